This is an optimization exercise on Yosys and OpenROAD, whose aim is small area, not a production implementation.
At most, simulation tests tie the RTL to the original design; equivalence was not proved.
Runs are listed by start time; runs that overlapped did not see each other's results, and the first one shown may already differ from the original design.
The series may have gaps, and a smaller design here may also do less where the tests do not look.
Only the layout flow was run in runs 2 to 4; the RTL was not checked for function there.
Power and IR drop assume default switching activity.

## flow/constraint.sdc

```tcl
create_clock -name core_clock -period 12.0 [get_ports {clk}]
set_input_delay 2.4000 -clock core_clock [delete_from_list [all_inputs] [get_ports {clk}]]
set_output_delay 2.4000 -clock core_clock [all_outputs]
set_load 0.01 [all_outputs]
```

## flow/design.v

```verilog
package x86_exec_pkg;
  typedef logic [32-1:0] word_t;
  typedef logic [32-1:0] eflags_t;
  typedef logic [3:0]             ilen_t;
  typedef enum logic [6:0] {
    cmd_nop,
    cmd_add, cmd_adc, cmd_inc, cmd_sub, cmd_sbb, cmd_dec, cmd_cmp,
    cmd_and, cmd_test, cmd_or, cmd_xor, cmd_not,
    cmd_shl, cmd_shr, cmd_rol, cmd_ror,
    cmd_push, cmd_pop, cmd_callr, cmd_calli, cmd_ret,
    cmd_loop, cmd_loope, cmd_loopne,
    cmd_mov, cmd_lea, cmd_movsx, cmd_movzx, cmd_xchg,
    cmd_stc, cmd_clc, cmd_std, cmd_cld, cmd_lahf, cmd_sahf,
    cmd_jmp, cmd_jz, cmd_jnz, cmd_jecxz
  } cmd_e;
  typedef struct packed {
    logic df;
    logic af;
    logic cf;
    logic pf;
    logic zf;
    logic sf;
    logic of;
  } status_t;
  typedef enum logic [3:0] {
    alu_add, alu_sub, alu_and, alu_or, alu_xor,
    alu_shl, alu_shr, alu_rol, alu_ror, alu_none
  } alu_op_e;
  typedef struct packed {
    alu_op_e op;
    logic    src_inv;      
    logic    use_carry;    
    logic    keep_cf;      
    logic    no_flags;     
    logic    clear_cf_of;  
  } alu_cntl_t;
  typedef struct packed {
    cmd_e  opc;
    word_t opnd0;
    word_t opnd1;
    word_t opnd2;
    ilen_t instr_len;
    logic  ecx_is_zero;
  } exec_req_t;
  typedef struct packed {
    word_t   opnd0_w;
    word_t   opnd1_w;
    eflags_t eflags;
    word_t   next_eip;
  } exec_res_t;
endpackage
`timescale 1ns/100ps
module alu (
  input  x86_exec_pkg::alu_cntl_t cntl,
  input  x86_exec_pkg::status_t   status_in,
  input  x86_exec_pkg::word_t     opnd0,
  input  x86_exec_pkg::word_t     opnd1,
  output x86_exec_pkg::word_t     result,
  output x86_exec_pkg::status_t   status_out
);
  x86_exec_pkg::word_t                opnd_b;
  logic                 is_sub;
  logic                 carry_in;
  logic [32:0] sum;
  logic                 carry4;
  logic [4:0]           shamt;
  logic [5:0]           shamt_inv;
  logic [32:0] shl_ext;
  logic [32:0] shr_ext;
  x86_exec_pkg::word_t                rol_res;
  x86_exec_pkg::word_t                ror_res;
  logic                 res_zf;
  logic                 res_sf;
  logic                 res_pf;
  assign is_sub = (cntl.op == x86_exec_pkg::alu_sub);
  assign opnd_b = cntl.src_inv ? ~opnd1 : opnd1;
  assign carry_in = is_sub ? ~(cntl.use_carry & status_in.cf)
                           : (cntl.use_carry & status_in.cf);
  assign sum = {1'b0, opnd0} + {1'b0, opnd_b} + {{32{1'b0}}, carry_in};
  assign carry4 = opnd0[4] ^ opnd_b[4] ^ sum[4];
  assign shamt     = opnd1[4:0];
  assign shamt_inv = 6'd32 - {1'b0, shamt};
  assign shl_ext = {1'b0, opnd0} << shamt;
  assign shr_ext = {opnd0, 1'b0} >> shamt;
  assign rol_res = (opnd0 << shamt) | (opnd0 >> shamt_inv);
  assign ror_res = (opnd0 >> shamt) | (opnd0 << shamt_inv);
  always_comb begin
    case (cntl.op)
      x86_exec_pkg::alu_add, x86_exec_pkg::alu_sub: result = sum[32-1:0];
      x86_exec_pkg::alu_and:          result = opnd0 & opnd_b;
      x86_exec_pkg::alu_or:           result = opnd0 | opnd_b;
      x86_exec_pkg::alu_xor:          result = opnd0 ^ opnd_b;
      x86_exec_pkg::alu_shl:          result = shl_ext[32-1:0];
      x86_exec_pkg::alu_shr:          result = shr_ext[32:1];
      x86_exec_pkg::alu_rol:          result = rol_res;
      x86_exec_pkg::alu_ror:          result = ror_res;
      default:          result = opnd0;
    endcase
  end
  assign res_zf = (result == '0);
  assign res_sf = result[32-1];
  assign res_pf = ~^result[7:0];
  always_comb begin
    status_out = status_in;
    if (!cntl.no_flags) begin
      case (cntl.op)
        x86_exec_pkg::alu_add, x86_exec_pkg::alu_sub: begin
          status_out.cf = cntl.keep_cf ? status_in.cf : (is_sub ? ~sum[32] : sum[32]);
          status_out.af = is_sub ? ~carry4 : carry4;
          status_out.of = (opnd0[32-1] == opnd_b[32-1]) &
                          (result[32-1] ^ opnd0[32-1]);
          status_out.zf = res_zf;
          status_out.sf = res_sf;
          status_out.pf = res_pf;
        end
        x86_exec_pkg::alu_and, x86_exec_pkg::alu_or, x86_exec_pkg::alu_xor: begin
          status_out.zf = res_zf;
          status_out.sf = res_sf;
          status_out.pf = res_pf;
          if (cntl.clear_cf_of) begin
            status_out.cf = 1'b0;
            status_out.of = 1'b0;
            status_out.af = 1'b0;
          end
        end
        x86_exec_pkg::alu_shl, x86_exec_pkg::alu_shr: begin
          if (shamt != '0) begin
            status_out.cf = (cntl.op == x86_exec_pkg::alu_shl) ? shl_ext[32] : shr_ext[0];
            status_out.zf = res_zf;
            status_out.sf = res_sf;
            status_out.pf = res_pf;
          end
        end
        x86_exec_pkg::alu_rol: begin
          if (shamt != '0) status_out.cf = rol_res[0];
        end
        x86_exec_pkg::alu_ror: begin
          if (shamt != '0) status_out.cf = ror_res[32-1];
        end
        default: ;
      endcase
    end
  end
endmodule
`timescale 1ns/100ps
module meta_unit (
  input  x86_exec_pkg::cmd_e    opc,
  input  x86_exec_pkg::word_t   opnd,
  input  x86_exec_pkg::status_t status_in,
  output x86_exec_pkg::status_t status_out,
  output x86_exec_pkg::word_t   ah_result
);
  assign ah_result = {opnd[31:16],
                      status_in.sf, status_in.zf, 1'b0, status_in.af,
                      1'b0, status_in.pf, 1'b1, status_in.cf,
                      opnd[7:0]};
  always_comb begin
    status_out = status_in;
    case (opc)
      x86_exec_pkg::cmd_stc: status_out.cf = 1'b1;
      x86_exec_pkg::cmd_clc: status_out.cf = 1'b0;
      x86_exec_pkg::cmd_std: status_out.df = 1'b1;
      x86_exec_pkg::cmd_cld: status_out.df = 1'b0;
      x86_exec_pkg::cmd_sahf: begin
        status_out.sf = opnd[15];
        status_out.zf = opnd[14];
        status_out.af = opnd[12];
        status_out.pf = opnd[10];
        status_out.cf = opnd[8];
      end
      default: ;
    endcase
  end
endmodule
`timescale 1ns/100ps
module cfu (
  input  x86_exec_pkg::cmd_e    opc,
  input  x86_exec_pkg::eflags_t eflags,
  input  x86_exec_pkg::word_t   eip,
  input  x86_exec_pkg::ilen_t   instr_len,
  input  x86_exec_pkg::word_t   target,
  input  logic                  ecx_is_zero,
  output x86_exec_pkg::word_t   next_eip
);
  logic  zf;
  logic  taken;
  x86_exec_pkg::word_t fall_through;
  assign zf = eflags[6];
  always_comb begin
    case (opc)
      x86_exec_pkg::cmd_jmp, x86_exec_pkg::cmd_callr, x86_exec_pkg::cmd_calli, x86_exec_pkg::cmd_ret: taken = 1'b1;
      x86_exec_pkg::cmd_jz:     taken = zf;
      x86_exec_pkg::cmd_jnz:    taken = ~zf;
      x86_exec_pkg::cmd_jecxz:  taken = ecx_is_zero;
      x86_exec_pkg::cmd_loop:   taken = ~ecx_is_zero;
      x86_exec_pkg::cmd_loope:  taken = ~ecx_is_zero & zf;
      x86_exec_pkg::cmd_loopne: taken = ~ecx_is_zero & ~zf;
      default:    taken = 1'b0;
    endcase
  end
  assign fall_through = eip + x86_exec_pkg::word_t'(instr_len);
  assign next_eip = taken ? target : fall_through;
endmodule
`timescale 1ns/100ps
module execute (
  input  x86_exec_pkg::exec_req_t req,
  input  x86_exec_pkg::eflags_t   eflags,
  input  x86_exec_pkg::word_t     eip,
  output x86_exec_pkg::exec_res_t next_res
);
  x86_exec_pkg::alu_cntl_t cntl;
  x86_exec_pkg::status_t   cur_status;
  x86_exec_pkg::status_t   alu_status;
  x86_exec_pkg::status_t   meta_status;
  x86_exec_pkg::word_t     alu_a;
  x86_exec_pkg::word_t     alu_b;
  x86_exec_pkg::word_t     alu_result;
  x86_exec_pkg::word_t     ah_word;
  x86_exec_pkg::word_t     cfu_eip;
  logic      is_loop;
  logic      is_adjust;
  logic      is_alu;
  logic      is_move;
  logic      is_meta;
  logic      no_wr;
  logic      ecx_zero_eff;
  function automatic logic [32-1:0] merge_status(input logic [32-1:0] base,
                                                       input x86_exec_pkg::status_t st);
    logic [32-1:0] f;
    f = base;
    f[0] = st.cf;
    f[2] = st.pf;
    f[4] = st.af;
    f[6] = st.zf;
    f[7] = st.sf;
    f[10] = st.df;
    f[11] = st.of;
    merge_status = f;
  endfunction
  assign cur_status = {eflags[10], eflags[4],
                       eflags[0], eflags[2],
                       eflags[6], eflags[7],
                       eflags[11]};
  assign is_loop   = (req.opc == x86_exec_pkg::cmd_loop || req.opc == x86_exec_pkg::cmd_loope || req.opc == x86_exec_pkg::cmd_loopne);
  assign is_adjust = is_loop || ((req.opc == x86_exec_pkg::cmd_push || req.opc == x86_exec_pkg::cmd_pop || req.opc == x86_exec_pkg::cmd_callr || req.opc == x86_exec_pkg::cmd_calli || req.opc == x86_exec_pkg::cmd_ret));
  assign is_move   = (req.opc == x86_exec_pkg::cmd_mov || req.opc == x86_exec_pkg::cmd_lea || req.opc == x86_exec_pkg::cmd_movsx || req.opc == x86_exec_pkg::cmd_movzx || req.opc == x86_exec_pkg::cmd_xchg);
  assign is_meta   = (req.opc == x86_exec_pkg::cmd_stc || req.opc == x86_exec_pkg::cmd_clc || req.opc == x86_exec_pkg::cmd_std || req.opc == x86_exec_pkg::cmd_cld || req.opc == x86_exec_pkg::cmd_lahf || req.opc == x86_exec_pkg::cmd_sahf);
  assign no_wr     = (req.opc == x86_exec_pkg::cmd_cmp || req.opc == x86_exec_pkg::cmd_test);
  always_comb begin
    case (req.opc)
      x86_exec_pkg::cmd_add, x86_exec_pkg::cmd_adc, x86_exec_pkg::cmd_inc, x86_exec_pkg::cmd_pop, x86_exec_pkg::cmd_ret: cntl.op = x86_exec_pkg::alu_add;
      x86_exec_pkg::cmd_sub, x86_exec_pkg::cmd_sbb, x86_exec_pkg::cmd_dec, x86_exec_pkg::cmd_cmp,
      x86_exec_pkg::cmd_push, x86_exec_pkg::cmd_callr, x86_exec_pkg::cmd_calli,
      x86_exec_pkg::cmd_loop, x86_exec_pkg::cmd_loope, x86_exec_pkg::cmd_loopne:             cntl.op = x86_exec_pkg::alu_sub;
      x86_exec_pkg::cmd_and, x86_exec_pkg::cmd_test:                           cntl.op = x86_exec_pkg::alu_and;
      x86_exec_pkg::cmd_or:                                      cntl.op = x86_exec_pkg::alu_or;
      x86_exec_pkg::cmd_xor, x86_exec_pkg::cmd_not:                            cntl.op = x86_exec_pkg::alu_xor;
      x86_exec_pkg::cmd_shl:                                     cntl.op = x86_exec_pkg::alu_shl;
      x86_exec_pkg::cmd_shr:                                     cntl.op = x86_exec_pkg::alu_shr;
      x86_exec_pkg::cmd_rol:                                     cntl.op = x86_exec_pkg::alu_rol;
      x86_exec_pkg::cmd_ror:                                     cntl.op = x86_exec_pkg::alu_ror;
      default:                                     cntl.op = x86_exec_pkg::alu_none;
    endcase
    cntl.src_inv     = (cntl.op == x86_exec_pkg::alu_sub) || (req.opc == x86_exec_pkg::cmd_not);
    cntl.use_carry   = (req.opc == x86_exec_pkg::cmd_adc || req.opc == x86_exec_pkg::cmd_sbb);
    cntl.keep_cf     = (req.opc == x86_exec_pkg::cmd_inc || req.opc == x86_exec_pkg::cmd_dec);
    cntl.no_flags    = is_adjust || (req.opc == x86_exec_pkg::cmd_not);
    cntl.clear_cf_of = (req.opc == x86_exec_pkg::cmd_and || req.opc == x86_exec_pkg::cmd_test || req.opc == x86_exec_pkg::cmd_or || req.opc == x86_exec_pkg::cmd_xor);
  end
  assign is_alu = (cntl.op != x86_exec_pkg::alu_none) && !is_adjust;
  always_comb begin
    alu_a = is_adjust ? req.opnd1 : req.opnd0;
    if (is_adjust)           alu_b = req.opnd2;
    else if (cntl.keep_cf)   alu_b = x86_exec_pkg::word_t'(1);
    else if (req.opc == x86_exec_pkg::cmd_not) alu_b = '0;
    else                     alu_b = req.opnd1;
  end
  alu alu_i (
    .cntl       (cntl),
    .status_in  (cur_status),
    .opnd0      (alu_a),
    .opnd1      (alu_b),
    .result     (alu_result),
    .status_out (alu_status)
  );
  meta_unit meta_unit_i (
    .opc        (req.opc),
    .opnd       (req.opnd0),
    .status_in  (cur_status),
    .status_out (meta_status),
    .ah_result  (ah_word)
  );
  assign ecx_zero_eff = is_loop ? (alu_result == '0) : req.ecx_is_zero;
  cfu cfu_i (
    .opc         (req.opc),
    .eflags      (eflags),
    .eip         (eip),
    .instr_len   (req.instr_len),
    .target      (req.opnd0),
    .ecx_is_zero (ecx_zero_eff),
    .next_eip    (cfu_eip)
  );
  always_comb begin
    if (is_alu && !no_wr) begin
      next_res.opnd0_w = alu_result;
    end else if (is_move) begin
      case (req.opc)
        x86_exec_pkg::cmd_movsx: next_res.opnd0_w = {{24{req.opnd1[7]}}, req.opnd1[7:0]};
        x86_exec_pkg::cmd_movzx: next_res.opnd0_w = {24'b0, req.opnd1[7:0]};
        default:   next_res.opnd0_w = req.opnd1;
      endcase
    end else if (req.opc == x86_exec_pkg::cmd_lahf) begin
      next_res.opnd0_w = ah_word;
    end else begin
      next_res.opnd0_w = req.opnd0;
    end
    if (is_adjust)                next_res.opnd1_w = alu_result;
    else if (req.opc == x86_exec_pkg::cmd_xchg) next_res.opnd1_w = req.opnd0;
    else                          next_res.opnd1_w = req.opnd1;
    if (is_alu)       next_res.eflags = merge_status(eflags, alu_status);
    else if (is_meta) next_res.eflags = merge_status(eflags, meta_status);
    else              next_res.eflags = eflags;
    next_res.next_eip = cfu_eip;
  end
endmodule
`timescale 1ns/100ps
module arch_state (
  input  logic                    clk,
  input  logic                    arst_n,
  input  logic                    instr_valid,
  input  x86_exec_pkg::exec_res_t next_res,
  output x86_exec_pkg::eflags_t   eflags,
  output x86_exec_pkg::word_t     eip,
  output logic                    res_valid,
  output x86_exec_pkg::exec_res_t res
);
  always_ff @(posedge clk or negedge arst_n) begin
    if (!arst_n) begin
      res_valid <= 1'b0;
    end else begin
      res_valid <= instr_valid;
    end
  end
  always_ff @(posedge clk or negedge arst_n) begin
    if (!arst_n) begin
      eflags <= 32'h0000_0002;
      eip    <= 32'h0000_1000;
    end else if (instr_valid) begin
      eflags <= next_res.eflags;
      eip    <= next_res.next_eip;
    end
  end
  always_ff @(posedge clk or negedge arst_n) begin
    if (!arst_n) begin
      res <= '0;
    end else if (instr_valid) begin
      res <= next_res;
    end
  end
endmodule
`timescale 1ns/100ps
module x86_exec_top (
  input  logic                    clk,
  input  logic                    arst_n,
  input  logic                    instr_valid,
  input  x86_exec_pkg::exec_req_t req,
  output logic                    res_valid,
  output x86_exec_pkg::exec_res_t res,
  output x86_exec_pkg::eflags_t   eflags,
  output x86_exec_pkg::word_t     eip
);
  x86_exec_pkg::eflags_t   cur_eflags;
  x86_exec_pkg::word_t     cur_eip;
  x86_exec_pkg::exec_res_t next_res;
  arch_state arch_state_i (
    .clk         (clk),
    .arst_n      (arst_n),
    .instr_valid (instr_valid),
    .next_res    (next_res),
    .eflags      (cur_eflags),
    .eip         (cur_eip),
    .res_valid   (res_valid),
    .res         (res)
  );
  execute execute_i (
    .req      (req),
    .eflags   (cur_eflags),
    .eip      (cur_eip),
    .next_res (next_res)
  );
  assign eflags = cur_eflags;
  assign eip    = cur_eip;
endmodule
```

## flow/run.sh

```bash
#!/bin/bash
# synth_recipe.tcl (not shown) runs the flow's synth.tcl, then flattens the netlist and writes it again
# the make line also repeats each setting of config.mk as NAME=value (left out here)
make -C /OpenROAD-flow-scripts/flow DESIGN_CONFIG=/design/flow/config.mk WORK_HOME=/design/flow/orfs CLKGATE_MAP_FILE= SYNTH_SCRIPT=/design/flow/synth_recipe.tcl finish
```

## flow/config.mk

```make
export PLATFORM = sky130hd
export DESIGN_NAME = x86_exec_top
export DESIGN_NICKNAME = x86_exec_top
export VERILOG_FILES = /design/flow/design.v
export SDC_FILE = /design/flow/constraint.sdc
export NUM_CORES = 4
export LEC_CHECK = 0
export CAP_MARGIN = 20
export CORE_MARGIN = 2
export CORE_UTILIZATION = 30
export SLEW_MARGIN = 20
```

==> results of run 1 <==
[worst paths after layout]
check                                       startpoint                    end  slack (ps)  depth (start not counted)
worst max register to register  arch_state_i.eflags[0]    arch_state_i.eip[7]        5220                         21
min in group asynchronous                       arst_n  arch_state_i.res[108]        2020                          1
worst min register to register    arch_state_i.res[33]   arch_state_i.res[33]         480                          1
max in group asynchronous                       arst_n   arch_state_i.res[33]        8690                          2
worst min-delay path              arch_state_i.res[33]   arch_state_i.res[33]         480                          1
worst max-delay path                          req[102]    arch_state_i.eip[7]        1370                         25
[flip-flops by register name (all words and copies together), names as in the netlist]
name / cells
arch_state_i.res_valid: 1
arch_state_i.res: 68
arch_state_i.eflags: 6
arch_state_i.eip: 31
[layout make-up]
class,instances,area (sq um)
fill,7696,45810
multi-input combinational,2543,16880
inverter,139,521.8
tap,950,1189
clock buffer,11,242.7
clock inverter,5,47.55
sequential,106,2654
timing repair buffer,409,3756
antenna,6,15.01
[critical path: stages]
cell and delay, ps:
clkdlybuf4s50_1 710, buf_4 340, o21ba_2 230, o211ai_1 470, nand2_1 360, o21ai_4 240, buf_4 480, xnor2_1 270
ha_1 450, a21oi_1 220, o21ai_0 190, a32o_1 300, a311o_1 400, a32oi_1 350, xor2_1 190, nor2_1 100
nor4b_1 530, a32o_1 550, nand2_1 150, or4_4 550, nor4_4 320, buf_12 220, o21ai_1 320, a311oi_1 410
a211oi_1 80
[power breakdown]
group	internal, mW	switching (mW)
clock network	0.151	0.160
logic	0.615	1.13
registers	0.412	0.0790
total	1.18	1.37
[placed cells by master, fill, tap and decap left out, drive strengths merged, types with 14 or more instances in the layout]
cell / n
nor2: 245
o21ai: 209
a21o: 53
conb: 49
nand2: 338
and3: 45
o221ai: 22
mux2: 45
clkdlybuf4s50: 251
a31oi: 60
ha: 75
nand2b: 26
dfrtp: 105
a22oi: 65
o31ai: 32
a221o: 15
o311ai: 17
a311oi: 20
buf: 158
o22ai: 27
a221oi: 25
nand3: 115
a21boi: 20
o211ai: 70
nor2b: 14
a32oi: 27
a211oi: 104
xnor2: 47
nor4: 17
o21a: 21
mux2i: 93
or3: 20
a21oi: 222
nor3: 94
mux4: 36
and2: 22
inv: 141
nand4: 41
[routing by layer]
| metal | global-route usage (%) | wire length, um | vias up |
|---|---|---|---|
| li1 | - | - | 11837 |
| met3 | 10.40 | 19510 | 584 |
| met1 | 50.56 | 56940 | 13809 |
| met4 | 30.32 | 14380 | 6 |
| met2 | 55.83 | 60680 | 2461 |
| met5 | 0 | 46 | - |
[cells by family (layout without fill, tap and decap cells)]
family / count (synthesis) / count (layout)
AOI/OAI and AO/OA: 1151 / 1151
DFF: 106 / 106
muxes: 174 / 174
buffers and inverters: 487 / 564
xor gates and xnor gates: 53 / 53
other: 2 / 55
adders and majority gates: 78 / 78
and+or+nand+nor: 1038 / 1038
[cells in the mapped netlist (all sizes together), types with 32 or more instances]
cell	instances
a22oi	65
xnor2	47
nand4	41
a21oi	222
o21ai	209
mux2	45
o31ai	32
mux2i	93
inv	139
mux4	36
buf	171
o211ai	70
dfrtp	105
a211oi	104
nor2	245
nand2	338
ha	75
a21o	53
and3	45
nand3	115
nor3	94
clkbuf	177
a31oi	60
[through the flow]
stage          instance area (sq um)  hold WS, ps  total power, mW
6_report                       25310        475.0            2.544
5_1_grt                        25290        497.8            2.604
4_1_cts                        25290        478.0            2.457
3_5_place_dp                   25000        456.1            2.140
3_3_place_gp                   24990        459.1            2.157
2_1_floorplan                  21630        509.5            1.399
==> out/results.tsv, run 1 <==
metric	value	unit
antenna_found_initial	11	
nNetsFinal	3397	
synth_xor_xnor_area_share	2.164	%
cts_buffer_depth	2	
clock-root-buffer	clkbuf_16	
synthToLayoutAreaGrowth	17.98	%
synth_edf_count	0	
ys_seq_area_share	12.37	%
yosys.area.top_type_share	12.25	%
muxShareOfSynthArea	10.48	%
final_core_util	35.58	%
cts.sinks	106	
ys_top_cells_by_area	dfrtp_1 12%, nand2_1 5.9%, a21oi_1 5.2%, o21ai_0 4.7%, ha_1 4.4%	
synthFlopType	dfrtp_1	
io_pins	304	
row_count	98	
ys_seq_elements	106	
design.die.area	73650	sq um
drtAntennaViolNets	0	
hold_buffers	0	
path_clk_slew	70	ps
hold_violations	0	
worstPathArrival	10850	ps
grt_max_degree	183	
synth_area	21450	sq um
worstMarginPinSlew	1210	ps
fin_ws	1372	ps
status	timing/DRC/antenna clean	
synth-async-reset-ratio	100.0	%
finalWirelength	151500	um
dp.cells	4147	
fin_cells	4169	
grt_pass1_vias	25815	
htree_levels	3	
post-place-ws	1278	ps
wl_per_cell	36.35	um
die_y	271.4	um
yosys.area_share.adder	4.655	%
synth_comb_area_leader	compound AO/OA/AOI/OAI gates	
required	12220	ps
grt_pass1_wl	207700	um
grtUsageTotal	39.37	%
syn_inst	3089	
rsz0062_at_grt	no	
end_kind	flip-flop	
leakagePower	9.889	nW
synth_top_area_cell	dfrtp_1	
cts_resized	0	
drt_iter0_drc	5185	
period_needed	10630	ps
core_area	71120	sq um
setup_tns	0	ps
tritoncts	built	
hold_path_class	reg -> reg	
dpl.hpwl	119100	um
cts_made_buffers	9	
post-cts-setup-buffers	0	
clkLatencyLatePin	380	ps
path_class	in -> reg	
via_per_inst	6.883	
numPortBuffers	254	
synth_simple_gate_area_share	22.98	%
drtPass1Iterations	9	
drv_slew	0	
overflow	0	
synth.avg_cell_area	6.944	sq um
ys_warn_count	5	
cp-start-kind	input pin	
gp_routability_congestion	1.132	
critical_path.max_fanout	31	
ys_types	98	
fin_skew	8.193	ps
die_w	271.4	um
start_util	30.16	%
setup_viol	0	
via_count	28697	
max_slew_margin	19.33	%
ir_worst_vdd	0.08574	mV
max_cap_viol_count	0	
power_density	100.5	nW/um^2
final_layout_size_suffix_gt1_share	9.960	%
period_share	88.57	%
fmax	94.09	MHz
synth_compound_area_share	36.88	%
drc_errors	0	
==> inputs of run 2 (changes only) <==
==> flow/design.v (replaced) <==
package x86_exec_pkg;
  typedef logic [32-1:0] word_t;
  typedef logic [32-1:0] eflags_t;
  typedef logic [3:0]             ilen_t;
  typedef enum logic [6:0] {
    cmd_nop,
    cmd_add, cmd_adc, cmd_inc, cmd_sub, cmd_sbb, cmd_dec, cmd_cmp,
    cmd_and, cmd_test, cmd_or, cmd_xor, cmd_not,
    cmd_shl, cmd_shr, cmd_rol, cmd_ror,
    cmd_push, cmd_pop, cmd_callr, cmd_calli, cmd_ret,
    cmd_loop, cmd_loope, cmd_loopne,
    cmd_mov, cmd_lea, cmd_movsx, cmd_movzx, cmd_xchg,
    cmd_stc, cmd_clc, cmd_std, cmd_cld, cmd_lahf, cmd_sahf,
    cmd_jmp, cmd_jz, cmd_jnz, cmd_jecxz
  } cmd_e;
  typedef struct packed {
    logic df;
    logic af;
    logic cf;
    logic pf;
    logic zf;
    logic sf;
    logic of;
  } status_t;
  typedef enum logic [3:0] {
    alu_add, alu_sub, alu_and, alu_or, alu_xor,
    alu_shl, alu_shr, alu_rol, alu_ror, alu_none
  } alu_op_e;
  typedef struct packed {
    alu_op_e op;
    logic    src_inv;      
    logic    use_carry;    
    logic    keep_cf;      
    logic    no_flags;     
    logic    clear_cf_of;  
  } alu_cntl_t;
  typedef struct packed {
    cmd_e  opc;
    word_t opnd0;
    word_t opnd1;
    word_t opnd2;
    ilen_t instr_len;
    logic  ecx_is_zero;
  } exec_req_t;
  typedef struct packed {
    word_t   opnd0_w;
    word_t   opnd1_w;
    eflags_t eflags;
    word_t   next_eip;
  } exec_res_t;
endpackage
`timescale 1ns/100ps
module x86_exec_top (
  input  logic                    clk,
  input  logic                    arst_n,
  input  logic                    instr_valid,
  input  x86_exec_pkg::exec_req_t req,
  output logic                    res_valid,
  output x86_exec_pkg::exec_res_t res,
  output x86_exec_pkg::eflags_t   eflags,
  output x86_exec_pkg::word_t     eip
);
  logic [6:0]  opc;
  logic [31:0] a, b, c;
  logic [3:0]  ilen;
  logic        ecxz;
  assign opc  = req[107:101];
  assign a    = req[100:69];
  assign b    = req[68:37];
  assign c    = req[36:5];
  assign ilen = req[4:1];
  assign ecxz = req[0];
  logic        started;              
  logic        f_cf, f_pf, f_af, f_zf, f_sf, f_df, f_of;
  logic [31:0] r_eip;                
  logic [31:0] r_op0, r_op1;
  logic o_add, o_adc, o_inc, o_sub, o_sbb, o_dec, o_cmp;
  logic o_and, o_test, o_or, o_xor, o_not;
  logic o_shl, o_shr, o_rol, o_ror;
  logic o_push, o_pop, o_callr, o_calli, o_ret, o_loop, o_loope, o_loopne;
  logic o_mov, o_lea, o_movsx, o_movzx, o_xchg;
  logic o_stc, o_clc, o_std, o_cld, o_lahf, o_sahf;
  logic o_jmp, o_jz, o_jnz, o_jecxz;
  assign o_add    = opc == 7'd1;
  assign o_adc    = opc == 7'd2;
  assign o_inc    = opc == 7'd3;
  assign o_sub    = opc == 7'd4;
  assign o_sbb    = opc == 7'd5;
  assign o_dec    = opc == 7'd6;
  assign o_cmp    = opc == 7'd7;
  assign o_and    = opc == 7'd8;
  assign o_test   = opc == 7'd9;
  assign o_or     = opc == 7'd10;
  assign o_xor    = opc == 7'd11;
  assign o_not    = opc == 7'd12;
  assign o_shl    = opc == 7'd13;
  assign o_shr    = opc == 7'd14;
  assign o_rol    = opc == 7'd15;
  assign o_ror    = opc == 7'd16;
  assign o_push   = opc == 7'd17;
  assign o_pop    = opc == 7'd18;
  assign o_callr  = opc == 7'd19;
  assign o_calli  = opc == 7'd20;
  assign o_ret    = opc == 7'd21;
  assign o_loop   = opc == 7'd22;
  assign o_loope  = opc == 7'd23;
  assign o_loopne = opc == 7'd24;
  assign o_mov    = opc == 7'd25;
  assign o_lea    = opc == 7'd26;
  assign o_movsx  = opc == 7'd27;
  assign o_movzx  = opc == 7'd28;
  assign o_xchg   = opc == 7'd29;
  assign o_stc    = opc == 7'd30;
  assign o_clc    = opc == 7'd31;
  assign o_std    = opc == 7'd32;
  assign o_cld    = opc == 7'd33;
  assign o_lahf   = opc == 7'd34;
  assign o_sahf   = opc == 7'd35;
  assign o_jmp    = opc == 7'd36;
  assign o_jz     = opc == 7'd37;
  assign o_jnz    = opc == 7'd38;
  assign o_jecxz  = opc == 7'd39;
  logic is_loop, adj_sub, adj_add, is_adj;
  logic ar_add, ar_sub, is_arith, is_logic, is_shift;
  logic a_from_b, a_ext, m_xor, m_and, m_or;
  assign is_loop  = o_loop | o_loope | o_loopne;
  assign adj_sub  = o_push | o_callr | o_calli | is_loop;
  assign adj_add  = o_pop | o_ret;
  assign is_adj   = adj_sub | adj_add;
  assign ar_add   = o_add | o_adc | o_inc;
  assign ar_sub   = o_sub | o_sbb | o_dec | o_cmp;
  assign is_arith = ar_add | ar_sub;
  assign is_logic = o_and | o_test | o_or | o_xor;
  assign is_shift = o_shl | o_shr | o_rol | o_ror;
  assign a_from_b = is_adj | o_mov | o_lea | o_xchg;
  assign a_ext    = o_movsx | o_movzx;
  assign m_xor    = o_xor | o_not;
  assign m_and    = o_and | o_test;
  assign m_or     = o_or;
  logic [31:0] opa, opb, sum, al;
  logic [32:0] cy;   
  logic        b_is_b, b_is_c, b_inv, cin;
  assign b_is_b = is_arith & ~(o_inc | o_dec) | is_logic;
  assign b_is_c = is_adj;
  assign b_inv  = ar_sub | adj_sub | o_not;
  assign cin    = (o_adc & f_cf) | (o_sub | o_cmp) | (o_sbb & ~f_cf) | o_inc | adj_sub;
  always_comb begin
    for (int i = 0; i < 32; i++) begin
      if (i < 8)
        opa[i] = (a[i] & ~(a_from_b | a_ext)) | (b[i] & (a_from_b | a_ext));
      else
        opa[i] = (a[i] & ~(a_from_b | a_ext)) | (b[i] & a_from_b) | (b[7] & o_movsx);
      opb[i] = ((b[i] & b_is_b) | (c[i] & b_is_c)) ^ b_inv;
    end
  end
  logic        kc;
  logic [31:0] cg, fs, fc, pp, fin;
  logic [4:0]  bc;                   
  assign kc = ~(m_xor | m_and | m_or);
  always_comb begin
    for (int i = 0; i < 32; i++) begin
      if (i == 0)             cg[i] = cin;
      else if (i % 8 == 0)    cg[i] = 1'b0;
      else                    cg[i] = fc[i-1] & kc;
      fs[i] = opa[i] ^ opb[i] ^ cg[i];
      fc[i] = (opa[i] & opb[i]) | (opa[i] & cg[i]) | (opb[i] & cg[i]);
      if (i % 8 == 0) pp[i] = 1'b1;
      else            pp[i] = pp[i-1] & fs[i-1];
    end
    bc[0] = 1'b0;
    bc[1] = fc[7] & kc;
    for (int k = 1; k < 4; k++)
      bc[k+1] = (fc[8*k+7] | (bc[k] & pp[8*k+7] & fs[8*k+7])) & (kc | (k == 3));
    for (int i = 0; i < 32; i++)
      fin[i] = fs[i] ^ (bc[i/8] & pp[i]);
  end
  assign sum = fin;
  assign cy[32] = bc[4];
  assign cy[4]  = fc[3];
  always_comb begin
    if (m_and)      al = fc;
    else if (m_or)  al = fin | fc;
    else            al = fin;
  end
  logic [4:0]  n, m;
  logic [31:0] r0, r1, r2, r3, r4, rot, thr, mask, sh;
  logic        sh_right, sh_left, n_nz;
  assign n        = b[4:0];
  assign n_nz     = |n;
  assign sh_right = o_shr | o_ror;
  assign sh_left  = o_shl | o_rol;
  assign m        = is_shift ? (sh_right ? (5'd0 - n) : n) : 5'd0;
  assign r0  = m[0] ? {a[30:0],  a[31]}     : a;
  assign r1  = m[1] ? {r0[29:0], r0[31:30]} : r0;
  assign r2  = m[2] ? {r1[27:0], r1[31:28]} : r1;
  assign r3  = m[3] ? {r2[23:0], r2[31:24]} : r2;
  assign r4  = m[4] ? {r3[15:0], r3[31:16]} : r3;
  assign rot = r4;
  always_comb begin
    for (int i = 0; i < 32; i++) begin
      thr[i] = (5'(i) >= n);
      mask[i] = ~(o_shl | o_shr) | (o_shl & thr[i]) | (o_shr & thr[31-i]);
    end
  end
  assign sh = rot & mask;
  logic        r_zf, r_sf, r_pf, nz;
  logic        c_cf, c_af, c_of;
  assign nz   = |al;
  assign r_zf = is_shift ? ~|sh : ~nz;
  assign r_sf = is_shift ? sh[31] : al[31];
  assign r_pf = is_shift ? ~^sh[7:0] : ~^al[7:0];
  assign c_cf = cy[32] ^ ar_sub;
  assign c_af = cy[4] ^ ar_sub;
  assign c_of = (opa[31] ~^ opb[31]) & (fin[31] ^ opa[31]);
  logic n_cf, n_pf, n_af, n_zf, n_sf, n_df, n_of;
  always_comb begin
    n_cf = f_cf; n_pf = f_pf; n_af = f_af; n_zf = f_zf;
    n_sf = f_sf; n_df = f_df; n_of = f_of;
    if (is_arith) begin
      if (!(o_inc | o_dec)) n_cf = c_cf;
      n_af = c_af;
      n_of = c_of;
      n_zf = r_zf; n_sf = r_sf; n_pf = r_pf;
    end
    if (is_logic) begin
      n_cf = 1'b0; n_af = 1'b0; n_of = 1'b0;
      n_zf = r_zf; n_sf = r_sf; n_pf = r_pf;
    end
    if (is_shift && n_nz) begin
      n_cf = sh_left ? rot[0] : rot[31];
      if (o_shl | o_shr) begin
        n_zf = r_zf; n_sf = r_sf; n_pf = r_pf;
      end
    end
    if (o_stc) n_cf = 1'b1;
    if (o_clc) n_cf = 1'b0;
    if (o_std) n_df = 1'b1;
    if (o_cld) n_df = 1'b0;
    if (o_sahf) begin
      n_sf = a[15]; n_zf = a[14]; n_af = a[12]; n_pf = a[10]; n_cf = a[8];
    end
  end
  logic [31:0] w0, w1;
  logic        w0_al;
  assign w0_al = is_arith & ~o_cmp | o_and | o_or | o_xor | o_not |
                 o_mov | o_lea | a_ext | o_xchg;
  always_comb begin
    w0 = w0_al ? al : sh;
    if (o_lahf) w0[15:8] = {f_sf, f_zf, 1'b0, f_af, 1'b0, f_pf, 1'b1, f_cf};
  end
  assign w1 = is_adj ? sum : (o_xchg ? a : b);
  logic        taken;
  logic [31:0] eip_cur, eip_in, eip_nxt;
  logic [3:0]  len_v;
  always_comb begin
    taken = o_jmp | o_callr | o_calli | o_ret |
            (o_jz & f_zf) | (o_jnz & ~f_zf) | (o_jecxz & ecxz) |
            (o_loop & nz) | (o_loope & nz & f_zf) | (o_loopne & nz & ~f_zf);
  end
  assign eip_cur = {r_eip[31:13], r_eip[12] | ~started, r_eip[11:0]};
  assign eip_in  = {r_eip[31:13], r_eip[12] | (~started & instr_valid), r_eip[11:0]};
  assign len_v   = ilen & {4{instr_valid}};
  logic [32:0] ec;
  logic [31:0] es;
  always_comb begin
    ec[0] = 1'b0;
    for (int i = 0; i < 32; i++) begin
      if (i < 4) begin
        es[i]   = eip_in[i] ^ len_v[i] ^ ec[i];
        ec[i+1] = (eip_in[i] & len_v[i]) | (eip_in[i] & ec[i]) | (len_v[i] & ec[i]);
      end else begin
        es[i]   = eip_in[i] ^ ec[i];
        ec[i+1] = eip_in[i] & ec[i];
      end
    end
  end
  assign eip_nxt = (taken & instr_valid) ? a : es;
  always_ff @(posedge clk or negedge arst_n) begin
    if (!arst_n) begin
      res_valid <= 1'b0;
      started   <= 1'b0;
      r_eip     <= '0;
    end else begin
      res_valid <= instr_valid;
      started   <= started | instr_valid;
      r_eip     <= eip_nxt;
    end
  end
  always_ff @(posedge clk or negedge arst_n) begin
    if (!arst_n) begin
      f_cf <= 1'b0; f_pf <= 1'b0; f_af <= 1'b0; f_zf <= 1'b0;
      f_sf <= 1'b0; f_df <= 1'b0; f_of <= 1'b0;
      r_op0 <= '0;
      r_op1 <= '0;
    end else if (instr_valid) begin
      f_cf <= n_cf; f_pf <= n_pf; f_af <= n_af; f_zf <= n_zf;
      f_sf <= n_sf; f_df <= n_df; f_of <= n_of;
      r_op0 <= w0;
      r_op1 <= w1;
    end
  end
  logic [31:0] fl;
  assign fl = {20'd0, f_of, f_df, 2'b00, f_sf, f_zf, 1'b0, f_af, 1'b0, f_pf, 1'b1, f_cf};
  assign eflags = fl;
  assign eip    = eip_cur;
  assign res    = {r_op0, r_op1, fl[31:2], started, fl[0], r_eip};
endmodule
==> flow/flow/run.sh (new file) <==
#!/bin/bash
# Standard layout, with the smallest buffer on every port
export BUFFER_PORTS_ARGS="-buffer_cell sky130_fd_sc_hd__buf_1"
bash standard.sh > standard.log 2>&1
==> flow/standard.sh (new file) <==
#!/bin/bash
# synth_recipe.tcl (not shown) runs the flow's synth.tcl, then flattens the netlist and writes it again
# the make line also repeats each setting of config.mk as NAME=value (left out here)
make -C /OpenROAD-flow-scripts/flow DESIGN_CONFIG=/design/flow/config.mk WORK_HOME=/design/flow/orfs CLKGATE_MAP_FILE= SYNTH_SCRIPT=/design/flow/synth_recipe.tcl "${@:-finish}"
--- a/flow/config.mk
+++ b/flow/config.mk
@@ -7,5 +7,6 @@
 export LEC_CHECK = 0
+export ABC_AREA = 1
 export CAP_MARGIN = 20
 export CORE_MARGIN = 2
-export CORE_UTILIZATION = 30
+export CORE_UTILIZATION = 55
 export SLEW_MARGIN = 20
removed: flow/run.sh
==> out/results.tsv, run 2 <==
metric	value	unit	change
status	timing/DRC/antenna clean		unchanged
cts_made_buffers	9		unchanged
cts_buffer_depth	2		unchanged
synth-async-reset-ratio	100.0	%	unchanged
drc_errors	0		unchanged
synth_area	12450	sq um	was 21450 sq um
drt_iter0_drc	2066		was 5185
n_antenna_cell	0		was 6
max_cap_viol_count	0		unchanged
p_switching	0.7473	mW	was 1.367 mW
path_clk_slew	90	ps	was 70 ps
clkLatencyLatePin	380	ps	about the same
design.die.area	23850	sq um	was 73650 sq um
required	12300	ps	was 12220 ps
cts.sinks	105		was 106
grt_max_degree	100		was 183
r2r-end	r_eip[25]		was arch_state_i.eip[7]
hold_violations	0		unchanged
drv_slew	0		unchanged
dp.cells	2271		was 4147
row_count	55		was 98
regArea	2628	sq um	was 2654 sq um
cpMostUsedCell	nor2_1		
die_y	154.4	um	was 271.4 um
sw_frac_of_total	47.24	%	was 53.72%
grtUsageTotal	40.71	%	was 39.37%
reg2reg_from	f_cf		was arch_state_i.eflags[0]
worstMarginPinSlew	1065	ps	was 1210 ps
clock-root-buffer	clkbuf_16		unchanged
gp_routability_congestion	1.042		was 1.132
pwr-share-clk	21.1	%	was 12.2%
cp-start-kind	input pin		unchanged
finalWirelength	50140	um	was 151500 um
nNetsFinal	2194		was 3397
final_cell_mix	360 x nand2_1, 316 x nand3_1, 251 x buf_1		was 338 x nand2_1, 251 x clkdlybuf4s50_1, 243 x nor2_1
numPortBuffers	254		unchanged
synth.most_common_cell	nand2_1		unchanged
multiInputGateArea	8190	sq um	was 16880 sq um
ir_worst_vdd	0.06891	mV	was 0.08574 mV
grt_pass1_wl	74400	um	was 207700 um
tritoncts	built		unchanged
syn_inst	1852		was 3089
ys_seq_elements	105		was 106
ys_top_cells_by_count	361 x nand2_1, 317 x nand3_1, 162 x inv_1		was 338 x nand2_1, 245 x nor2_1, 222 x a21oi_1
period_needed	11360	ps	was 10630 ps
synth_edf_count	0		unchanged
holdWs	483.4	ps	was 475.0 ps
synthFlopType	dfrtp_1		unchanged
grt_pass1_vias	12681		was 25815
critical_path.max_fanout	16		was 31
rsz0062_at_grt	no		unchanged
critPathMaxStageDelay	470	ps	was 710 ps
p_comb_share	47.2	%	was 68.5%
path_class	in -> reg		unchanged
final_layout_size_suffix_gt1_share	6.231	%	was 9.960%
fin_cells	2291		was 4169
fillers	2280		was 7696
dpl.hpwl	38340	um	was 119100 um
setup_viol	0		unchanged
synthToLayoutAreaGrowth	7.458	%	was 17.98%
setup_tns	0	ps	unchanged
max_slew_margin	28.98	%	was 19.33%
via_per_inst	6.195		was 6.883
end_kind	flip-flop		unchanged
synth_top_area_cell	dfrtp_1		unchanged
hold_buffers	0		unchanged
reg2regPathDepth	58		was 21
leakagePower	6.391	nW	was 9.889 nW
ys_warn_count	1		was 5
synth.avg_cell_area	6.721	sq um	was 6.944 sq um
ys_types	54		was 98
io_pins	304		unchanged
fin_skew	15.72	ps	was 8.193 ps
whs_endpoint	r_op1[16]		was arch_state_i.res[33]
ys_top_cells_by_area	dfrtp_1 21%, nand3_1 13%, nand2_1 11%, buf_4 6.0%, fa_1 5.1%		was dfrtp_1 12%, nand2_1 5.9%, a21oi_1 5.2%, o21ai_0 4.7%, ha_1 4.4%
worstPathArrival	11660	ps	was 10850 ps
hold_path_class	reg -> reg		unchanged
ys_seq_area_share	21.11	%	was 12.37%
start_util	55.49	%	was 30.16%
fmax	87.99	MHz	was 94.09 MHz
power_density	118.2	nW/um^2	was 100.5 nW/um^2
min_from	r_op1[16]		was arch_state_i.res[33]
hold_path_depth	2		was 1
overflow	0		unchanged
p_int	0.8345	mW	was 1.177 mW
drtPass1Iterations	7		was 9
core_area	22430	sq um	was 71120 sq um
r2r_slack	3430	ps	was 5220 ps
die_w	154.4	um	was 271.4 um
via_count	14192		was 28697
period_share	94.71	%	was 88.57%
final_common_cell	nand2_1		unchanged
yosys.area.top_type_share	21.11	%	was 12.25%
top_regs	r_eip x32, r_op0 x32, r_op1 x32		was arch_state_i.res x68, arch_state_i.eip x31, arch_state_i.eflags x6
wl_per_cell	21.89	um	was 36.35 um
antenna_found_initial	0		was 11
slowest_stage	fa_1		was clkdlybuf4s50_1
drtAntennaViolNets	0		unchanged
htree_levels	3		unchanged
p_seq_share	31.6	%	was 19.3%
## run 2: cell types whose count changed after synthesis, moves of 50 or more
cell and change:
a211oi_1 -100, o21ai_0 -75, clkbuf_1 -119, a31oi_1 -54
a21oi_1 -159, a21o_1 -53, mux2i_1 -93, nor3_1 -82
nand3_1 +202, nor2_1 -131, a22oi_1 -50
## run 2: stage by stage
step	util, %	setup WS [ps]	total power [mW]	cell area, sq um
after CTS	59.26	482.4	1.557	13290
after floorplan	-	1193	1.028	12620
after global placement	57.85	481.0	1.216	12980
final	59.63	635.3	1.582	13380
after detailed placement	57.85	130.0	1.226	12980
after global routing	59.63	7.491	1.674	13380
## run 2: worst max path at each step
stage	slack [ps]	end	cells after the start	from
2_1_floorplan	1190	r_eip[15]	66	req[106]
3_5_place_dp	130	r_eip[31]	66	req[102]
5_1_grt	7	r_eip[25]	66	req[103]
6_report	640	r_eip[25]	66	req[104]
3_3_place_gp	480	r_eip[12]	66	req[102]
4_1_cts	480	r_eip[3]	66	req[102]
## run 2: per-layer routing
metal / track usage, % / share of wire [%]
met1: 56.17 / 40
met2: 60.40 / 42
met3: 7.257 / 12
met4: 22.75 / 6.6
met5: 0 / 0
## run 2: kinds of logic (layout without fill, tap and decap cells)
kind of cell | count (synthesis) | after routing | synth area share, %
buffers and inverters | 381 | 485 | 15.22
other | 2 | 49 | 0.06033
adders and majority gates | 82 | 82 | 10.17
and+or+nand+nor | 863 | 866 | 31.35
AOI/OAI and AO/OA | 369 | 369 | 18.57
DFF | 105 | 105 | 21.11
xor gates and xnor gates | 50 | 50 | 3.518
## run 2: what timing repair did
item                       in CTS  in global routing
setup buffers                   0                  1
setup endpoints to repair       0                 32
resized for setup               0                  6
## run 2: critical path: cells and delay by family
family	cells	cell delay, ps
AND/OR/NAND/NOR	36	3790
adder cells (fa/ha/maj)	11	3740
buffers and inverters	15	1230
AO/OA/AOI/OAI	4	470
## run 2: power groups by stage
stage	clock (mW)	sequential, mW	combinational [mW]
after global placement	0	0.503	0.714
after global routing	0.348	0.509	0.818
final	0.334	0.500	0.747
after floorplan	0	0.524	0.505
after detailed placement	0	0.506	0.720
after CTS	0.332	0.499	0.727
## run 2: layout make-up
type	count	area share (%)
clock buffers	9	1.684
clock inverters	7	0.6828
inverters	184	5.182
multi-input cells	1416	61.23
flip-flops and latches	105	19.64
well taps	285	2.666
repair buffers	285	8.914
==> inputs of run 3 (changes only) <==
--- a/flow/design.v
+++ b/flow/design.v
@@ -158,2 +158,3 @@
   logic [4:0]  bc;                   
+  logic [3:0]  bp;
   assign kc = ~(m_xor | m_and | m_or);
@@ -169,2 +170,3 @@
     end
+    for (int k = 0; k < 4; k++) bp[k] = pp[8*k+7] & fs[8*k+7];
     bc[0] = 1'b0;
@@ -172,3 +174,3 @@
     for (int k = 1; k < 4; k++)
-      bc[k+1] = (fc[8*k+7] | (bc[k] & pp[8*k+7] & fs[8*k+7])) & (kc | (k == 3));
+      bc[k+1] = (fc[8*k+7] | (bc[k] & bp[k])) & (kc | (k == 3));
     for (int i = 0; i < 32; i++)
==> flow/flow/run.sh (replaced) <==
#!/bin/bash
# Standard layout with two changes: the smallest buffer on every port, and
# an area-oriented ABC script for the combinational logic in synthesis
# (registers, flattening and renaming exactly as the standard synthesis).
set -e
here=$(pwd)
export BUFFER_PORTS_ARGS="-buffer_cell sky130_fd_sc_hd__buf_1"
export MY_ABC_SCRIPT="$here/flow/abc_small.script"
sed 's|log_cmd abc {\*}$abc_args|log_cmd abc {*}[lreplace $abc_args 1 1 $::env(MY_ABC_SCRIPT)]|' \
  "$FLOW_HOME/scripts/synth.tcl" > "$here/synth_small.tcl"
grep -q 'MY_ABC_SCRIPT' "$here/synth_small.tcl"
sed "s|source \$::env(SCRIPTS_DIR)/synth.tcl|source $here/synth_small.tcl|" \
  "$here/synth_recipe.tcl" > "$here/synth_recipe_small.tcl"
grep -q 'synth_small.tcl' "$here/synth_recipe_small.tcl"
bash standard.sh SYNTH_SCRIPT="$here/synth_recipe_small.tcl" finish > standard.log 2>&1
==> flow/flow/abc_small.script (new file) <==
strash
balance
rewrite
refactor
balance
rewrite
rewrite -z
balance
refactor -z
rewrite -z
balance
&get -n
&st
&dch
&nf -R 1000
&put
topo
buffer -c
upsize -c
dnsize -c
==> out/results.tsv, run 3 <==
metric	value	unit	change
synth.avg_cell_area	8.383	sq um	was 6.721 sq um
fmax	86.74	MHz	was 87.99 MHz
drv_slew	0		unchanged
status	timing/DRC/antenna clean		unchanged
die_y	150.2	um	was 154.4 um
yosys.area.top_type_share	22.36	%	was 21.11%
max_cap_viol_count	0		unchanged
hold_buffers	0		unchanged
cts_resized	0		unchanged
sw_frac_of_total	43.41	%	was 47.24%
holdWs	486.7	ps	was 483.4 ps
p_int	0.8807	mW	was 0.8345 mW
p_switching	0.6756	mW	was 0.7473 mW
ys_top_cells_by_count	124 x nor2_1, 123 x a21oi_1, 118 x nand2_1		was 361 x nand2_1, 317 x nand3_1, 162 x inv_1
tritoncts	built		unchanged
syn_inst	1402		was 1852
slowest_stage	fa_1		unchanged
hold_path_depth	1		was 2
hold_violations	0		unchanged
period_share	96.07	%	was 94.71%
grtUsageTotal	38.45	%	was 40.71%
synth_top_area_cell	dfrtp_1		unchanged
setup_viol	0		unchanged
ys_top_cells_by_area	dfrtp_1 22%, mux2i_1 9.3%, buf_4 6.5%, fa_1 5.5%, a21oi_1 5.2%		was dfrtp_1 21%, nand3_1 13%, nand2_1 11%, buf_4 6.0%, fa_1 5.1%
p_seq_share	32.1	%	was 31.6%
setup_tns	0	ps	unchanged
grt_pass1_vias	10740		was 12681
grt_pass1_wl	65180	um	was 74400 um
power_density	122.0	nW/um^2	was 118.2 nW/um^2
core_area	21020	sq um	was 22430 sq um
synthToLayoutAreaGrowth	8.570	%	was 7.458%
synth-async-reset-ratio	100.0	%	unchanged
hold_path_class	reg -> reg		unchanged
period_needed	11530	ps	was 11360 ps
post-route-cell-area	12760	sq um	was 13380 sq um
gp_routability_congestion	1.014		was 1.042
final_common_cell	buf_1		was nand2_1
ir_worst_vdd	0.07368	mV	was 0.06891 mV
die_w	150.2	um	was 154.4 um
critPathMaxStageDelay	460	ps	was 470 ps
drtAntennaViolNets	0		unchanged
end_kind	flip-flop		unchanged
ys_warn_count	1		unchanged
rsz0062_at_grt	no		unchanged
htree_levels	3		unchanged
dp.cells	1823		was 2271
worstPathArrival	11780	ps	was 11660 ps
cp-start-kind	input pin		unchanged
ys_seq_elements	105		unchanged
io_pins	304		unchanged
final_cell_mix	252 x buf_1, 123 x nor2_1, 121 x a21oi_1		was 360 x nand2_1, 316 x nand3_1, 251 x buf_1
path_clk_slew	80	ps	was 90 ps
numPortBuffers	254		unchanged
row_count	53		was 55
leakagePower	5.848	nW	was 6.391 nW
cts_buffer_depth	2		unchanged
via_count	11847		was 14192
drc_errors	0		unchanged
cts_made_buffers	9		unchanged
via_per_inst	6.442		was 6.195
post-cts-setup-buffers	0		unchanged
critical_path.max_fanout	25		was 16
grt_max_degree	55		was 100
final_layout_size_suffix_gt1_share	8.824	%	was 6.231%
clkLatencyLatePin	370	ps	was 380 ps
finalWirelength	44430	um	was 50140 um
nNetsFinal	1749		was 2194
synth_area	11750	sq um	was 12450 sq um
clock-root-buffer	clkbuf_16		unchanged
start_util	55.91	%	was 55.49%
cpMostUsedCell	fa_1		was nor2_1
fin_cells	1839		was 2291
drtPass1Iterations	7		unchanged
synthFlopType	dfrtp_1		unchanged
synth_edf_count	0		unchanged
drt_iter0_drc	1297		was 2066
ys_seq_area_share	22.36	%	was 21.11%
required	12260	ps	was 12300 ps
ys_types	66		was 54
path_class	in -> reg		unchanged
synth.most_common_cell	nor2_1		was nand2_1
worstMarginPinSlew	1198	ps	was 1065 ps
overflow	0		unchanged
p_comb_share	48.0	%	was 47.2%
fin_skew	10.13	ps	was 15.72 ps
design.die.area	22550	sq um	was 23850 sq um
placedInstanceArea	12470	sq um	was 12980 sq um
top_regs	r_eip x32, r_op0 x32, r_op1 x32		unchanged
pwr-share-clk	19.9	%	was 21.1%
reg2regPathDepth	38		was 58
wl_per_cell	24.16	um	was 21.89 um
cts.sinks	105		unchanged
antenna_found_initial	0		unchanged
max_slew_margin	20.16	%	was 28.98%
dpl.hpwl	34250	um	was 38340 um
n_antenna_cell	0		unchanged
## run 3: layout make-up
| class | count | area, sq um |
|---|---|---|
| flip-flops and latches | 105 | 2628 |
| fillers | 1959 | 8262 |
| multi-input cells | 1126 | 8135 |
| inverters | 22 | 82.58 |
| well taps | 275 | 344.1 |
| clock buffers | 9 | 225.2 |
| clock inverters | 7 | 66.31 |
| repair buffers | 295 | 1279 |
## run 3: layer usage
layer,up-vias,track usage (%),share of wire [%]
met2,813,58.63,44
li1,5249,-,-
met4,0,18.16,5.2
met5,-,0,0
met3,130,6.273,11
met1,5655,53.29,41
## run 3: power groups by stage
stage                     clock network (mW)  logic, mW  registers (mW)
after floorplan                            0      0.520           0.529
after global placement                     0      0.720           0.504
after detailed placement                   0      0.731           0.506
after CTS                              0.313      0.736           0.500
after global routing                   0.327      0.809           0.512
final                                  0.310      0.746           0.500
## run 3: worst max-delay path: cells and delay by family
kind / cells / cell delay (ps)
buffers and inverters: 5 / 740
adders and majority gates: 9 / 3300
AOI/OAI and AO/OA: 7 / 1050
and+or+nand+nor: 23 / 3890
muxes: 1 / 360
## run 3: through the flow
step | setup WS (ps) | power, mW | util, %
CTS | 632.0 | 1.549 | 60.70
global placement | 388.9 | 1.224 | 59.31
finish | 471.4 | 1.556 | 60.70
detailed placement | 266.9 | 1.237 | 59.31
global route | 16.65 | 1.648 | 60.70
floorplan | 860.0 | 1.050 | -
## run 3: final timing paths
check                      slack [ps]  startpoint         to
max                               470    req[103]   r_eip[0]
min                               490   r_op0[26]  r_op0[26]
max reg2reg                      3210        f_cf   r_eip[0]
min reg2reg                       490   r_op0[26]  r_op0[26]
max in group asynchronous        8690      arst_n  r_op0[20]
min in group asynchronous        2090      arst_n  r_op1[19]
## run 3: logic make-up after synthesis
logic type	count (synthesis)	share of synthesized area, %
flops	105	22.36
xor+xnor	53	3.950
buf+inv	218	10.49
compound gates	428	23.66
fa+ha+maj	79	10.45
mux	160	15.06
other cells	2	0.06390
simple gates	357	13.97
==> inputs of run 4 (changes only) <==
--- a/flow/flow/run.sh
+++ b/flow/flow/run.sh
@@ -7,2 +7,3 @@
 export BUFFER_PORTS_ARGS="-buffer_cell sky130_fd_sc_hd__buf_1"
+export SKIP_REPAIR_TIE_FANOUT=1
 export MY_ABC_SCRIPT="$here/flow/abc_small.script"
==> flow/flow/abc_small.script (replaced) <==
strash
balance -l
rewrite -l
refactor -l
balance -l
rewrite -l
rewrite -z -l
balance -l
refactor -z -l
rewrite -z -l
balance -l
&get -n
&st
&dch
&nf -R 1000
&put
topo
buffer -c
upsize -c
dnsize -c
==> out/results.tsv, run 4 <==
metric	value	unit	change
ir_worst_vdd	0.1040	mV	was 0.07368 mV
antenna_found_initial	0		unchanged
gp_routability_congestion	1.029		was 1.014
max_slew_margin	27.98	%	was 20.16%
critPathMaxStageDelay	430	ps	was 460 ps
dr_wl_met2	19470	um	was 19370 um
critical_path.max_fanout	8		was 25
hold_violations	0		unchanged
die_w	149.8	um	was 150.2 um
wl_met1	17800	um	was 18010 um
yosys.area.top_type_share	22.46	%	was 22.36%
fmax	87.02	MHz	was 86.74 MHz
max_cap_viol_count	0		unchanged
synthToLayoutAreaGrowth	11.91	%	was 8.570%
overflow	0		unchanged
drtPass1Iterations	6		was 7
power	1.553	mW	was 1.556 mW
wl_per_cell	24.46	um	was 24.16 um
status	timing/DRC/antenna clean		unchanged
grt_max_degree	56		was 55
core_area	20960	sq um	was 21020 sq um
clock-root-buffer	clkbuf_16		unchanged
grt_pass1_vias	10745		was 10740
synth.avg_cell_area	8.396	sq um	was 8.383 sq um
drtAntennaViolNets	0		unchanged
p_seq_share	31.6	%	was 32.1%
dpl.hpwl	33960	um	was 34250 um
start_util	55.82	%	was 55.91%
synthFlopType	dfrtp_1		unchanged
final_layout_size_suffix_gt1_share	14.00	%	was 8.824%
ys_warn_count	1		unchanged
ys_types	68		was 66
top_regs	r_eip x32, r_op0 x32, r_op1 x32		unchanged
wl_met3	4184	um	was 4718 um
cts_buffer_depth	2		unchanged
io_pins	304		unchanged
row_count	53		unchanged
via_count	11700		was 11847
final_core_util	62.46	%	was 60.70%
r2r_slack	2820	ps	was 3210 ps
synth_top_area_cell	dfrtp_1		unchanged
synth_edf_count	0		unchanged
drc_errors	0		unchanged
design.die.area	22450	sq um	was 22550 sq um
drv_slew	0		unchanged
sw_frac_of_total	43.54	%	was 43.41%
cts.sinks	105		unchanged
worstPathArrival	11740	ps	was 11780 ps
final_common_cell	buf_1		unchanged
cpMostUsedCell	and2_1		was fa_1
path_clk_slew	80	ps	about the same
die_y	149.8	um	was 150.2 um
clkLatencyLatePin	380	ps	was 370 ps
rsz0062_at_grt	no		unchanged
finalWirelength	44510	um	was 44430 um
cts_made_buffers	9		unchanged
cp-start-kind	input pin		unchanged
p_switching	0.6763	mW	was 0.6756 mW
post-place-ws	-105.7	ps	was 266.9 ps
end_kind	flip-flop		unchanged
leakagePower	5.442	nW	was 5.848 nW
tritoncts	built		unchanged
synth-async-reset-ratio	100.0	%	unchanged
p_int	0.8770	mW	was 0.8807 mW
required	12250	ps	was 12260 ps
hold_buffers	0		unchanged
setup_viol	0		unchanged
fin_skew	17.71	ps	was 10.13 ps
p_comb_share	47.7	%	was 48.0%
slowest_stage	fa_1		unchanged
fillers	1921		was 1959
period_share	95.76	%	was 96.07%
via_per_inst	6.429		was 6.442
ys_top_cells_by_count	150 x nor2_1, 112 x mux2i_1, 106 x a21oi_1		was 124 x nor2_1, 123 x a21oi_1, 118 x nand2_1
hold_path_class	reg -> reg		unchanged
fin_ws	508.5	ps	was 471.4 ps
ys_seq_area_share	22.46	%	was 22.36%
synth_area	11700	sq um	was 11750 sq um
maxUsedRoutingLayer	met4		unchanged
numPortBuffers	254		unchanged
period_needed	11490	ps	was 11530 ps
syn_inst	1393		was 1402
path_class	in -> reg		unchanged
ys_seq_elements	105		unchanged
synth.most_common_cell	nor2_1		unchanged
htree_levels	3		unchanged
grt_pass1_wl	64470	um	was 65180 um
drt_iter0_drc	1080		was 1297
grtUsageTotal	38.52	%	was 38.45%
power_density	118.7	nW/um^2	was 122.0 nW/um^2
worstMarginPinSlew	1080	ps	was 1198 ps
final_cell_mix	245 x buf_1, 147 x nor2_1, 112 x mux2i_1		was 252 x buf_1, 123 x nor2_1, 121 x a21oi_1
ys_top_cells_by_area	dfrtp_1 22%, mux2i_1 9.6%, buf_4 6.2%, fa_1 5.5%, ha_1 5.0%		was dfrtp_1 22%, mux2i_1 9.3%, buf_4 6.5%, fa_1 5.5%, a21oi_1 5.2%
nNetsFinal	1728		was 1749
pwr-share-clk	20.7	%	was 19.9%
-- run 4: cell count changes in the layout (fill, tap and decap cells not counted), sizes merged, moves of 8 or more --
cell and change:
conb -47, buf +32, nand2 -31, nor2 +26
a21oi -15, nand3 -11, o22ai +11, inv -10
nor3 +10, o21a +9, a31oi +8, clkbuf +8
-- run 4: what timing repair did --
| item | in CTS | in global routing |
|---|---|---|
| endpoints found under the setup margin | 0 | 33 |
| setup buffers | 0 | 8 |
| hold endpoints to repair | 0 | 0 |
| gates resized for setup | 0 | 38 |
-- run 4: power by group through the flow --
stage / Clock (mW) / Sequential (mW) / Combinational, mW
2_1_floorplan: 0 / 0.521 / 0.495
3_3_place_gp: 0 / 0.497 / 0.701
3_5_place_dp: 0 / 0.498 / 0.708
4_1_cts: 0.325 / 0.492 / 0.713
5_1_grt: 0.337 / 0.502 / 0.799
6_report: 0.321 / 0.491 / 0.741
-- run 4: per-layer routing --
metal | GRT usage (%) | up-vias
li1 | - | 5245
met1 | 50.56 | 5584
met2 | 59.73 | 715
met3 | 6.524 | 156
met4 | 22.64 | 0
met5 | 0 | -
-- run 4: critical path, delay by kind of cell --
kind | cells | cell delay [ps]
adder cells (fa/ha/maj) | 9 | 2990
buffers and inverters | 4 | 590
XOR/XNOR | 1 | 180
AND/OR/NAND/NOR | 25 | 3730
AO/OA/AOI/OAI | 7 | 1530
multiplexers | 1 | 290
-- run 4: final cells by class --
type | instances | area, sq um | area share, %
inverter | 16 | 60.06 | 0.4588
clock buffer | 9 | 225.2 | 1.721
antenna | 2 | 5.005 | 0.03824
clock inverter | 7 | 91.34 | 0.6978
tap | 275 | 344.1 | 2.629
timing repair buffer | 335 | 1659 | 12.68
sequential | 105 | 2628 | 20.07
multi-input combinational | 1071 | 8077 | 61.71
-- run 4: final timing paths --
check / start / to / cells past startpoint
min in group asynchronous: arst_n / r_op1[17] / 1
max in group asynchronous: arst_n / r_op0[0] / 2
max reg2reg: f_cf / r_eip[13] / 48
min: r_op1[19] / r_op1[19] / 1
max: req[107] / r_eip[13] / 47
min reg2reg: r_op1[19] / r_op1[19] / 1
-- run 4: cell families (layout without fill, tap and decap cells) --
| family | count (synthesis) | count (layout) | share of synthesized area [%] |
|---|---|---|---|
| buffers and inverters | 217 | 367 | 10.25 |
| DFF | 105 | 105 | 22.46 |
| adders and majority gates | 79 | 79 | 10.50 |
| xor gates and xnor gates | 58 | 58 | 4.343 |
| AOI/OAI and AO/OA | 416 | 416 | 22.98 |
| and+or+nand+nor | 359 | 359 | 14.58 |
| muxes | 157 | 157 | 14.82 |
| other | 2 | 4 | 0.06421 |
-- run 4: metrics by stage --
stage / instances / hold WS, ps / instance area, sq um / TNS [ps]
after global placement: 1790 / 461.1 / 12480 / 0
after floorplan: 1393 / 465.0 / 11700 / 0
after detailed placement: 1790 / 470.3 / 12480 / -3024
final: 1820 / 485.1 / 13090 / 0
after CTS: 1806 / 488.1 / 12800 / 0
after global routing: 1818 / 497.7 / 13080 / 0
==> inputs of run 5 (changes only) <==
--- a/flow/design.v
+++ b/flow/design.v
@@ -159,2 +159,3 @@
   logic [3:0]  bp;
+  logic        sum_z;
   assign kc = ~(m_xor | m_and | m_or);
@@ -171,2 +172,4 @@
     for (int k = 0; k < 4; k++) bp[k] = pp[8*k+7] & fs[8*k+7];
+    sum_z = 1'b1;
+    for (int k = 0; k < 4; k++) sum_z &= bc[k] ? bp[k] : ~|fs[8*k +: 8];
     bc[0] = 1'b0;
@@ -259,3 +262,3 @@
             (o_jz & f_zf) | (o_jnz & ~f_zf) | (o_jecxz & ecxz) |
-            (o_loop & nz) | (o_loope & nz & f_zf) | (o_loopne & nz & ~f_zf);
+            (o_loop & ~sum_z) | (o_loope & ~sum_z & f_zf) | (o_loopne & ~sum_z & ~f_zf);
   end
==> flow/flow/abc_small.script (replaced) <==
strash
balance
rewrite
refactor
balance
rewrite
rewrite -z
balance
refactor -z
rewrite -z
balance
&get -n
&st
&dch
&nf -R 1000
&put
topo
buffer -c
upsize -c
dnsize -c
==> out/results.tsv, run 5 <==
metric	value	unit	change
ys_top_cells_by_count	139 x nor2_1, 119 x a21oi_1, 117 x mux2i_1		was 150 x nor2_1, 112 x mux2i_1, 106 x a21oi_1
synthToLayoutAreaGrowth	7.362	%	was 11.91%
grt_max_degree	87		was 56
r2r-end	f_zf		was r_eip[13]
cpMostUsedCell	fa_1		was and2_1
grt_pass1_vias	10963		was 10745
wl_per_cell	25.56	um	was 24.46 um
final_common_cell	buf_1		unchanged
synthFlopType	dfrtp_1		unchanged
core_area	21090	sq um	was 20960 sq um
design.die.area	22730	sq um	was 22450 sq um
fillers	1959		was 1921
nNetsFinal	1696		was 1728
power	1.626	mW	was 1.553 mW
max_cap_viol_count	0		unchanged
cts.sinks	105		unchanged
leakagePower	5.665	nW	was 5.442 nW
grt_pass1_wl	67280	um	was 64470 um
reg2reg_from	f_cf		unchanged
grtUsageTotal	39.69	%	was 38.52%
fmax	88.04	MHz	was 87.02 MHz
die_y	150.8	um	was 149.8 um
die_w	150.8	um	was 149.8 um
path_clk_slew	90	ps	was 80 ps
path_class	in -> reg		unchanged
drtAntennaViolNets	0		unchanged
startpoint	req[101]		was req[107]
via_per_inst	6.616		was 6.429
worstPathArrival	11670	ps	was 11740 ps
synth_top_area_cell	dfrtp_1		unchanged
fin_ws	641.0	ps	was 508.5 ps
synth_area	11850	sq um	was 11700 sq um
cts_made_buffers	9		unchanged
drc_errors	0		unchanged
overflow	0		unchanged
cts_buffer_depth	2		unchanged
status	timing/DRC/antenna clean		unchanged
clkLatencyLatePin	380	ps	about the same
yosys.area.top_type_share	22.18	%	was 22.46%
antenna_found_initial	3		was 0
final_cell_mix	252 x buf_1, 138 x nor2_1, 117 x mux2i_1		was 245 x buf_1, 147 x nor2_1, 112 x mux2i_1
finalWirelength	45680	um	was 44510 um
reg2regPathDepth	43		was 48
ir_worst_vdd	0.07035	mV	was 0.1040 mV
critPathTopFamily	simple AND/OR/NAND/NOR gates		unchanged
synth_edf_count	0		unchanged
cp_num_buf_inv	3		was 4
cp-start-kind	input pin		unchanged
end_kind	flip-flop		unchanged
period_share	94.66	%	was 95.76%
htree_levels	3		unchanged
required	12310	ps	was 12250 ps
worstMarginPinSlew	987.6	ps	was 1080 ps
rsz0062_at_grt	no		unchanged
setup_viol	0		unchanged
fin_cells	1787		was 1820
post-place-ws	442.1	ps	was -105.7 ps
post-cts-setup-buffers	0		unchanged
cp-endpoint	f_zf		was r_eip[13]
via_count	11823		was 11700
power_density	127.9	nW/um^2	was 118.7 nW/um^2
final_layout_size_suffix_gt1_share	8.934	%	was 14.00%
gp_routability_congestion	1.026		was 1.029
top_regs	r_eip x32, r_op0 x32, r_op1 x32		unchanged
max_slew_margin	34.02	%	was 27.98%
hold_buffers	0		unchanged
drtPass1Iterations	7		was 6
dp.cells	1768		was 1790
placedInstanceArea	12340	sq um	was 12480 sq um
tritoncts	built		unchanged
drv_slew	0		unchanged
fin_skew	16.77	ps	was 17.71 ps
critPathMaxStageDelay	550	ps	was 430 ps
final_core_util	60.31	%	was 62.46%
holdWs	486.1	ps	was 485.1 ps
min_from	r_op1[22]		was r_op1[19]
setup_tns	0	ps	unchanged
numPortBuffers	254		unchanged
period_needed	11360	ps	was 11490 ps
io_pins	304		unchanged
dpl.hpwl	34910	um	was 33960 um
ys_top_cells_by_area	dfrtp_1 22%, mux2i_1 9.9%, buf_4 6.0%, fa_1 5.4%, a21oi_1 5.0%		was dfrtp_1 22%, mux2i_1 9.6%, buf_4 6.2%, fa_1 5.5%, ha_1 5.0%
post-route-cell-area	12720	sq um	was 13090 sq um
critical_path.max_fanout	12		was 8
r2r_slack	3380	ps	was 2820 ps
row_count	53		unchanged
ys_seq_elements	105		unchanged
ys_seq_area_share	22.18	%	was 22.46%
syn_inst	1402		was 1393
start_util	56.17	%	was 55.82%
synth.avg_cell_area	8.449	sq um	was 8.396 sq um
hold_violations	0		unchanged
synth-async-reset-ratio	100.0	%	unchanged
synth.most_common_cell	nor2_1		unchanged
drt_iter0_drc	1282		was 1080
slowest_stage	nor2b_1		was fa_1
clock-root-buffer	clkbuf_16		unchanged
cts_resized	0		unchanged
hold_path_class	reg -> reg		unchanged
ys_warn_count	1		unchanged
path_depth	48		was 47
ys_types	76		was 68
==> run 5: logic make-up after synthesis <==
logic type	Yosys count	share of synthesized area, %
compound gates	425	23.39
simple gates	360	14.41
buf+inv	212	10.29
mux	165	15.31
flops	105	22.18
fa+ha+maj	79	10.37
xor+xnor	54	3.993
other cells	2	0.06340
==> run 5: layout make-up <==
class                      count  area (sq um)  area share, %
clock inverter                 7         112.6         0.8855
antenna                        1         2.502        0.01968
inverter                      16         60.06         0.4723
timing repair buffer         289          1271          9.996
tap                          275         344.1          2.706
sequential                   105          2628          20.66
multi-input combinational   1085          8074          63.49
clock buffer                   9         225.2          1.771
==> run 5: worst register-to-register path: cells and delay by family (launching register included) <==
family | cells | cell delay (ps)
flip-flops | 1 | 540
AND/OR/NAND/NOR | 24 | 3470
adder cells (fa/ha/maj) | 9 | 3160
XOR/XNOR | 1 | 190
buffers and inverters | 2 | 110
AO/OA/AOI/OAI | 7 | 1090
==> run 5: worst min path at each step <==
| stage | cells after the start | end | slack (ps) |
|---|---|---|---|
| 2_1_floorplan | 2 | f_of | 470 |
| 3_3_place_gp | 1 | r_op1[21] | 460 |
| 3_5_place_dp | 1 | r_op1[22] | 470 |
| 4_1_cts | 1 | r_op1[22] | 490 |
| 5_1_grt | 1 | r_op1[22] | 510 |
| 6_report | 1 | r_op1[22] | 490 |
==> run 5: power by group <==
part	internal, mW	total, mW	leakage (nW)	switching (mW)
combinational	0.304	0.779	4.25	0.475
clock	0.171	0.345	0.161	0.174
sequential	0.434	0.502	1.25	0.0686
==> run 5: per-layer routing <==
metal,global-route usage (%),wire (um),up-vias
li1,-,-,5215
met1,54.72,18350,5661
met2,60.59,19830,816
met3,7.121,5170,127
met4,18.08,2297,4
met5,0,26,-
==> inputs of run 6 (changes only) <==
--- a/flow/design.v
+++ b/flow/design.v
@@ -124,3 +124,2 @@
   logic ar_add, ar_sub, is_arith, is_logic, is_shift;
-  logic a_from_b, a_ext, m_xor, m_and, m_or;
   assign is_loop  = o_loop | o_loope | o_loopne;
@@ -134,7 +133,2 @@
   assign is_shift = o_shl | o_shr | o_rol | o_ror;
-  assign a_from_b = is_adj | o_mov | o_lea | o_xchg;
-  assign a_ext    = o_movsx | o_movzx;
-  assign m_xor    = o_xor | o_not;
-  assign m_and    = o_and | o_test;
-  assign m_or     = o_or;
   logic [31:0] opa, opb, sum, al;
@@ -142,6 +136,16 @@
   logic        b_is_b, b_is_c, b_inv, cin;
-  assign b_is_b = is_arith & ~(o_inc | o_dec) | is_logic;
-  assign b_is_c = is_adj;
-  assign b_inv  = ar_sub | adj_sub | o_not;
-  assign cin    = (o_adc & f_cf) | (o_sub | o_cmp) | (o_sbb & ~f_cf) | o_inc | adj_sub;
+  logic [3:0] x;
+  logic       hi, hi_b, sx, kc, m_and, m_or, cin_lo;
+  assign hi = opc[4];
+  assign x  = opc[3:0];
+  assign hi_b   = hi & ~(x == 4'd11 | x == 4'd12);
+  assign sx     = hi & (x == 4'd11);
+  assign b_is_b = ~hi & ~(x == 4'd3 | x == 4'd6 | x == 4'd12);
+  assign b_is_c = hi & (~x[3] | x == 4'd8);
+  assign b_inv  = ~hi ? x[2] : (x[3] ? (x == 4'd8) : ((x[2] ^ x[0]) | ~(x[1] ^ x[2])));
+  assign cin_lo = (x == 4'd2) ? f_cf : (x == 4'd5) ? ~f_cf : (x == 4'd3 | x == 4'd4 | x == 4'd7);
+  assign cin    = hi ? b_inv : cin_lo;
+  assign kc     = hi | ~x[3];
+  assign m_and  = ~hi & x[3] & ~x[2] & ~x[1];
+  assign m_or   = ~hi & (x == 4'd10);
   always_comb begin
@@ -149,5 +153,5 @@
       if (i < 8)
-        opa[i] = (a[i] & ~(a_from_b | a_ext)) | (b[i] & (a_from_b | a_ext));
+        opa[i] = hi ? b[i] : a[i];
       else
-        opa[i] = (a[i] & ~(a_from_b | a_ext)) | (b[i] & a_from_b) | (b[7] & o_movsx);
+        opa[i] = (a[i] & ~hi) | (b[i] & hi_b) | (b[7] & sx);
       opb[i] = ((b[i] & b_is_b) | (c[i] & b_is_c)) ^ b_inv;
@@ -155,3 +159,2 @@
   end
-  logic        kc;
   logic [31:0] cg, fs, fc, pp, fin;
@@ -160,3 +163,2 @@
   logic        sum_z;
-  assign kc = ~(m_xor | m_and | m_or);
   always_comb begin
@@ -216,4 +218,4 @@
   assign r_pf = is_shift ? ~^sh[7:0] : ~^al[7:0];
-  assign c_cf = cy[32] ^ ar_sub;
-  assign c_af = cy[4] ^ ar_sub;
+  assign c_cf = cy[32] ^ x[2];
+  assign c_af = cy[4] ^ x[2];
   assign c_of = (opa[31] ~^ opb[31]) & (fin[31] ^ opa[31]);
@@ -250,3 +252,3 @@
   assign w0_al = is_arith & ~o_cmp | o_and | o_or | o_xor | o_not |
-                 o_mov | o_lea | a_ext | o_xchg;
+                 o_mov | o_lea | o_movsx | o_movzx | o_xchg;
   always_comb begin
==> out/results.tsv, run 6 <==
metric	value	unit	change
status	timing/DRC/antenna clean		unchanged
ys_types	82		was 76
drt_iter0_drc	1167		was 1282
drc_errors	0		unchanged
numPortBuffers	254		unchanged
start_util	55.95	%	was 56.17%
post-cts-setup-buffers	0		unchanged
synth_simple_gate_area_share	14.47	%	was 14.41%
synth_comb_area_leader	compound AO/OA/AOI/OAI gates		unchanged
htree_levels	3		unchanged
overflow	0		unchanged
critical_path.max_fanout	32		was 12
path_class	in -> reg		unchanged
hold_path_class	reg -> reg		unchanged
grt_max_degree	64		was 87
ys_warn_count	1		unchanged
setup_viol	0		unchanged
core_area	20960	sq um	was 21090 sq um
design.die.area	22500	sq um	was 22730 sq um
synth_xor_xnor_area_share	4.109	%	was 3.993%
end_kind	flip-flop		unchanged
drv_slew	0		unchanged
syn_inst	1430		was 1402
finalWirelength	44970	um	was 45680 um
final_common_cell	buf_1		unchanged
grt_pass1_vias	10872		was 10963
required	12300	ps	was 12310 ps
final_core_util	59.89	%	was 60.31%
top_regs	r_eip x32, r_op0 x32, r_op1 x32		unchanged
fillers	1995		was 1959
grtUsageTotal	39.55	%	was 39.69%
dp.cells	1797		was 1768
die_w	150	um	was 150.8 um
row_count	53		unchanged
cp-start-kind	input pin		unchanged
worstMarginPinSlew	1022	ps	was 987.6 ps
drtAntennaViolNets	0		unchanged
tritoncts	built		unchanged
ys_top_cells_by_area	dfrtp_1 22%, mux2i_1 8.5%, buf_4 6.1%, a21oi_1 5.5%, fa_1 5.5%		was dfrtp_1 22%, mux2i_1 9.9%, buf_4 6.0%, fa_1 5.4%, a21oi_1 5.0%
setup_tns	0	ps	unchanged
slowest_stage	buf_1		was nor2b_1
post-route-cell-area	12550	sq um	was 12720 sq um
die_y	150	um	was 150.8 um
cpMostUsedCell	fa_1		unchanged
hold_violations	0		unchanged
clkLatencyLatePin	380	ps	about the same
synth_edf_count	0		unchanged
period_needed	11190	ps	was 11360 ps
ir_worst_vdd	0.06954	mV	was 0.07035 mV
worstPathArrival	11490	ps	was 11670 ps
nNetsFinal	1723		was 1696
critPathMaxStageDelay	550	ps	about the same
wl_per_cell	24.79	um	was 25.56 um
yosys.area_share.adder	10.48	%	was 10.37%
yosys.area.top_type_share	22.41	%	was 22.18%
grt_pass1_wl	66770	um	was 67280 um
regArea	2628	sq um	unchanged
io_pins	304		unchanged
cts_buffer_depth	2		unchanged
power_density	138.1	nW/um^2	was 127.9 nW/um^2
placedInstanceArea	12210	sq um	was 12340 sq um
max_cap_viol_count	0		unchanged
synth_compound_area_share	25.55	%	was 23.39%
cts_made_buffers	9		unchanged
ys_seq_elements	105		unchanged
via_count	11812		was 11823
period_share	93.24	%	was 94.66%
cts.sinks	105		unchanged
fmax	89.37	MHz	was 88.04 MHz
gp_routability_congestion	1.040		was 1.026
muxShareOfSynthArea	11.91	%	was 15.31%
synthToLayoutAreaGrowth	7.055	%	was 7.362%
drtPass1Iterations	8		was 7
synth.avg_cell_area	8.198	sq um	was 8.449 sq um
path_clk_slew	80	ps	was 90 ps
antenna_found_initial	2		was 3
clock-root-buffer	clkbuf_16		unchanged
holdWs	487.0	ps	was 486.1 ps
fin_cells	1814		was 1787
rsz0062_at_grt	no		unchanged
max_slew_margin	31.36	%	was 34.02%
synth.most_common_cell	a21oi_1		was nor2_1
synth-async-reset-ratio	100.0	%	unchanged
synthFlopType	dfrtp_1		unchanged
dpl.hpwl	35150	um	was 34910 um
synth_top_area_cell	dfrtp_1		unchanged
final_cell_mix	252 x buf_1, 128 x a21oi_1, 126 x o21ai_0		was 252 x buf_1, 138 x nor2_1, 117 x mux2i_1
ys_top_cells_by_count	129 x a21oi_1, 126 x o21ai_0, 122 x nand2_1		was 139 x nor2_1, 119 x a21oi_1, 117 x mux2i_1
synth_area	11720	sq um	was 11850 sq um
via_per_inst	6.512		was 6.616
ys_seq_area_share	22.41	%	was 22.18%
fin_skew	22.16	ps	was 16.77 ps
cts_resized	0		unchanged
multiInputGateArea	7855	sq um	was 8074 sq um
leakagePower	5.396	nW	was 5.665 nW
final_layout_size_suffix_gt1_share	8.257	%	was 8.934%
hold_buffers	0		unchanged
run 6: changes by cell type in the layout (fill, tap and decap cells not counted), moves of 12 or more:
cell     previous run  this run
nand2_1            97       122
mux2i_1           117        99
inv_1              14        30
a221o_1            17         4
and2_1             22         8
mux2_4             27         0
nor2_1            138       102
o21ai_0           100       126
a21oi_1           116       128
run 6: cell families after synthesis:
| kind of cell | count (synthesis) |
|---|---|
| adders and majority gates | 79 |
| DFF | 105 |
| xor gates and xnor gates | 55 |
| other | 2 |
| buffers and inverters | 233 |
| muxes | 135 |
| AOI/OAI and AO/OA | 470 |
| and+or+nand+nor | 351 |
run 6: cell type report:
cell class              instances  share of cell area (%)
flip-flops and latches        105                   20.94
clock buffers                   9                   1.794
well taps                     275                   2.741
inverters                      32                  0.9570
repair buffers                293                   10.07
clock inverters                 7                  0.8972
diodes                          1                 0.01994
multi-input cells            1092                   62.59
run 6: metal layers:
metal / wire [um] / up-vias / GRT usage (%)
li1: - / 5304 / -
met1: 18490 / 5574 / 54.04
met2: 19240 / 800 / 59.82
met3: 4954 / 132 / 8.750
met4: 2280 / 2 / 17.78
met5: 13 / - / 0
run 6: metrics by stage:
stage	power (mW)	worst slack [ps]
final	1.733	811.2
after floorplan	1.143	1316
after CTS	1.717	970.3
after global placement	1.364	757.3
after global routing	1.841	207.7
after detailed placement	1.376	620.9
run 6: where the power goes:
| group | internal (mW) | switching (mW) | total [mW] |
|---|---|---|---|
| Combinational | 0.326 | 0.559 | 0.885 |
| Clock | 0.171 | 0.170 | 0.340 |
| Sequential | 0.437 | 0.0714 | 0.508 |
run 6: final timing paths:
check / from / to / slack, ps / cells past startpoint
setup / recovery: req[104] / f_zf / 810 / 37
hold / removal: r_op1[29] / r_op1[29] / 490 / 1
setup reg to reg: f_cf / f_zf / 3570 / 37
hold reg to reg: r_op1[29] / r_op1[29] / 490 / 1
max in group asynchronous: arst_n / f_zf / 8660 / 2
min in group asynchronous: arst_n / r_op1[4] / 2060 / 1
run 6: critical path, delay by kind of cell:
family,cells,cell delay (ps)
AOI/OAI and AO/OA,7,1080
buffers and inverters,3,970
adders and majority gates,9,3250
xor gates and xnor gates,1,160
and+or+nand+nor,17,3570
==> inputs of run 7 (changes only) <==
--- a/flow/flow/abc_small.script
+++ b/flow/flow/abc_small.script
@@ -18,3 +18,2 @@
 buffer -c
-upsize -c
 dnsize -c
--- a/flow/config.mk
+++ b/flow/config.mk
@@ -11,2 +11,4 @@
 export CORE_UTILIZATION = 55
+export CTS_CLUSTER_DIAMETER = 120
+export CTS_CLUSTER_SIZE = 40
 export SLEW_MARGIN = 20
==> out/results.tsv, run 7 <==
metric	value	unit	change
status	timing/DRC/antenna clean		unchanged
die_y	148.8	um	was 150 um
final_cell_mix	252 x buf_1, 131 x a21oi_1, 128 x o21ai_0		was 252 x buf_1, 128 x a21oi_1, 126 x o21ai_0
tritoncts	built		unchanged
overflow	0		unchanged
max_slew_margin	34.76	%	was 31.36%
ys_top_cells_by_count	132 x a21oi_1, 128 x o21ai_0, 125 x nand2_1		was 129 x a21oi_1, 126 x o21ai_0, 122 x nand2_1
rsz0062_at_grt	no		unchanged
final_common_cell	buf_1		unchanged
nNetsFinal	1726		was 1723
end_kind	flip-flop		unchanged
worstMarginPinSlew	975.2	ps	was 1022 ps
clkLatencyLatePin	370	ps	was 380 ps
synth_top_area_cell	dfrtp_1		unchanged
slowest_stage	buf_1		unchanged
row_count	52		was 53
synthFlopType	dfrtp_1		unchanged
numPortBuffers	254		unchanged
dpl.hpwl	34160	um	was 35150 um
antenna_found_initial	1		was 2
syn_inst	1430		unchanged
required	12300	ps	about the same
power	1.703	mW	was 1.733 mW
yosys.area.top_type_share	22.78	%	was 22.41%
ys_top_cells_by_area	dfrtp_1 23%, mux2i_1 8.6%, buf_4 6.2%, a21oi_1 5.7%, fa_1 5.6%		was dfrtp_1 22%, mux2i_1 8.5%, buf_4 6.1%, a21oi_1 5.5%, fa_1 5.5%
wl_per_cell	24.64	um	was 24.79 um
cts_resized	0		unchanged
path_clk_slew	90	ps	was 80 ps
critPathMaxStageDelay	620	ps	was 550 ps
grt_pass1_wl	65960	um	was 66770 um
hold_violations	0		unchanged
ir_worst_vdd	0.07467	mV	was 0.06954 mV
post-cts-setup-buffers	0		unchanged
cp_num_buf_inv	2		was 3
setup_tns	0	ps	unchanged
io_pins	304		unchanged
cts.sinks	105		unchanged
clock-root-buffer	clkbuf_16		unchanged
hold_path_class	reg -> reg		unchanged
gp_routability_congestion	1.051		was 1.040
cts_made_buffers	9		unchanged
ys_types	61		was 82
final_layout_size_suffix_gt1_share	7.982	%	was 8.257%
ys_seq_elements	105		unchanged
finalWirelength	44620	um	was 44970 um
grt_pass1_vias	10708		was 10872
hold_path_depth	1		unchanged
ys_warn_count	1		unchanged
critPathTopFamily	simple AND/OR/NAND/NOR gates		unchanged
drc_errors	0		unchanged
start_util	56.47	%	was 55.95%
synth-async-reset-ratio	100.0	%	unchanged
die_w	148.8	um	was 150 um
drtAntennaViolNets	0		unchanged
path_class	in -> reg		unchanged
worstPathArrival	11530	ps	was 11490 ps
max_cap_viol_count	0		unchanged
synth.avg_cell_area	8.067	sq um	was 8.198 sq um
n_antenna_cell	0		was 1
grt_max_degree	60		was 64
ys_seq_area_share	22.78	%	was 22.41%
synth_edf_count	0		unchanged
reg2regPathDepth	35		was 37
period_needed	11230	ps	was 11190 ps
synth.most_common_cell	a21oi_1		unchanged
core_area	20430	sq um	was 20960 sq um
via_count	11812		unchanged
grtUsageTotal	39.41	%	was 39.55%
power_density	137.0	nW/um^2	was 138.1 nW/um^2
design.die.area	22150	sq um	was 22500 sq um
setup_viol	0		unchanged
fmax	89.04	MHz	was 89.37 MHz
synthToLayoutAreaGrowth	7.733	%	was 7.055%
cp-start-kind	input pin		unchanged
drtPass1Iterations	8		unchanged
critical_path.max_fanout	16		was 32
fin_skew	18.40	ps	was 22.16 ps
leakagePower	5.356	nW	was 5.396 nW
cts_buffer_depth	2		unchanged
synth_area	11540	sq um	was 11720 sq um
drv_slew	0		unchanged
htree_levels	3		unchanged
via_per_inst	6.522		was 6.512
top_regs	r_eip x32, r_op0 x32, r_op1 x32		unchanged
cpMostUsedCell	fa_1		unchanged
hold_buffers	0		unchanged
drt_iter0_drc	1541		was 1167
period_share	93.59	%	was 93.24%
path_depth	42		was 37
run 7: per-stage QoR:
| stage | instances | hold WS [ps] | area (sq um) | worst slack [ps] | util [%] |
|---|---|---|---|---|---|
| floorplan | 1430 | 460.2 | 11540 | 1003 | - |
| global placement | 1795 | 460.1 | 12130 | 762.6 | 59.36 |
| detailed placement | 1795 | 467.8 | 12130 | 609.0 | 59.39 |
| CTS | 1811 | 486.6 | 12420 | 955.2 | 60.81 |
| global route | 1811 | 500.0 | 12430 | 84.23 | 60.83 |
| finish | 1811 | 482.8 | 12430 | 769.7 | 60.83 |
run 7: worst paths after layout:
kind                             endpoint      start  slack [ps]
worst max-delay path                 f_zf   req[103]         770
worst min-delay path            r_op0[22]  r_op0[22]         480
worst max register to register  r_eip[19]       f_cf        3450
worst min register to register  r_op0[22]  r_op0[22]         480
max in group asynchronous        r_op1[2]     arst_n        8680
min in group asynchronous       r_op1[27]     arst_n        2060
run 7: logic make-up after synthesis:
family | count (synthesis) | synth area share (%)
mux | 135 | 12.10
other cells | 2 | 0.06510
compound gates | 470 | 25.62
fa+ha+maj | 79 | 10.65
flops | 105 | 22.78
simple gates | 351 | 13.94
buf+inv | 233 | 10.67
xor+xnor | 55 | 4.176
run 7: area by class of cell:
cell class	instances	area, sq um
Clock buffer	10	229.0
Multi-Input combinational cell	1092	7754
Clock inverter	6	61.31
Sequential cell	105	2628
Fill cell	1924	8001
Tap cell	270	337.8
Inverter	32	120.1
Timing Repair Buffer	296	1299
run 7: worst reg2reg max path, delay by kind of cell (launching register included):
family	cells	cell delay (ps)
adder cells (fa/ha/maj)	8	2100
AO/OA/AOI/OAI	6	1550
multiplexers	1	400
AND/OR/NAND/NOR	18	3500
buffers and inverters	2	380
flip-flops	1	490
run 7: where the power goes:
group	total, mW	switching [mW]	internal (mW)
Clock	0.312	0.165	0.147
Combinational	0.885	0.557	0.328
Sequential	0.506	0.0688	0.437
Total	1.70	0.792	0.911
run 7: routing by layer:
metal / global-route usage [%] / wire, um
met1: 56.10 / 18150
met5: 0 / 11
met4: 15.62 / 2128
met2: 58.87 / 19050
met3: 8.012 / 5281
==> inputs of run 8 (changes only) <==
--- a/flow/config.mk
+++ b/flow/config.mk
@@ -11,4 +11,2 @@
 export CORE_UTILIZATION = 55
-export CTS_CLUSTER_DIAMETER = 120
-export CTS_CLUSTER_SIZE = 40
 export SLEW_MARGIN = 20
==> out/results.tsv, run 8 <==
metric	value	unit	change
finalWirelength	44620	um	unchanged
cts_made_buffers	9		unchanged
yosys.area.top_type_share	22.78	%	unchanged
p_comb_share	52.0	%	about the same
critical_path.max_fanout	16		unchanged
fin_cells	1811		unchanged
n_antenna_cell	0		unchanged
pwr-share-clk	18.3	%	about the same
core_area	20430	sq um	unchanged
grt_pass1_vias	10708		unchanged
syn_inst	1430		unchanged
worstMarginPinSlew	975.2	ps	unchanged
synth_area	11540	sq um	unchanged
period_share	93.59	%	unchanged
clock-root-buffer	clkbuf_16		unchanged
dp.cells	1795		unchanged
period_needed	11230	ps	unchanged
rsz0062_at_grt	no		unchanged
grt_max_degree	60		unchanged
ys_top_cells_by_count	132 x a21oi_1, 128 x o21ai_0, 125 x nand2_1		unchanged
top_regs	r_eip x32, r_op0 x32, r_op1 x32		unchanged
synthFlopType	dfrtp_1		unchanged
die_y	148.8	um	unchanged
synth_edf_count	0		unchanged
clkLatencyLatePin	370	ps	about the same
hold_path_class	reg -> reg		unchanged
final_cell_mix	252 x buf_1, 131 x a21oi_1, 128 x o21ai_0		unchanged
drtPass1Iterations	8		unchanged
gp_routability_congestion	1.051		unchanged
cts.sinks	105		unchanged
via_per_inst	6.522		unchanged
cp-start-kind	input pin		unchanged
via_count	11812		unchanged
holdWs	482.8	ps	unchanged
ys_seq_elements	105		unchanged
ir_worst_vdd	0.07467	mV	unchanged
drc_errors	0		unchanged
setup_tns	0	ps	unchanged
p_seq_share	29.7	%	about the same
tritoncts	built		unchanged
wl_per_cell	24.64	um	unchanged
final_layout_size_suffix_gt1_share	7.982	%	unchanged
max_slew_margin	34.76	%	unchanged
dpl.hpwl	34160	um	unchanged
synth_top_area_cell	dfrtp_1		unchanged
status	timing/DRC/antenna clean		unchanged
critPathMaxStageDelay	620	ps	about the same
synth.most_common_cell	a21oi_1		unchanged
required	12300	ps	about the same
ys_types	61		unchanged
worstPathArrival	11530	ps	about the same
htree_levels	3		unchanged
synth.avg_cell_area	8.067	sq um	unchanged
p_int	0.9114	mW	unchanged
ys_seq_area_share	22.78	%	unchanged
hold_path_depth	1		unchanged
post-cts-setup-buffers	0		unchanged
antenna_found_initial	1		unchanged
reg2regPathDepth	35		unchanged
final_common_cell	buf_1		unchanged
hold_buffers	0		unchanged
ys_top_cells_by_area	dfrtp_1 23%, mux2i_1 8.6%, buf_4 6.2%, a21oi_1 5.7%, fa_1 5.6%		unchanged
cpMostUsedCell	fa_1		unchanged
die_w	148.8	um	unchanged
setup_viol	0		unchanged
path_class	in -> reg		unchanged
end_kind	flip-flop		unchanged
slowest_stage	buf_1		unchanged
p_switching	0.7915	mW	unchanged
fillers	1924		unchanged
synthToLayoutAreaGrowth	7.733	%	unchanged
overflow	0		unchanged
grt_pass1_wl	65960	um	unchanged
fmax	89.04	MHz	unchanged
drt_iter0_drc	1541		unchanged
row_count	52		unchanged
numPortBuffers	254		unchanged
design.die.area	22150	sq um	unchanged
max_cap_viol_count	0		unchanged
cts_buffer_depth	2		unchanged
cts_resized	0		unchanged
nNetsFinal	1726		unchanged
post-route-cell-area	12430	sq um	unchanged
drv_slew	0		unchanged
synth-async-reset-ratio	100.0	%	unchanged
placedInstanceArea	12130	sq um	unchanged
path_clk_slew	90	ps	about the same
leakagePower	5.356	nW	unchanged
sw_frac_of_total	46.48	%	unchanged
power_density	137.0	nW/um^2	unchanged
drtAntennaViolNets	0		unchanged
start_util	56.47	%	unchanged
io_pins	304		unchanged
hold_violations	0		unchanged
grtUsageTotal	39.41	%	unchanged
ys_warn_count	1		unchanged
fin_skew	18.40	ps	unchanged
[run 8: cell counts in the layout (fill, tap and decap cells not counted)]
No cell type changed its count.
[run 8: path summary, 6_finish.rpt]
check	start	endpoint	slack, ps
worst max register to register	f_cf	r_eip[19]	3450
min in group asynchronous	arst_n	r_op1[27]	2060
max in group asynchronous	arst_n	r_op1[2]	8680
worst min-delay path	r_op0[22]	r_op0[22]	480
worst max-delay path	req[103]	f_zf	770
worst min register to register	r_op0[22]	r_op0[22]	480
[run 8: cell type report]
class | instances | area (sq um) | share of cell area [%]
Clock buffer | 10 | 229.0 | 1.842
Sequential cell | 105 | 2628 | 21.14
Timing Repair Buffer | 296 | 1299 | 10.45
Multi-Input combinational cell | 1092 | 7754 | 62.39
Tap cell | 270 | 337.8 | 2.718
Inverter | 32 | 120.1 | 0.9665
Clock inverter | 6 | 61.31 | 0.4933
[run 8: per-layer routing]
| metal | routed length, um | vias up | track usage [%] |
|---|---|---|---|
| met4 | 2128 | 2 | 15.62 |
| li1 | - | 5305 | - |
| met1 | 18150 | 5549 | 56.10 |
| met3 | 5281 | 115 | 8.012 |
| met2 | 19050 | 841 | 58.87 |
| met5 | 11 | - | 0 |
[run 8: power groups by stage]
stage / logic (mW) / clock network, mW / registers [mW]
final: 0.885 / 0.312 / 0.506
after global routing: 0.960 / 0.329 / 0.517
after CTS: 0.867 / 0.316 / 0.506
after detailed placement: 0.861 / 0 / 0.513
after global placement: 0.850 / 0 / 0.509
after floorplan: 0.599 / 0 / 0.537
[run 8: worst max-delay path, delay by kind of cell]
| kind | cells | cell delay, ps |
|---|---|---|
| XOR/XNOR | 1 | 210 |
| adder cells (fa/ha/maj) | 9 | 3080 |
| AO/OA/AOI/OAI | 8 | 1120 |
| buffers and inverters | 2 | 780 |
| AND/OR/NAND/NOR | 22 | 3930 |
[run 8: metrics by stage]
step | utilization (%) | worst slack (ps) | total power [mW]
finish | 60.83 | 769.7 | 1.703
global placement | 59.36 | 762.6 | 1.359
floorplan | - | 1003 | 1.136
detailed placement | 59.39 | 609.0 | 1.374
CTS | 60.81 | 955.2 | 1.688
global route | 60.83 | 84.23 | 1.805
[run 8: kinds of logic (layout without fill, tap and decap cells)]
family / Yosys count / after routing / share of synthesized area, %
buffers and inverters: 233 / 344 / 10.67
DFF: 105 / 105 / 22.78
AOI/OAI and AO/OA: 470 / 470 / 25.62
adders and majority gates: 79 / 79 / 10.65
muxes: 135 / 135 / 12.10
other: 2 / 2 / 0.06510
and+or+nand+nor: 351 / 351 / 13.94
xor gates and xnor gates: 55 / 55 / 4.176
==> inputs of run 9 (changes only) <==
==> flow/flow/abc_small.script (replaced) <==
strash
balance -l
rewrite -l
refactor -l
balance -l
rewrite -l
rewrite -z -l
balance -l
refactor -z -l
rewrite -z -l
balance -l
&get -n
&st
&dch
&nf -R 1000
&put
topo
buffer -c
dnsize -c
--- a/flow/config.mk
+++ b/flow/config.mk
@@ -10,3 +10,3 @@
 export CORE_MARGIN = 2
-export CORE_UTILIZATION = 55
+export CORE_UTILIZATION = 65
 export SLEW_MARGIN = 20
==> out/results.tsv, run 9 <==
metric	value	unit	change
status	timing/DRC/antenna clean		unchanged
cp-start-kind	input pin		unchanged
syn_inst	1413		was 1430
cts_made_buffers	9		unchanged
drt_iter0_drc	1476		was 1541
period_needed	11470	ps	was 11230 ps
grt_pass1_wl	63390	um	was 65960 um
fillers	1419		was 1924
ys_types	57		was 61
drc_errors	0		unchanged
r2r_slack	2990	ps	was 3450 ps
ys_seq_elements	105		unchanged
ys_seq_area_share	22.92	%	was 22.78%
reg2regPathDepth	43		was 35
start_util	66.28	%	was 56.47%
n_antenna_cell	0		unchanged
core_area	17300	sq um	was 20430 sq um
fin_ws	532.9	ps	was 769.7 ps
wl_per_cell	24.70	um	was 24.64 um
setup_viol	0		unchanged
fin_skew	13.15	ps	was 18.40 ps
ys_top_cells_by_count	122 x a21oi_1, 122 x o21ai_0, 117 x nor2_1		was 132 x a21oi_1, 128 x o21ai_0, 125 x nand2_1
design.die.area	18710	sq um	was 22150 sq um
hold_path_depth	1		unchanged
finalWirelength	43620	um	was 44620 um
final_layout_size_suffix_gt1_share	9.474	%	was 7.982%
final_cell_mix	251 x buf_1, 122 x o21ai_0, 120 x a21oi_1		was 252 x buf_1, 131 x a21oi_1, 128 x o21ai_0
power_density	135.7	nW/um^2	was 137.0 nW/um^2
row_count	48		was 52
ys_top_cells_by_area	dfrtp_1 23%, mux2i_1 8.6%, buf_4 6.2%, fa_1 5.6%, a21oi_1 5.3%		was dfrtp_1 23%, mux2i_1 8.6%, buf_4 6.2%, a21oi_1 5.7%, fa_1 5.6%
leakagePower	5.420	nW	was 5.356 nW
p_int	0.9094	mW	was 0.9114 mW
synth_edf_count	0		unchanged
synth_top_area_cell	dfrtp_1		unchanged
worstMarginPinSlew	999.4	ps	was 975.2 ps
io_pins	304		unchanged
p_switching	0.7849	mW	was 0.7915 mW
hold_buffers	0		unchanged
cts_buffer_depth	2		unchanged
drtPass1Iterations	7		was 8
nNetsFinal	1726		unchanged
hold_path_class	reg -> reg		unchanged
final_common_cell	buf_1		unchanged
drv_slew	0		unchanged
slowest_stage	fa_1		was buf_1
fmax	87.21	MHz	was 89.04 MHz
whs_endpoint	r_op1[22]		was r_op0[22]
cts.sinks	105		unchanged
sw_frac_of_total	46.33	%	was 46.48%
path_class	in -> reg		unchanged
r2r-end	f_zf		was r_eip[19]
tritoncts	built		unchanged
die_w	136.8	um	was 148.8 um
path_clk_slew	90	ps	about the same
via_count	12233		was 11812
synth_area	11460	sq um	was 11540 sq um
numPortBuffers	254		unchanged
ys_warn_count	1		unchanged
final_core_util	72.17	%	was 60.83%
synthToLayoutAreaGrowth	8.895	%	was 7.733%
p_comb_share	52.0	%	about the same
rsz0062_at_grt	yes		was no
grt_max_degree	86		was 60
critPathMaxStageDelay	440	ps	was 620 ps
required	12290	ps	was 12300 ps
via_per_inst	6.927		was 6.522
end_kind	flip-flop		unchanged
fin_cells	1766		was 1811
grtUsageTotal	45.63	%	was 39.41%
synth-async-reset-ratio	100.0	%	unchanged
die_y	136.8	um	was 148.8 um
top_regs	r_eip x32, r_op0 x32, r_op1 x32		unchanged
post-place-ws	-14.61	ps	was 609.0 ps
period_share	95.56	%	was 93.59%
overflow	0		unchanged
antenna_found_initial	0		was 1
worstPathArrival	11760	ps	was 11530 ps
ir_worst_vdd	0.1142	mV	was 0.07467 mV
synthFlopType	dfrtp_1		unchanged
yosys.area.top_type_share	22.92	%	was 22.78%
critical_path.max_fanout	6		was 16
synth.avg_cell_area	8.113	sq um	was 8.067 sq um
pwr-share-clk	18.5	%	was 18.3%
dp.cells	1748		was 1795
dpl.hpwl	33430	um	was 34160 um
drtAntennaViolNets	0		unchanged
max_cap_viol_count	0		unchanged
grt_pass1_vias	10903		was 10708
p_seq_share	29.5	%	was 29.7%
hold_violations	0		unchanged
htree_levels	3		unchanged
clock-root-buffer	clkbuf_16		unchanged
min_from	r_op1[22]		was r_op0[22]
cpMostUsedCell	fa_1		unchanged
max_slew_margin	32.86	%	was 34.76%
clkLatencyLatePin	370	ps	about the same
gp_routability_congestion	1.069		was 1.051
reg2reg_from	f_cf		unchanged
## run 9: logic make-up after synthesis
kind of cell    Yosys count  synth area share, %
compound gates          463                25.46
xor+xnor                 58                4.431
fa+ha+maj                79                10.72
buf+inv                 227                10.54
flops                   105                22.92
mux                     135                12.19
other cells               2              0.06551
simple gates            344                13.67
## run 9: repair_timing
| action | in CTS | in global routing |
|---|---|---|
| resized for setup | 0 | 9 |
| endpoints found under the setup margin | 0 | 36 |
| hold endpoints to repair | 0 | 0 |
| setup buffers | 0 | 1 |
## run 9: stage by stage
stage	setup TNS, ps	area, sq um	hold slack [ps]	power (mW)
floorplan	0	11460	460.5	1.104
global placement	0	12100	458.1	1.322
detailed placement	-31.31	12100	466.9	1.345
CTS	0	12410	485.8	1.657
global route	-258.8	12480	496.8	1.786
finish	0	12480	482.3	1.694
## run 9: layout make-up
type                            count  area, sq um  share of cell area, %
Clock buffer                        9        225.2                  1.804
Sequential cell                   105         2628                  21.05
Timing Repair Buffer              311         1418                  11.36
Multi-Input combinational cell   1081         7747                  62.06
Inverter                           28        105.1                 0.8419
Tap cell                          225        281.5                  2.255
Clock inverter                      7        78.83                 0.6315
## run 9: routing by layer
layer	vias to the layer above	GRT usage, %	share of wire [%]
met5	-	0	0
met4	0	29.90	7.7
met3	209	11.19	14
met2	1017	66.94	42
met1	5725	59.78	37
li1	5282	-	-
## run 9: critical path, delay by kind of cell
family | cells | cell delay (ps)
AOI/OAI and AO/OA | 5 | 940
buffers and inverters | 4 | 540
xor gates and xnor gates | 1 | 160
adders and majority gates | 9 | 3210
and+or+nand+nor | 26 | 4490
## run 9: power groups by stage
stage	combinational (mW)	sequential [mW]	clock (mW)
global route	0.946	0.510	0.330
floorplan	0.578	0.526	0
CTS	0.847	0.498	0.312
detailed placement	0.840	0.505	0
finish	0.882	0.500	0.313
global placement	0.822	0.500	0
## run 9: how the worst max path moves through the flow
| stage | endpoint | cells after the start | startpoint |
|---|---|---|---|
| finish | f_zf | 45 | req[103] |
| CTS | r_eip[8] | 44 | req[102] |
| floorplan | r_eip[15] | 41 | req[101] |
| global route | f_zf | 50 | req[102] |
| detailed placement | r_eip[8] | 44 | req[102] |
| global placement | r_eip[30] | 39 | req[102] |
==> inputs of run 10 (changes only) <==
==> flow/flow/abc_small.script (replaced) <==
strash
balance
rewrite
refactor
balance
rewrite
rewrite -z
balance
refactor -z
rewrite -z
balance
&get -n
&st
&dch
&nf -R 1000
&put
topo
buffer -c
dnsize -c
--- a/flow/config.mk
+++ b/flow/config.mk
@@ -10,3 +10,3 @@
 export CORE_MARGIN = 2
-export CORE_UTILIZATION = 65
+export CORE_UTILIZATION = 75
 export SLEW_MARGIN = 20
==> out/results.tsv, run 10 <==
metric	value	unit	change
multiInputGateArea	7754	sq um	was 7747 sq um
hold_path_class	reg -> reg		unchanged
ys_top_cells_by_count	132 x a21oi_1, 128 x o21ai_0, 125 x nand2_1		was 122 x a21oi_1, 122 x o21ai_0, 117 x nor2_1
final_core_util	81.32	%	was 72.17%
hold_path_depth	1		unchanged
grt_max_degree	63		was 86
sw_frac_of_total	47.38	%	was 46.33%
synth_top_area_cell	dfrtp_1		unchanged
numPortBuffers	254		unchanged
critPathTopFamily	simple AND/OR/NAND/NOR gates		unchanged
drtAntennaViolNets	0		unchanged
yosys.area.top_type_share	22.78	%	was 22.92%
clock-root-buffer	clkbuf_16		unchanged
cpMostUsedCell	fa_1		unchanged
synth_edf_count	0		unchanged
synth.avg_cell_area	8.067	sq um	was 8.113 sq um
final_common_cell	buf_1		unchanged
synth.most_common_cell	a21oi_1		
drtPass1Iterations	15		was 7
design.die.area	16390	sq um	was 18710 sq um
dp.cells	1708		was 1748
power_density	141.0	nW/um^2	was 135.7 nW/um^2
worstPathArrival	11860	ps	was 11760 ps
final_cell_mix	252 x buf_1, 131 x a21oi_1, 128 x o21ai_0		was 251 x buf_1, 122 x o21ai_0, 120 x a21oi_1
critical_path.max_fanout	31		was 6
p_comb_share	52.6	%	was 52.0%
ir_worst_vdd	0.1171	mV	was 0.1142 mV
setup_viol	0		unchanged
period_needed	11560	ps	was 11470 ps
grtUsageTotal	54.73	%	was 45.63%
path_clk_slew	80	ps	was 90 ps
wl_per_cell	26.36	um	was 24.70 um
setup_tns	0	ps	unchanged
cts_buffer_depth	2		unchanged
synth-async-reset-ratio	100.0	%	unchanged
tritoncts	built		unchanged
synthFlopType	dfrtp_1		unchanged
drc_errors	0		unchanged
dpl.hpwl	33290	um	was 33430 um
synth_area	11540	sq um	was 11460 sq um
fin_cells	1725		was 1766
io_pins	304		unchanged
path_depth	36		was 45
leakagePower	5.329	nW	was 5.420 nW
rsz0062_at_grt	no		was yes
finalWirelength	45470	um	was 43620 um
required	12300	ps	was 12290 ps
max_slew_margin	26.30	%	was 32.86%
gp_routability_congestion	1.105		was 1.069
antenna_found_initial	4		was 0
grt_pass1_wl	67040	um	was 63390 um
cts_made_buffers	9		unchanged
p_switching	0.8195	mW	was 0.7849 mW
post-cts-setup-buffers	0		unchanged
cp_num_buf_inv	2		was 4
worstMarginPinSlew	1097	ps	was 999.4 ps
regArea	2628	sq um	unchanged
via_per_inst	7.450		was 6.927
fmax	86.51	MHz	was 87.21 MHz
ys_top_cells_by_area	dfrtp_1 23%, mux2i_1 8.6%, buf_4 6.2%, a21oi_1 5.7%, fa_1 5.6%		was dfrtp_1 23%, mux2i_1 8.6%, buf_4 6.2%, fa_1 5.6%, a21oi_1 5.3%
cp-start-kind	input pin		unchanged
start_util	76.45	%	was 66.28%
ys_types	61		was 57
drt_iter0_drc	2302		was 1476
row_count	45		was 48
syn_inst	1430		was 1413
htree_levels	3		unchanged
post-route-cell-area	12270	sq um	was 12480 sq um
path_class	in -> reg		unchanged
p_seq_share	29.7	%	was 29.5%
overflow	0		unchanged
synthToLayoutAreaGrowth	6.366	%	was 8.895%
final_layout_size_suffix_gt1_share	7.682	%	was 9.474%
placedInstanceArea	11970	sq um	was 12100 sq um
p_int	0.9101	mW	was 0.9094 mW
fillers	1009		was 1419
fin_skew	8.776	ps	was 13.15 ps
die_y	128.0	um	was 136.8 um
reg2regPathDepth	35		was 43
via_count	12852		was 12233
nNetsFinal	1722		was 1726
period_share	96.33	%	was 95.56%
critPathMaxStageDelay	470	ps	was 440 ps
cts.sinks	105		unchanged
pwr-share-clk	17.6	%	was 18.5%
clkLatencyLatePin	380	ps	was 370 ps
max_cap_viol_count	0		unchanged
slowest_stage	nor3_1		was fa_1
ys_warn_count	1		unchanged
die_w	128.0	um	was 136.8 um
status	timing/DRC/antenna clean		unchanged
ys_seq_elements	105		unchanged
end_kind	flip-flop		unchanged
core_area	15090	sq um	was 17300 sq um
grt_pass1_vias	11579		was 10903
ys_seq_area_share	22.78	%	was 22.92%
top_regs	r_eip x32, r_op0 x32, r_op1 x32		unchanged
hold_violations	0		unchanged
drv_slew	0		unchanged
## run 10: path summary, 6_finish.rpt
path,start,end,slack [ps]
hold reg to reg,r_op1[31],r_op1[31],480
max in group asynchronous,arst_n,f_af,8680
setup reg to reg,f_cf,r_eip[5],3200
setup / recovery,req[104],f_zf,440
hold / removal,r_op1[31],r_op1[31],480
min in group asynchronous,arst_n,r_op1[13],2040
## run 10: per-layer routing
metal,GRT usage (%),vias up,part of all wire [%]
met4,38.66,4,10
met5,0,-,0.057
met1,68.16,5818,34
met3,23.91,395,17
li1,-,5289,-
met2,75.72,1346,40
## run 10: metrics by stage
stage / hold WS [ps] / setup slack [ps] / total power, mW
global placement: 461.5 / 734.3 / 1.334
finish: 481.4 / 440.5 / 1.730
global route: 499.2 / 15.65 / 1.805
CTS: 482.9 / 715.0 / 1.677
detailed placement: 465.4 / 455.1 / 1.370
floorplan: 460.2 / 1003 / 1.136
## run 10: power groups by stage
stage	Clock (mW)	Combinational, mW	Sequential (mW)
after detailed placement	0	0.853	0.517
after global placement	0	0.826	0.508
after CTS	0.302	0.864	0.511
final	0.305	0.911	0.514
after floorplan	0	0.599	0.537
after global routing	0.319	0.965	0.520
## run 10: what timing repair did
| item | CTS | global route |
|---|---|---|
| endpoints found under the setup margin | 0 | 1 |
| hold buffers | 0 | 0 |
| resized for setup | 0 | 1 |
## run 10: area by class of cell
class	instances	share of cell area, %
clock buffer	9	1.835
multi-input combinational	1092	63.19
antenna	1	0.02039
tap	188	1.917
sequential	105	21.41
timing repair buffer	292	10.14
inverter	32	0.9789
clock inverter	6	0.5098
## run 10: cell families after synthesis
kind of cell	count (synthesis)	synth area share (%)
mux	135	12.10
buf+inv	233	10.67
simple gates	351	13.94
flops	105	22.78
other cells	2	0.06510
xor+xnor	55	4.176
compound gates	470	25.62
fa+ha+maj	79	10.65
==> inputs of run 11 (changes only) <==
--- a/flow/config.mk
+++ b/flow/config.mk
@@ -10,3 +10,3 @@
 export CORE_MARGIN = 2
-export CORE_UTILIZATION = 75
+export CORE_UTILIZATION = 65
 export SLEW_MARGIN = 20
==> out/results.tsv, run 11 <==
metric	value	unit	change
synth.avg_cell_area	8.067	sq um	unchanged
ys_warn_count	1		unchanged
fillers	1422		was 1009
busiest_layer	met2		unchanged
final_cell_mix	251 x buf_1, 131 x a21oi_1, 128 x o21ai_0		was 252 x buf_1, 131 x a21oi_1, 128 x o21ai_0
drtPass1Iterations	7		was 15
dp.cells	1750		was 1708
final_layout_size_suffix_gt1_share	7.987	%	was 7.682%
core_area	17300	sq um	was 15090 sq um
clkLatencyLatePin	370	ps	was 380 ps
syn_inst	1430		unchanged
max_slew_margin	18.31	%	was 26.30%
dpl.hpwl	33770	um	was 33290 um
grt_use_met2	67.36	%	was 75.72%
min_from	r_op1[29]		was r_op1[31]
setup_viol	0		unchanged
row_count	48		was 45
antenna_found_initial	0		was 4
wl_per_cell	25.05	um	was 26.36 um
cts_buffer_depth	2		unchanged
power_density	139.0	nW/um^2	was 141.0 nW/um^2
reg2regPathDepth	36		was 35
holdWs	484.6	ps	was 481.4 ps
drt_iter0_drc	1525		was 2302
synthToLayoutAreaGrowth	7.017	%	was 6.366%
cts_resized	0		unchanged
finalWirelength	44210	um	was 45470 um
drc_errors	0		unchanged
via_per_inst	6.922		was 7.450
synth-async-reset-ratio	100.0	%	unchanged
cp-start-kind	input pin		unchanged
ys_seq_elements	105		unchanged
drv_slew	0		unchanged
overflow	0		unchanged
multiInputGateArea	7759	sq um	was 7754 sq um
numPortBuffers	254		unchanged
period_share	93.75	%	was 96.33%
fin_skew	9.857	ps	was 8.776 ps
cp-endpoint	f_zf		unchanged
cpMostUsedCell	fa_1		unchanged
nNetsFinal	1726		was 1722
critical_path.max_fanout	11		was 31
max_cap_viol_count	0		unchanged
required	12300	ps	about the same
regArea	2628	sq um	unchanged
grt_max_degree	61		was 63
r2r_slack	3320	ps	was 3200 ps
hold_path_class	reg -> reg		unchanged
ys_types	61		unchanged
io_pins	304		unchanged
worstMarginPinSlew	1216	ps	was 1097 ps
leakagePower	5.353	nW	was 5.329 nW
startpoint	req[104]		unchanged
gp_routability_congestion	1.015		was 1.105
ys_top_cells_by_area	dfrtp_1 23%, mux2i_1 8.6%, buf_4 6.2%, a21oi_1 5.7%, fa_1 5.6%		unchanged
final_common_cell	buf_1		unchanged
fmax	88.89	MHz	was 86.51 MHz
reg2reg_from	f_cf		unchanged
critPathMaxStageDelay	450	ps	was 470 ps
drtAntennaViolNets	0		unchanged
cts_made_buffers	9		unchanged
met3_usage	13.36	%	was 23.91%
worstPathArrival	11550	ps	was 11860 ps
die_w	137.2	um	was 128.0 um
synth_top_area_cell	dfrtp_1		unchanged
grt_pass1_vias	11089		was 11579
grt_pass1_wl	64870	um	was 67040 um
post-cts-setup-buffers	0		unchanged
clock-root-buffer	clkbuf_16		unchanged
path_class	in -> reg		unchanged
design.die.area	18830	sq um	was 16390 sq um
ir_worst_vdd	0.1204	mV	was 0.1171 mV
use_met1	61.61	%	was 68.16%
die_y	137.2	um	was 128.0 um
synth_area	11540	sq um	unchanged
ys_top_cells_by_count	132 x a21oi_1, 128 x o21ai_0, 125 x nand2_1		unchanged
via_count	12218		was 12852
yosys.area.top_type_share	22.78	%	unchanged
synth_edf_count	0		unchanged
critPathTopFamily	simple AND/OR/NAND/NOR gates		unchanged
r2r-end	r_eip[9]		was r_eip[5]
path_clk_slew	90	ps	was 80 ps
placedInstanceArea	12050	sq um	was 11970 sq um
tritoncts	built		unchanged
end_kind	flip-flop		unchanged
rsz0062_at_grt	no		unchanged
hold_buffers	0		unchanged
fin_cells	1765		was 1725
synth.most_common_cell	a21oi_1		unchanged
start_util	66.70	%	was 76.45%
htree_levels	3		unchanged
ys_seq_area_share	22.78	%	unchanged
cp_num_buf_inv	1		was 2
top_regs	r_eip x32, r_op0 x32, r_op1 x32		unchanged
n_antenna_cell	0		was 1
hold_violations	0		unchanged
setup_tns	0	ps	unchanged
path_depth	43		was 36
slowest_stage	nor3_4		was nor3_1
synthFlopType	dfrtp_1		unchanged
grtUsageTotal	46.26	%	was 54.73%
period_needed	11250	ps	was 11560 ps
cts.sinks	105		unchanged
post-route-cell-area	12350	sq um	was 12270 sq um
status	timing/DRC/antenna clean		unchanged
## run 11: power by group
part           total, mW  internal [mW]  switching (mW)
clock network      0.315          0.146           0.169
registers          0.508          0.437          0.0712
logic              0.893          0.328           0.565
## run 11: worst min path at each step
stage                 to  slack [ps]  depth (start not counted)
6_report       r_op1[29]         480                          1
4_1_cts        r_op1[29]         490                          1
3_5_place_dp   r_op1[29]         470                          1
3_3_place_gp   r_op0[26]         460                          1
5_1_grt        r_op1[29]         490                          1
2_1_floorplan       f_of         460                          2
## run 11: final cells by class
type | instances | area share [%]
clock inverter | 6 | 0.4662
multi-input combinational | 1092 | 62.85
clock buffer | 9 | 1.824
tap | 225 | 2.280
inverter | 32 | 0.9729
timing repair buffer | 296 | 10.33
sequential | 105 | 21.28
## run 11: logic make-up after synthesis
family / Yosys count / share of synthesized area (%)
xor gates and xnor gates: 55 / 4.176
buffers and inverters: 233 / 10.67
AOI/OAI and AO/OA: 470 / 25.62
DFF: 105 / 22.78
other: 2 / 0.06510
muxes: 135 / 12.10
adders and majority gates: 79 / 10.65
and+or+nand+nor: 351 / 13.94
## run 11: worst register-to-register path, delay by kind of cell, from the launching register on
| kind | cells | cell delay, ps |
|---|---|---|
| AO/OA/AOI/OAI | 7 | 1690 |
| adder cells (fa/ha/maj) | 8 | 2160 |
| buffers and inverters | 2 | 680 |
| flip-flops | 1 | 500 |
| AND/OR/NAND/NOR | 19 | 3540 |
## run 11: per-layer routing
| metal | routed length (um) | up-vias |
|---|---|---|
| li1 | - | 5295 |
| met1 | 16820 | 5735 |
| met2 | 18430 | 1016 |
| met3 | 6030 | 172 |
| met4 | 2923 | 0 |
| met5 | 0 | - |
## run 11: per-stage QoR
step | worst slack [ps] | util (%) | total power, mW
final | 749.6 | 71.38 | 1.716
after floorplan | 1003 | - | 1.136
after detailed placement | 422.2 | 69.68 | 1.374
after CTS | 759.0 | 71.32 | 1.684
after global placement | 614.8 | 69.68 | 1.346
after global routing | 102.5 | 71.38 | 1.807
==> inputs of run 12 (changes only) <==
--- a/flow/flow/run.sh
+++ b/flow/flow/run.sh
@@ -8,2 +8,4 @@
 export SKIP_REPAIR_TIE_FANOUT=1
+# Clock tree: no dummy loads, larger sink clusters
+export CTS_ARGS="-sink_clustering_enable -repair_clock_nets -dont_use_dummy_load -sink_clustering_size 50 -sink_clustering_max_diameter 300"
 export MY_ABC_SCRIPT="$here/flow/abc_small.script"
==> out/results.tsv, run 12 <==
metric	value	unit	change
status	timing/DRC/antenna clean		unchanged
period_needed	11410	ps	was 11250 ps
via_count	12252		was 12218
fin_cells	1759		was 1765
path_class	in -> reg		unchanged
htree_levels	3		unchanged
power_density	136.5	nW/um^2	was 139.0 nW/um^2
rsz0062_at_grt	no		unchanged
final_cell_mix	251 x buf_1, 131 x a21oi_1, 128 x o21ai_0		unchanged
hold_buffers	0		unchanged
fin_skew	15.12	ps	was 9.857 ps
synth.most_common_cell	a21oi_1		unchanged
drtAntennaViolNets	0		unchanged
top_regs	r_eip x32, r_op0 x32, r_op1 x32		unchanged
post-route-cell-area	12290	sq um	was 12350 sq um
die_y	137.2	um	unchanged
placedInstanceArea	12050	sq um	unchanged
cts_resized	0		unchanged
tritoncts	built		unchanged
p_seq_share	30.3	%	was 29.6%
drtPass1Iterations	8		was 7
synth_top_area_cell	dfrtp_1		unchanged
start_util	66.70	%	unchanged
pwr-share-clk	16.4	%	was 18.4%
worstMarginPinSlew	1188	ps	was 1216 ps
dp.cells	1750		unchanged
max_slew_margin	20.20	%	was 18.31%
core_area	17300	sq um	unchanged
ir_worst_vdd	0.1199	mV	was 0.1204 mV
ys_warn_count	1		unchanged
syn_inst	1430		unchanged
hold_path_class	reg -> reg		unchanged
row_count	48		unchanged
required	12290	ps	was 12300 ps
wl_per_cell	25.30	um	was 25.05 um
max_cap_viol_count	0		unchanged
setup_tns	0	ps	unchanged
final_common_cell	buf_1		unchanged
ys_top_cells_by_count	132 x a21oi_1, 128 x o21ai_0, 125 x nand2_1		unchanged
final_core_util	71.03	%	was 71.38%
grtUsageTotal	46.49	%	was 46.26%
drv_slew	0		unchanged
setup_viol	0		unchanged
ys_top_cells_by_area	dfrtp_1 23%, mux2i_1 8.6%, buf_4 6.2%, a21oi_1 5.7%, fa_1 5.6%		unchanged
synth_edf_count	0		unchanged
final_layout_size_suffix_gt1_share	7.562	%	was 7.987%
cp_num_buf_inv	2		was 1
cp-start-kind	input pin		unchanged
drt_iter0_drc	1623		was 1525
p_int	0.8984	mW	was 0.9111 mW
cpMostUsedCell	fa_1		unchanged
synth_area	11540	sq um	unchanged
sw_frac_of_total	46.44	%	was 46.89%
grt_pass1_wl	65160	um	was 64870 um
drc_errors	0		unchanged
design.die.area	18830	sq um	unchanged
synthFlopType	dfrtp_1		unchanged
nNetsFinal	1726		unchanged
post-cts-setup-buffers	0		unchanged
overflow	0		unchanged
post-place-ws	422.2	ps	unchanged
period_share	95.07	%	was 93.75%
finalWirelength	44500	um	was 44210 um
grt_pass1_vias	11036		was 11089
clkLatencyLatePin	370	ps	about the same
critPathTopFamily	simple AND/OR/NAND/NOR gates		unchanged
die_w	137.2	um	unchanged
clock-root-buffer	clkbuf_16		unchanged
p_switching	0.7790	mW	was 0.8045 mW
numPortBuffers	254		unchanged
slowest_stage	nor2b_1		was nor3_4
grt_max_degree	61		unchanged
worstPathArrival	11700	ps	was 11550 ps
end_kind	flip-flop		unchanged
ys_seq_area_share	22.78	%	unchanged
cts_made_buffers	9		unchanged
fmax	87.66	MHz	was 88.89 MHz
via_per_inst	6.965		was 6.922
yosys.area.top_type_share	22.78	%	unchanged
p_comb_share	53.3	%	was 52.0%
cts_buffer_depth	2		unchanged
ys_types	61		unchanged
synthToLayoutAreaGrowth	6.496	%	was 7.017%
ys_seq_elements	105		unchanged
synth-async-reset-ratio	100.0	%	unchanged
critPathMaxStageDelay	460	ps	was 450 ps
leakagePower	5.322	nW	was 5.353 nW
antenna_found_initial	0		unchanged
n_antenna_cell	0		unchanged
hold_violations	0		unchanged
path_clk_slew	70	ps	was 90 ps
cts.sinks	105		unchanged
synth.avg_cell_area	8.067	sq um	unchanged
fin_ws	591.8	ps	was 749.6 ps
critical_path.max_fanout	11		unchanged
dpl.hpwl	33770	um	unchanged
io_pins	304		unchanged
gp_routability_congestion	1.015		unchanged
[run 12: cell count changes in the layout (fill, tap and decap cells not counted), sizes merged]
cell | previous run | this run
inv | 36 | 31
clkinv | 2 | 1
[run 12: logic make-up after synthesis]
| logic type | count (synthesis) | synth area share (%) |
|---|---|---|
| xor+xnor | 55 | 4.176 |
| compound gates | 470 | 25.62 |
| buf+inv | 233 | 10.67 |
| fa+ha+maj | 79 | 10.65 |
| other cells | 2 | 0.06510 |
| mux | 135 | 12.10 |
| flops | 105 | 22.78 |
| simple gates | 351 | 13.94 |
[run 12: cell type report]
cell class	count	area (sq um)
multi-input combinational	1092	7756
fill	1425	5011
sequential	105	2628
timing repair buffer	296	1275
tap	225	281.5
clock buffer	9	225.2
inverter	32	120.1
[run 12: metal layers]
layer  global-route usage, %  vias up  wire length [um]
li1                        -     5292                 -
met1                   62.14     5736             16860
met2                   67.61     1032             18400
met3                   13.21      192              6022
met4                   25.89        0              3219
met5                       0        -                 0
[run 12: final timing paths]
| check | start | to | slack, ps | cells after the start |
|---|---|---|---|---|
| setup / recovery | req[104] | f_zf | 590 | 41 |
| hold / removal | r_op1[29] | r_op1[29] | 480 | 1 |
| setup reg to reg | f_cf | r_eip[9] | 3360 | 36 |
| hold reg to reg | r_op1[29] | r_op1[29] | 480 | 1 |
| max in group asynchronous | arst_n | r_op1[1] | 8660 | 2 |
| min in group asynchronous | arst_n | r_op1[27] | 2070 | 1 |
[run 12: power by group through the flow]
stage / clock, mW / sequential, mW / combinational, mW
2_1_floorplan: 0 / 0.537 / 0.599
3_3_place_gp: 0 / 0.507 / 0.839
3_5_place_dp: 0 / 0.513 / 0.861
4_1_cts: 0.272 / 0.507 / 0.867
5_1_grt: 0.284 / 0.519 / 0.964
6_report: 0.275 / 0.508 / 0.894
[run 12: stage by stage]
| step | hold WS [ps] | total power [mW] |
|---|---|---|
| floorplan | 460.2 | 1.136 |
| global placement | 462.1 | 1.346 |
| detailed placement | 465.5 | 1.374 |
| CTS | 482.2 | 1.646 |
| global route | 489.5 | 1.767 |
| finish | 481.5 | 1.677 |
==> inputs of run 13 (changes only) <==
--- a/flow/config.mk
+++ b/flow/config.mk
@@ -10,3 +10,3 @@
 export CORE_MARGIN = 2
-export CORE_UTILIZATION = 65
+export CORE_UTILIZATION = 75
 export SLEW_MARGIN = 20
==> out/results.tsv, run 13 <==
metric	value	unit	change
status	timing/DRC/antenna clean		unchanged
fmax	86.54	MHz	was 87.66 MHz
cts_resized	0		unchanged
synth_edf_count	0		unchanged
period_share	96.29	%	was 95.07%
final_common_cell	buf_1		unchanged
placedInstanceArea	11970	sq um	was 12050 sq um
ys_top_cells_by_area	dfrtp_1 23%, mux2i_1 8.6%, buf_4 6.2%, a21oi_1 5.7%, fa_1 5.6%		unchanged
power	1.686	mW	was 1.677 mW
yosys.area_share.adder	10.65	%	unchanged
p_switching	0.7887	mW	was 0.7790 mW
synth-async-reset-ratio	100.0	%	unchanged
grt_pass1_vias	11388		was 11036
numPortBuffers	254		unchanged
slowest_stage	fa_1		was nor2b_1
hold_path_class	reg -> reg		unchanged
nNetsFinal	1722		was 1726
drt_iter0_drc	2433		was 1623
end_kind	flip-flop		unchanged
row_count	45		was 48
p_seq_share	30.4	%	was 30.3%
worstPathArrival	11830	ps	was 11700 ps
core_area	15090	sq um	was 17300 sq um
io_pins	304		unchanged
via_count	12832		was 12252
holdWs	479.6	ps	was 481.5 ps
dpl.hpwl	33290	um	was 33770 um
worstMarginPinSlew	1086	ps	was 1188 ps
p_int	0.8978	mW	was 0.8984 mW
muxShareOfSynthArea	12.10	%	unchanged
path_clk_slew	70	ps	about the same
overflow	0		unchanged
synth_area	11540	sq um	unchanged
syn_inst	1430		unchanged
synth.avg_cell_area	8.067	sq um	unchanged
final_cell_mix	251 x buf_1, 131 x a21oi_1, 128 x o21ai_0		unchanged
cp-start-kind	input pin		unchanged
drc_errors	0		unchanged
cts.sinks	105		unchanged
start_util	76.45	%	was 66.70%
p_comb_share	53.8	%	was 53.3%
yosys.area.top_type_share	22.78	%	unchanged
cpMostUsedCell	fa_1		unchanged
gp_routability_congestion	1.105		was 1.015
cp_num_buf_inv	3		was 2
die_w	128.0	um	was 137.2 um
leakagePower	5.303	nW	was 5.322 nW
antenna_found_initial	3		was 0
synth_xor_xnor_area_share	4.176	%	unchanged
path_class	in -> reg		unchanged
synth_compound_area_share	25.62	%	unchanged
required	12280	ps	was 12290 ps
fillers	1021		was 1425
final_layout_size_suffix_gt1_share	7.451	%	was 7.562%
grtUsageTotal	53.77	%	was 46.49%
drtPass1Iterations	12		was 8
setup_viol	0		unchanged
synth_comb_area_leader	compound AO/OA/AOI/OAI gates		unchanged
period_needed	11560	ps	was 11410 ps
final_core_util	80.96	%	was 71.03%
post-cts-setup-buffers	0		unchanged
htree_levels	3		unchanged
wl_per_cell	26.02	um	was 25.30 um
die_y	128.0	um	was 137.2 um
ys_types	61		unchanged
ys_seq_area_share	22.78	%	unchanged
hold_buffers	0		unchanged
synthToLayoutAreaGrowth	5.900	%	was 6.496%
setup_tns	0	ps	unchanged
design.die.area	16390	sq um	was 18830 sq um
fin_skew	19.30	ps	was 15.12 ps
drv_slew	0		unchanged
drtAntennaViolNets	0		unchanged
hold_violations	0		unchanged
critPathMaxStageDelay	460	ps	about the same
top_regs	r_eip x32, r_op0 x32, r_op1 x32		unchanged
critical_path.max_fanout	31		was 11
max_slew_margin	27.02	%	was 20.20%
ys_seq_elements	105		unchanged
synthFlopType	dfrtp_1		unchanged
ys_top_cells_by_count	132 x a21oi_1, 128 x o21ai_0, 125 x nand2_1		unchanged
sw_frac_of_total	46.76	%	was 46.44%
cts_made_buffers	9		unchanged
clkLatencyLatePin	370	ps	about the same
synth_top_area_cell	dfrtp_1		unchanged
synth_simple_gate_area_share	13.94	%	unchanged
via_per_inst	7.460		was 6.965
ir_worst_vdd	0.1128	mV	was 0.1199 mV
power_density	138.0	nW/um^2	was 136.5 nW/um^2
ys_warn_count	1		unchanged
grt_max_degree	63		was 61
synth.most_common_cell	a21oi_1		unchanged
cts_buffer_depth	2		unchanged
tritoncts	built		unchanged
pwr-share-clk	15.8	%	was 16.4%
grt_pass1_wl	66130	um	was 65160 um
rsz0062_at_grt	no		unchanged
post-route-cell-area	12220	sq um	was 12290 sq um
r2r_slack	3200	ps	was 3360 ps
clock-root-buffer	clkbuf_16		unchanged
max_cap_viol_count	0		unchanged
critPathTopFamily	simple AND/OR/NAND/NOR gates		unchanged
finalWirelength	44750	um	was 44500 um
==> run 13: cell counts after synthesis <==
No cell type changed its count.
==> run 13: worst reg2reg max path, delay by kind of cell (launching register included) <==
family	cells	cell delay, ps
AND/OR/NAND/NOR	18	3510
buffers and inverters	2	590
multiplexers	1	430
flip-flops	1	490
AO/OA/AOI/OAI	6	1520
adder cells (fa/ha/maj)	8	2150
==> run 13: logic make-up after synthesis <==
kind of cell,count (synthesis)
AO/OA/AOI/OAI,470
AND/OR/NAND/NOR,351
buffers and inverters,233
multiplexers,135
flip-flops,105
adder cells (fa/ha/maj),79
XOR/XNOR,55
other,2
==> run 13: layout make-up <==
type / instances / area, sq um / share of cell area, %
Multi-Input combinational cell: 1092 / 7759 / 63.51
Inverter: 32 / 120.1 / 0.9832
Clock buffer: 9 / 225.2 / 1.844
Timing Repair Buffer: 292 / 1245 / 10.19
Tap cell: 188 / 235.2 / 1.925
Sequential cell: 105 / 2628 / 21.51
Antenna cell: 2 / 5.005 / 0.04097
==> run 13: path summary, 6_finish.rpt <==
kind	startpoint	endpoint	cells after the start
worst min-delay path	r_op1[29]	r_op1[29]	1
max in group asynchronous	arst_n	r_op0[2]	2
worst min register to register	r_op1[29]	r_op1[29]	1
worst max-delay path	req[103]	f_zf	38
min in group asynchronous	arst_n	r_op1[11]	1
worst max register to register	f_cf	r_eip[29]	35
==> run 13: power groups by stage <==
stage / clock network, mW / registers [mW] / logic, mW
4_1_cts: 0.262 / 0.511 / 0.861
6_report: 0.267 / 0.513 / 0.907
3_3_place_gp: 0 / 0.508 / 0.826
3_5_place_dp: 0 / 0.517 / 0.853
2_1_floorplan: 0 / 0.537 / 0.599
5_1_grt: 0.274 / 0.520 / 0.963
==> run 13: through the flow <==
step                setup WS [ps]  cells
global route                5.064   1720
detailed placement          455.1   1708
global placement            734.3   1708
CTS                         722.4   1717
floorplan                    1003   1430
finish                      444.9   1720
==> run 13: routing by layer <==
layer	track usage, %	share of wire [%]	vias to the layer above
met5	0	0	-
met4	36.20	9.4	0
met3	20.78	17	355
met2	75.72	40	1380
met1	68.33	34	5807
li1	-	-	5290

## what the ideal ports hide
In the flow no input, the clock included, has a driving cell. The finished layouts below were timed again as built, in two steps. Step 1, drivers: a clkbuf_16 drives clk and a buf_2 each remaining input, both assumed. Step 2 moves the port delays by t, midway between the first and last clock arrival at a register: inputs arrive t later, outputs are due t later. That takes back most of the time a late clock gives input paths. Three values: ideal, step 1, step 2; two values: the first two.
run	shift t [ns]	setup slack, ns	worst hold slack (ns)	slew at the worst register clock pin (ns)	worst slew at a driven data input, ns
run 1	0.423	1.372 / 1.395 / 0.972	0.475 / 0.475 / 0.475	0.08 / 0.08	0.09
run 2	0.425	0.635 / 0.614 / 0.188	0.483 / 0.483 / 0.483	0.10 / 0.10	0.09
run 3	0.412	0.471 / 0.493 / 0.081	0.487 / 0.487 / 0.487	0.09 / 0.09	0.05
run 4	0.418	0.509 / 0.537 / 0.119	0.485 / 0.485 / 0.485	0.09 / 0.09	0.05
run 5	0.413	0.641 / 0.607 / 0.194	0.486 / 0.486 / 0.486	0.09 / 0.09	0.08
run 6	0.417	0.811 / 0.784 / 0.366	0.487 / 0.487 / 0.487	0.10 / 0.10	0.08
run 7	0.401	0.770 / 0.759 / 0.357	0.483 / 0.483 / 0.483	0.09 / 0.09	0.08
run 8	0.401	0.770 / 0.759 / 0.357	0.483 / 0.483 / 0.483	0.09 / 0.09	0.08
run 9	0.408	0.533 / 0.550 / 0.141	0.482 / 0.482 / 0.482	0.09 / 0.09	0.05
run 10	0.420	0.440 / 0.433 / 0.013	0.481 / 0.481 / 0.481	0.08 / 0.08	0.09
run 11	0.413	0.750 / 0.744 / 0.331	0.485 / 0.485 / 0.485	0.09 / 0.09	0.04
run 12	0.403	0.592 / 0.592 / 0.188	0.481 / 0.481 / 0.481	0.08 / 0.08	0.05
run 13	0.404	0.445 / 0.434 / 0.030	0.480 / 0.480 / 0.480	0.08 / 0.08	0.09
After both steps setup and hold are still met in every run listed.
